This design comes from an exercise in tuning for small area and few clock cycles on the open sky130 flow, not from production work.
The RTL was checked by simulation tests, not by an equivalence proof against the original design.
Runs are listed by start time; runs that overlapped did not see each other's results, and the first one shown may already differ from the original design.
Some runs may be left out. An edit can pass the tests and still lose a function that they never use.
The flow treats the clock pin as an ideal source, which a real chip does not have.
Power and IR drop assume default switching activity.

## config.mk

```make
export PLATFORM = sky130hd
export DESIGN_NAME = data_sender_top
export DESIGN_NICKNAME = data_sender_top
export VERILOG_FILES = /design/flow/design.v
export SDC_FILE = /design/flow/constraint.sdc
export NUM_CORES = 4
export LEC_CHECK = 0
export CAP_MARGIN = 20
export CORE_MARGIN = 2
export CORE_UTILIZATION = 40
export SLEW_MARGIN = 20
```

## constraint.sdc

```tcl
create_clock -name core_clock -period 10.0 [get_ports {clk}]
set_input_delay 2.0000 -clock core_clock [delete_from_list [all_inputs] [get_ports {clk}]]
set_output_delay 2.0000 -clock core_clock [all_outputs]
set_load 0.01 [all_outputs]
```

## design.v

```verilog
`timescale 1ns/1ns
package sender_pkg;
    localparam logic [7:0] ESC_BYTE   = 8'h10;
    localparam logic [7:0] START_CHAR = 8'h21;
    localparam logic [7:0] CR_CHAR    = 8'h0D;
    localparam logic [7:0] LF_CHAR    = 8'h0A;
endpackage
`timescale 1ns/1ns
`timescale 1ns/1ns
`timescale 1ns/1ns
`timescale 1ns/1ns
`timescale 1ns/1ns
`timescale 1ns/1ns
`timescale 1ns/1ns
module data_sender_top (
    input  logic         clk,
    input  logic         rst,
    input  logic [3:0]   msg_length,
    input  logic [119:0] msg_payload,
    input  logic         msg_ready,
    input  logic         cmd_valid,
    input  logic [7:0]   cmd_char,
    input  logic [31:0]  status_word,
    input  logic [2:0]   status_flags,
    output logic         txd,
    output logic         ready
);
    localparam logic [3:0] S_IDLE = 4'd0,
                           S_BANG = 4'd1,    
                           S_LEN  = 4'd2,    
                           S_PAY  = 4'd3,    
                           S_CR   = 4'd4,
                           S_LF   = 4'd5,
                           S_ESC  = 4'd6,    
                           S_CHR  = 4'd7,    
                           S_SW   = 4'd8,    
                           S_FLG  = 4'd9;    
    logic [7:0] ring [15];
    logic [3:0] len;
    logic [3:0] ph;         
    logic [3:0] idx;        
    logic [3:0] seq;
    logic       dup;        
    logic       buf_full;   
    logic       cmd_pend;   
    logic       c4, c2;     
    logic       p4, p2;     
    logic       busy;
    logic [3:0] cnt;        
    logic [3:0] bitc;       
    logic       nb;         
    logic       esc;        
    logic       txd_q;
    logic       cmd_go, load, owed, last_tick, frame_end, start, adv, valid, stuffable;
    logic [7:0] cur, hexc, cmdc;
    assign ready  = !buf_full && !cmd_pend;
    assign txd    = txd_q;
    assign load   = msg_ready && ready;
    assign cmd_go = cmd_valid &&
                    (cmd_char == 8'h43 || cmd_char == 8'h52 || cmd_char == 8'h57);
    assign owed      = (seq != S_IDLE) || buf_full || cmd_pend;
    assign last_tick = (cnt == 4'd15);
    assign frame_end = busy && last_tick && (bitc == 4'd10);
    assign start     = (!busy || frame_end) && owed;
    assign adv       = busy && last_tick && (bitc == 4'd8);
    assign hexc = (len < 4'd10) ? {4'h3, len} : 8'h37 + {4'h0, len};
    assign cmdc = {3'b010, c4, 1'b0, c2, 1'b1, !c4 || c2};
    always_comb begin
        cur       = 8'h00;
        valid     = 1'b1;
        stuffable = 1'b0;
        case (seq)
            S_BANG: cur = 8'h21;
            S_LEN:  cur = hexc;
            S_PAY: begin
                cur       = ring[0];
                valid     = (ph == idx);
                stuffable = 1'b1;
            end
            S_CR:   cur = 8'h0D;
            S_LF:   cur = 8'h0A;
            S_ESC:  cur = 8'h10;
            S_CHR:  cur = cmdc;
            S_SW: begin
                case (idx[1:0])
                    2'd0:    cur = status_word[31:24];
                    2'd1:    cur = status_word[23:16];
                    2'd2:    cur = status_word[15:8];
                    default: cur = status_word[7:0];
                endcase
                stuffable = 1'b1;
            end
            S_FLG:  cur = {5'b00000, status_flags};
            default: ;
        endcase
    end
    always_ff @(posedge clk) begin
        if (load) begin
            for (int k = 0; k < 15; k++) ring[k] <= msg_payload[119 - 8*k -: 8];
            len <= msg_length;
        end else begin
            for (int k = 0; k < 14; k++) ring[k] <= ring[k+1];
            ring[14] <= ring[0];
        end
    end
    always_ff @(posedge clk) begin
        if (load || ph == 4'd14) ph <= 4'd0;
        else                     ph <= ph + 4'd1;
    end
    always_ff @(posedge clk) begin
        if (valid) begin
            nb  <= cur[bitc[2:0]];
            esc <= stuffable && (cur == 8'h10);
        end
    end
    always_ff @(posedge clk) begin
        if (rst) begin
            busy  <= 1'b0;
            txd_q <= 1'b1;
            cnt   <= 4'd0;
            bitc  <= 4'd0;
        end else if (start) begin
            busy  <= 1'b1;
            txd_q <= 1'b0;
            cnt   <= 4'd0;
            bitc  <= 4'd0;
        end else if (frame_end) begin
            busy  <= 1'b0;
        end else if (busy) begin
            cnt <= cnt + 4'd1;
            if (last_tick) begin
                bitc  <= bitc + 4'd1;
                txd_q <= bitc[3] ? 1'b1 : nb;
            end
        end
    end
    always_ff @(posedge clk) begin
        if (rst) begin
            seq      <= S_IDLE;
            idx      <= 4'd0;
            dup      <= 1'b0;
            buf_full <= 1'b0;
            cmd_pend <= 1'b0;
            c4       <= 1'b0;
            c2       <= 1'b0;
            p4       <= 1'b0;
            p2       <= 1'b0;
        end else begin
            if (load) buf_full <= 1'b1;
            if (cmd_go) begin
                cmd_pend <= 1'b1;
                p4       <= cmd_char[4];
                p2       <= cmd_char[2];
            end
            if (start) begin
                if (cmd_pend) begin
                    seq      <= S_ESC;
                    c4       <= p4;
                    c2       <= p2;
                    dup      <= 1'b0;
                    buf_full <= 1'b0;
                    cmd_pend <= 1'b0;
                end else if (seq == S_IDLE) begin
                    seq <= S_BANG;
                end
            end else if (adv) begin
                if (esc && !dup) begin
                    dup <= 1'b1;
                end else begin
                    dup <= 1'b0;
                    case (seq)
                        S_BANG: seq <= S_LEN;
                        S_LEN: begin
                            idx <= 4'd0;
                            if (len == 4'd0) begin
                                seq      <= S_CR;
                                buf_full <= 1'b0;
                            end else begin
                                seq <= S_PAY;
                            end
                        end
                        S_PAY: begin
                            idx <= idx + 4'd1;
                            if (idx + 4'd1 == len) begin
                                seq      <= S_CR;
                                buf_full <= 1'b0;
                            end
                        end
                        S_CR:  seq <= S_LF;
                        S_LF:  seq <= S_IDLE;
                        S_ESC: seq <= S_CHR;
                        S_CHR: begin
                            idx <= 4'd0;
                            seq <= (c4 && !c2) ? S_SW : S_IDLE;
                        end
                        S_SW: begin
                            idx <= idx + 4'd1;
                            if (idx[1:0] == 2'd3) seq <= S_FLG;
                        end
                        S_FLG: seq <= S_CR;
                        default: seq <= S_IDLE;
                    endcase
                end
            end
        end
    end
endmodule
```

## run.sh

```bash
#!/bin/bash
# synth_recipe.tcl (not shown) runs the flow's synth.tcl, then flattens the netlist and writes it again
# the make line also repeats each setting of config.mk as NAME=value (left out here)
make -C /OpenROAD-flow-scripts/flow DESIGN_CONFIG=/design/flow/config.mk WORK_HOME=/design/flow/orfs CLKGATE_MAP_FILE= SYNTH_SCRIPT=/design/flow/synth_recipe.tcl finish
```

==> summary.txt, run 1 <==
most common library cell in the layout ignoring fill and taps=clkdlybuf4s50_1; Setup crit end kind=flip-flop; clock transition at the registers of the reported paths=0.06 ns; setup tns final=0 ns; Post-synth EDFFs=6; YS warnings=2; Netlist cell types=60; Critical path buffers and inverters=2; Mapped Avg Cell Area=11.1 um2; ranking of synthesized cells by area=dfxtp_1 46%, mux2_2 21%, edfxtp_1 2.8%; CTS tree=done; Final Setup Violations=0; I/O Pins=173; met2 WL=8290 um; RSZ-0062 raised after global routing=no; CP peak stage delay=0.81 ns; Max VDD drop=120 uV; worst-path fanout max=71; root buf cell=clkbuf_16; DRT Wirelength=16,300 um; DRT antenna net count=0; drt first pass iters=4; Top Layer Used=met4; worst-path cell chain=clkdlybuf4s50_1 -> and2_4 -> buf_4 -> mux2_2; Nets=926; sequential fraction of the synthesis area=48.8%; first-pass GRT wire length=26,000 um; DP Wirelength=12,000 um; P_leak=0.00343 uW; cts hold-fix bufs=0; Min-Delay Path Class=flip-flop to flip-flop; 1st-iter DRT viols=309; hold slack=0.455 ns; CP arrival=4.45 ns; post-synth top area share=46.0%; PwrDens=190 nW/um2; Overflow after GRT=0; Initial Utilization=40.8%; worst skew pair latency=0.41 ns; DRT met1 WL=6460 um; wire length on met3=1390 um; Core ar.=15,900 um2; die area=17,200 um2; CTS Sinks=155; Via Count=4,832; # diodes=0; Rel. slew slack=41.8%; internal reg-to-reg setup slack=6.91 ns; syn_nets=767; Post CTS Setup Buffer Count=0; slowest CP cell=buf_4; Fin Clk Skew=0.00906 ns; FF+latch count, synth=155; most area-hungry cell type in the Yosys netlist=dfxtp_1; largest net degree at the start of global routing=72; post-CTS sizing=0; Max clock buf depth=2; Die Ht=131 um; Slew @ Worst Pin=0.874 ns; minimum clock period=4.15 ns; share of cells above drive strength 1=22.0%; vias per std cell=4.97; GP Congestion=0.867; Crit path required time=10.30 ns; Mapped Cells=585; Max Cap Viol=0; fmax=241 MHz; CTS Buf Count=17; wire length per cell=16.7 um; status=finished clean; CP top delay family=buffers and inverters; initial antenna violation count=1; count of buffers inserted at the top-level ports=172; fillcell total=1,380; kind of critical path=primary input to flip-flop; Post-synth ARST share=0%; startpoint class of the critical path=primary input; H-tree Lvls=4; gr usage total=19.1%; Netlist Area Pre-Place=6480 um2; Fin. Hold Viols=0; Slew Viols, Final=0; Row Count=46; number of global-route vias before repair=5,016; DRC=0; Final Cycle Share=41.5%; most used flip-flop cell after synthesis=dfxtp_1; most frequent cells in the layout=172 x clkdlybuf4s50_1, 149 x dfxtp_1, 121 x mux2_2; Layout area overhead=38.0%; width of the die=131 um
==> power breakdown <==
| group | switching, uW | total, uW | internal, uW |
|---|---|---|---|
| Clock | 257 | 649 | 392 |
| Sequential | 52.5 | 773 | 720 |
| Combinational | 103 | 277 | 174 |
==> cell type report <==
| class | instances | area, um2 | area share [%] |
|---|---|---|---|
| sequential | 155 | 3160 | 35.4 |
| multi-input combinational | 373 | 3090 | 34.5 |
| timing repair buffer | 175 | 1740 | 19.5 |
| clock buffer | 21 | 470 | 5.26 |
| tap | 216 | 270 | 3.02 |
| clock inverter | 10 | 126 | 1.41 |
| inverter | 22 | 82.6 | 0.923 |
==> final timing paths <==
check,startpoint,end,cells past startpoint
setup / recovery,msg_ready,ring[11][1]$_DFF_P_,4
hold / removal,ring[4][4]$_DFF_P_,ring[3][4]$_DFF_P_,1
setup reg to reg,idx[0]$_SDFFE_PP0P_,seq[1]$_SDFFE_PP0P_,6
hold reg to reg,ring[4][4]$_DFF_P_,ring[3][4]$_DFF_P_,1
==> stage by stage <==
step	util, %	area, um2	cells	total power, uW	setup WS (ns)
2_1_floorplan	-	6480	585	944	6.64
3_3_place_gp	52.5	8340	941	1060	5.50
3_5_place_dp	52.5	8340	941	1060	5.46
4_1_cts	56.3	8940	972	1720	5.89
5_1_grt	56.3	8950	972	1780	5.75
6_report	56.3	8950	972	1700	5.85
==> Yosys cell counts (all sizes together) (8+ instances only) <==
| cell type | n |
|---|---|
| xor2 | 8 |
| nand3 | 12 |
| a22oi | 9 |
| ha | 11 |
| nor2b | 10 |
| clkbuf | 24 |
| buf | 11 |
| a21oi | 28 |
| nand2b | 11 |
| nand2 | 23 |
| dfxtp | 149 |
| mux2 | 121 |
| nor2 | 26 |
| xnor2 | 10 |
| o21ai | 13 |
| inv | 22 |
==> registers in the layout (all words and copies together) (netlist names) <==
name,flops
c2,1
txd_q,1
idx,4
busy,1
p4,1
len,4
esc,1
dup,1
c4,1
p2,1
bitc,4
seq,4
buf_full,1
nb,1
ring,120
ph,4
cmd_pend,1
cnt,4
==> metal layers <==
layer | track usage (%) | up-vias
met5 | 0 | -
met4 | 4.53 | 0
met3 | 8.29 | 10
met2 | 33.6 | 130
met1 | 21.4 | 2271
li1 | - | 2421
==> cells by family (layout without fill, tap and decap cells) <==
logic type	after synthesis	count (layout)	synth area share, %
flip-flops	155	155	48.8
multiplexers	126	126	21.8
AND/OR/NAND/NOR	117	117	9.92
AO/OA/AOI/OAI	101	101	11.3
buffers and inverters	57	228	3.67
XOR/XNOR	18	18	2.43
adder cells (fa/ha/maj)	11	11	2.12
Testbench counts, summed over its fixed seeds: cycles 819,920.
==> run 2: changes to the inputs <==
==> design.v (replaced) <==
`timescale 1ns/1ns
package sender_pkg;
    localparam logic [7:0] ESC_BYTE   = 8'h10;
    localparam logic [7:0] START_CHAR = 8'h21;
    localparam logic [7:0] CR_CHAR    = 8'h0D;
    localparam logic [7:0] LF_CHAR    = 8'h0A;
endpackage
`timescale 1ns/1ns
`timescale 1ns/1ns
`timescale 1ns/1ns
`timescale 1ns/1ns
`timescale 1ns/1ns
`timescale 1ns/1ns
`timescale 1ns/1ns
module data_sender_top (
    input  logic         clk,
    input  logic         rst,
    input  logic [3:0]   msg_length,
    input  logic [119:0] msg_payload,
    input  logic         msg_ready,
    input  logic         cmd_valid,
    input  logic [7:0]   cmd_char,
    input  logic [31:0]  status_word,
    input  logic [2:0]   status_flags,
    output logic         txd,
    output logic         ready
);
    localparam logic [2:0] S_IDLE = 3'd0,
                           S_BANG = 3'd1,    
                           S_LEN  = 3'd2,    
                           S_PAY  = 3'd3,    
                           S_CR   = 3'd4,
                           S_LF   = 3'd5,
                           S_ESC  = 3'd6,    
                           S_CHR  = 3'd7;    
    localparam logic [3:0] D_HEAD = 4'b0001;   
    logic [7:0] ring [15];
    logic       inv;        
    logic [3:0] rem;        
    logic [3:0] d;          
    logic [2:0] seq;
    logic       dup;        
    logic       buf_full;   
    logic       cmd_pend;   
    logic       c4, c2;     
    logic       p4, p2;     
    logic [3:0] cnt;        
    logic [3:0] bitc;       
    logic       nb;         
    logic       esc;        
    logic       txd_q;
    logic       cmd_go, load, lds, keep, nload, nkeep, owed, start, adv, valid;
    logic       bit_v, tick, last, next_byte;
    logic [2:0] b;
    logic [7:0] hexc, ctl;
    logic [39:0] st;
    assign ready  = !buf_full && !cmd_pend;
    assign txd    = txd_q;
    assign cmd_go = cmd_valid &&
                    (cmd_char == 8'h43 || cmd_char == 8'h52 || cmd_char == 8'h57);
    assign owed  = (seq != S_IDLE) || buf_full || cmd_pend;
    assign tick  = (cnt == 4'd15);
    assign last  = (bitc == 4'd10);
    assign start = tick && last && owed;
    assign adv   = tick && (bitc == 4'd7);
    assign b     = bitc[2:0];
    assign load  = msg_ready && ready;
    assign lds   = start && cmd_pend && p4 && !p2;
    assign keep  = (!msg_ready || buf_full) && !lds;
    assign nload = !load;
    assign nkeep = !keep;
    assign st    = {status_word, 5'b00000, status_flags};
    always_ff @(posedge clk) begin
        for (int k = 0; k < 5; k++)
            ring[k] <= ~((msg_payload[119 - 8*k -: 8] & {8{load}}) |
                         (st[39 - 8*k -: 8] & {8{lds}}) |
                         (ring[k + 1] & {8{keep}}));
        for (int k = 5; k < 15; k++)
            ring[k] <= ~((msg_payload[119 - 8*k -: 8] | {8{nload}}) &
                         (ring[(k + 1) % 15] | {8{nkeep}}));
        inv <= load || lds || !inv;
    end
    assign hexc = (rem < 4'd10) ? {4'h3, rem} : 8'h37 + {4'h0, rem};
    always_comb begin
        case (seq)
            S_BANG: ctl = 8'h21;
            S_LEN:  ctl = hexc;
            S_CR:   ctl = 8'h0D;
            S_LF:   ctl = 8'h0A;
            S_ESC:  ctl = 8'h10;
            S_CHR:  ctl = {3'b010, c4, 1'b0, c2, 1'b1, !c4 || c2};
            default: ctl = 8'h00;
        endcase
    end
    assign valid = (seq != S_PAY) || (d == D_HEAD);
    assign bit_v = (seq == S_PAY) ? ring[0][b] ^ inv : ctl[b];
    always_ff @(posedge clk) begin
        if (valid && !bitc[3]) begin
            nb  <= bit_v;
            esc <= (b == 3'd0 || esc) && (bit_v == (b == 3'd4));
        end
    end
    always_ff @(posedge clk) begin
        if (rst) begin
            cnt   <= 4'd0;
            bitc  <= 4'd10;
            txd_q <= 1'b1;
        end else begin
            cnt <= cnt + 4'd1;
            if (tick) begin
                if (last) begin
                    if (owed) bitc <= 4'd0;
                    txd_q <= !owed;
                end else begin
                    bitc  <= bitc + 4'd1;
                    txd_q <= bitc[3] || nb;
                end
            end
        end
    end
    assign next_byte = adv && !(seq == S_PAY && esc && !dup);
    always_ff @(posedge clk) begin
        if (rst) begin
            seq      <= S_IDLE;
            buf_full <= 1'b0;
            cmd_pend <= 1'b0;
        end else begin
            if (load) buf_full <= 1'b1;
            if (cmd_go) cmd_pend <= 1'b1;
            if (start) begin
                if (cmd_pend) begin
                    seq      <= S_ESC;
                    buf_full <= lds;
                    cmd_pend <= 1'b0;
                end else if (seq == S_IDLE) begin
                    seq <= S_BANG;
                end
            end else if (next_byte) begin
                case (seq)
                    S_BANG: seq <= S_LEN;
                    S_LEN: begin
                        if (rem == 4'd0) begin
                            seq      <= S_CR;
                            buf_full <= 1'b0;
                        end else begin
                            seq <= S_PAY;
                        end
                    end
                    S_PAY: begin
                        if (rem == 4'd1) begin
                            seq      <= S_CR;
                            buf_full <= 1'b0;
                        end
                    end
                    S_CR:  seq <= S_LF;
                    S_LF:  seq <= S_IDLE;
                    S_ESC: seq <= S_CHR;
                    S_CHR: seq <= (c4 && !c2) ? S_PAY : S_IDLE;
                    default: seq <= S_IDLE;
                endcase
            end
        end
    end
    always_ff @(posedge clk) begin
        if (adv) dup <= seq == S_PAY && esc && !dup;
        if (cmd_go) begin
            p4 <= cmd_char[4];
            p2 <= cmd_char[2];
        end
        if (start && cmd_pend) begin
            c4 <= p4;
            c2 <= p2;
        end
        if (load || lds) begin
            rem <= load ? msg_length : 4'd5;
            d   <= D_HEAD;
        end else begin
            if (next_byte && seq == S_PAY) rem <= rem - 4'd1;
            else d <= {d[2:0], d[3] ^ d[2]};
        end
    end
endmodule
==> flow/run.sh (new file) <==
#!/bin/bash
# The standard layout with three changes: plain buf_1 cells as the port
# buffers, a clock tree of clkbuf_4 cells without dummy loads, and the clock
# buffers with a high output slew upsized to clkbuf_8 after CTS.
set -euo pipefail
export BUFFER_PORTS_ARGS="-buffer_cell sky130_fd_sc_hd__buf_1"
export CTS_ARGS="-sink_clustering_enable -repair_clock_nets -dont_use_dummy_load -buf_list sky130_fd_sc_hd__clkbuf_4"
export POST_CTS_TCL="$PWD/flow/post_cts.tcl"
bash standard.sh > standard.log 2>&1
==> flow/post_cts.tcl (new file) <==
# After clock tree synthesis: upsize the clock buffers whose output slew is
# high, so every flip-flop clock pin stays well inside the slew limit, then
# legalise the placement again.
estimate_parasitics -placement
set upsized 0
foreach inst [[ord::get_db_block] getInsts] {
  set name [$inst getName]
  if {[[$inst getMaster] getName] ne "sky130_fd_sc_hd__clkbuf_4"} { continue }
  if {![string match "clkbuf_*" $name]} { continue }
  set slew [get_property [get_pins $name/X] slew_max]
  if {$slew > 0.095} {
    replace_cell [get_cells $name] sky130_fd_sc_hd__clkbuf_8
    puts "post_cts: upsized $name (slew $slew)"
    incr upsized
  }
}
if {$upsized > 0} {
  detailed_placement
  check_placement -verbose
}
==> standard.sh (new file) <==
#!/bin/bash
# synth_recipe.tcl (not shown) runs the flow's synth.tcl, then flattens the netlist and writes it again
# the make line also repeats each setting of config.mk as NAME=value (left out here)
make -C /OpenROAD-flow-scripts/flow DESIGN_CONFIG=/design/flow/config.mk WORK_HOME=/design/flow/orfs CLKGATE_MAP_FILE= SYNTH_SCRIPT=/design/flow/synth_recipe.tcl "${@:-finish}"
--- a/config.mk
+++ b/config.mk
@@ -6,6 +6,8 @@
 export NUM_CORES = 4
 export LEC_CHECK = 0
+export ABC_AREA = 0
 export CAP_MARGIN = 20
 export CORE_MARGIN = 2
-export CORE_UTILIZATION = 40
+export CORE_UTILIZATION = 60
+export PLACE_DENSITY = 0.72
 export SLEW_MARGIN = 20
removed: run.sh
==> run 2 against run 1 <==
Net effect: die area decreased by 44%; sequential power decreased by 6.5%; highest routed layer unchanged; still clean; via count decreased by 4.7%; critical endpoint is now ready; synthesized cell count decreased by 17%; critical path type is now flip-flop to primary output; wire length decreased by 16%; cell count decreased by 23%.
==> summary.txt, run 2 <==
first-pass GRT wire length=21,700 um (was 26,000 um); post-synth top area share=52.0% (was 46.0%); PwrDens=186 nW/um2 (was 190 nW/um2); Netlist Area Pre-Place=5350 um2 (was 6480 um2); CP arrival=1.32 ns (was 4.45 ns); DRT Wirelength=13,600 um (was 16,300 um); Post-synth EDFFs=11 (was 6); Die Ht=98.5 um (was 131 um); Mapped Avg Cell Area=11.0 um2 (was 11.1 um2); minimum clock period=3.32 ns (was 4.15 ns); DRT antenna net count=0 (unchanged); Netlist cell types=56 (was 60); worst-path fanout max=6 (was 71); FF+latch count, synth=150 (was 155); CTS tree=done (unchanged); final worst slack=6.68 ns (was 5.85 ns); Setup crit end kind=primary output (was flip-flop); P_leak=0.00222 uW (was 0.00343 uW); fin util=71.0% (was 56.3%); setup tns final=0 ns (unchanged); kind of critical path=flip-flop to primary output (was primary input to flip-flop); Layout area overhead=15.1% (was 38.0%); Mapped Cells=488 (was 585); Core ar.=8680 um2 (was 15,900 um2); hold slack=0.393 ns (was 0.455 ns); RSZ-0062 raised after global routing=no (unchanged); Fin. Hold Viols=0 (unchanged); status=finished clean (unchanged); die area=9690 um2 (was 17,200 um2); YS warnings=2 (unchanged); most common library cells after synthesis=139 x dfxtp_1, 81 x o22ai_1, 35 x a222oi_1, 23 x clkbuf_1 (was 149 x dfxtp_1, 121 x mux2_2, 28 x a21oi_1, 26 x nor2_1, 24 x clkbuf_1); Nets=817 (was 926); most common cell in the netlist=dfxtp_1 (unchanged); hold path cells=1 (unchanged); Crit path required time=8.00 ns (was 10.30 ns); Row Count=34 (was 46); drt first pass iters=7 (was 4); max reg flops=120 (unchanged); initial antenna violation count=0 (was 1); 1st-iter DRT viols=375 (was 309); Fin Clk Skew=0.0267 ns (was 0.00906 ns); Post-synth ARST share=0% (unchanged); GP Congestion=0.883 (was 0.867); width of the die=98.5 um (was 131 um); fillcell total=678 (was 1,380); share of cells above drive strength 1=4.69% (was 22.0%); Final Cycle Share=33.2% (was 41.5%); Max VDD drop=163 uV (was 120 uV); syn_nets=664 (was 767); DP Worst Slack=6.52 ns (was 5.46 ns); Final Setup Violations=0 (unchanged); R2R cell count=7 (was 6); most frequent cells in the layout=172 x buf_1, 139 x dfxtp_1, 81 x o22ai_1 (was 172 x clkdlybuf4s50_1, 149 x dfxtp_1, 121 x mux2_2); number of global-route vias before repair=4,568 (was 5,016); Max Cap Viol=0 (unchanged); most used flip-flop cell after synthesis=dfxtp_1 (unchanged); clock transition at the registers of the reported paths=0.08 ns (was 0.06 ns); Via Count=4,607 (was 4,832); Largest Register=ring (unchanged); startpoint class of the critical path=flip-flop (was primary input); vias per std cell=6.17 (was 4.97); fmax=301 MHz (was 241 MHz); worst skew pair latency=0.40 ns (was 0.41 ns); I/O Pins=173 (unchanged); Initial Utilization=61.7% (was 40.8%); most area-hungry cell type in the Yosys netlist=dfxtp_1 (unchanged); DRC=0 (unchanged); CTS Sinks=150 (was 155); gr usage total=28.0% (was 19.1%); # diodes=0 (unchanged); largest net degree at the start of global routing=72 (unchanged); count of buffers inserted at the top-level ports=172 (unchanged); DP Wirelength=9460 um (was 12,000 um); Slew @ Worst Pin=0.723 ns (was 0.874 ns); sequential fraction of the synthesis area=58.1% (was 48.8%); Slew Viols, Final=0 (unchanged); ranking of synthesized cells by area=dfxtp_1 52%, o22ai_1 9.5%, a222oi_1 6.5% (was dfxtp_1 46%, mux2_2 21%, edfxtp_1 2.8%); Overflow after GRT=0 (unchanged); wire length per cell=18.2 um (was 16.7 um); Rel. slew slack=51.8% (was 41.8%); most common library cell in the layout ignoring fill and taps=buf_1 (was clkdlybuf4s50_1); Min-Delay Path Class=flip-flop to flip-flop (unchanged)
run 2: final cells by class:
type / count / area (um2) / share of cell area, %
flip-flops and latches: 150 / 3110 / 50.5
multi-input cells: 285 / 2010 / 32.6
repair buffers: 177 / 683 / 11.1
clock buffers: 17 / 184 / 2.99
well taps: 108 / 135 / 2.19
inverters: 10 / 37.5 / 0.609
run 2: report_power, final:
group | leakage (uW) | switching [uW] | internal (uW) | total (uW)
clock network | 0.000102 | 177 | 117 | 294
registers | 0.00127 | 35.7 | 687 | 723
logic | 0.000848 | 66.3 | 63.9 | 130
run 2: critical path: stages, from the launching register on:
cell,delay [ns]
dfxtp_1,0.35
nor2_1,0.39
buf_1,0.20
run 2: logic make-up after synthesis:
kind of cell,synth area share (%)
flops,58.1
mux,2.15
compound gates,23.6
buf+inv,4.49
simple gates,9.28
fa+ha+maj,1.17
xor+xnor,1.15
run 2: path summary, 6_finish.rpt:
check / endpoint / slack [ns] / from
hold / removal: ring[11][2]$_DFF_P_ / 0.39 / ring[12][2]$_DFF_P_
hold reg to reg: ring[11][2]$_DFF_P_ / 0.39 / ring[12][2]$_DFF_P_
setup / recovery: ready / 6.68 / cmd_pend$_SDFF_PP0_
setup reg to reg: ring[11][3]$_DFF_P_ / 6.84 / cnt[0]$_SDFF_PP0_
run 2: layer usage:
| metal | routed length (um) | global-route usage, % | vias to the layer above |
|---|---|---|---|
| met1 | 5550 | 35.2 | 2190 |
| met5 | 0 | 0 | - |
| met2 | 6680 | 44.4 | 179 |
| met3 | 1030 | 10.1 | 30 |
| met4 | 379 | 11.3 | 0 |
| li1 | - | - | 2208 |
run 2: through the flow:
step | std cells | power (uW) | instance area, um2
finish | 747 | 1150 | 6160
global route | 747 | 1200 | 6160
detailed placement | 730 | 864 | 5980
global placement | 730 | 858 | 5980
floorplan | 488 | 809 | 5350
Testbench counts for the RTL of run 2, summed over its fixed seeds: cycles 820,024.
==> run 3: changes to the inputs <==
--- a/design.v
+++ b/design.v
@@ -32,6 +32,5 @@
                            S_CR   = 3'd4,
                            S_LF   = 3'd5,
-                           S_ESC  = 3'd6,    
-                           S_CHR  = 3'd7;    
+                           S_ESC  = 3'd6;    
     localparam logic [3:0] D_HEAD = 4'b0001;   
     logic [7:0] ring [15];
@@ -43,6 +42,6 @@
     logic       buf_full;   
     logic       cmd_pend;   
-    logic       c4, c2;     
     logic       p4, p2;     
+    logic       cw;         
     logic [3:0] cnt;        
     logic [3:0] bitc;       
@@ -54,5 +53,5 @@
     logic [2:0] b;
     logic [7:0] hexc, ctl;
-    logic [39:0] st;
+    logic [47:0] st;
     assign ready  = !buf_full && !cmd_pend;
     assign txd    = txd_q;
@@ -61,20 +60,21 @@
     assign owed  = (seq != S_IDLE) || buf_full || cmd_pend;
     assign tick  = (cnt == 4'd15);
-    assign last  = (bitc == 4'd10);
+    assign last  = (bitc == 4'd2);
     assign start = tick && last && owed;
-    assign adv   = tick && (bitc == 4'd7);
+    assign adv   = tick && (bitc == 4'd15);
     assign b     = bitc[2:0];
     assign load  = msg_ready && ready;
-    assign lds   = start && cmd_pend && p4 && !p2;
+    assign lds   = start && cmd_pend;
     assign keep  = (!msg_ready || buf_full) && !lds;
     assign nload = !load;
     assign nkeep = !keep;
-    assign st    = {status_word, 5'b00000, status_flags};
+    assign st    = {3'b010, p4, 1'b0, p2, 1'b1, !p4 || p2,
+                    status_word, 5'b00000, status_flags};
     always_ff @(posedge clk) begin
-        for (int k = 0; k < 5; k++)
+        for (int k = 0; k < 6; k++)
             ring[k] <= ~((msg_payload[119 - 8*k -: 8] & {8{load}}) |
-                         (st[39 - 8*k -: 8] & {8{lds}}) |
+                         (st[47 - 8*k -: 8] & {8{lds}}) |
                          (ring[k + 1] & {8{keep}}));
-        for (int k = 5; k < 15; k++)
+        for (int k = 6; k < 15; k++)
             ring[k] <= ~((msg_payload[119 - 8*k -: 8] | {8{nload}}) &
                          (ring[(k + 1) % 15] | {8{nkeep}}));
@@ -89,5 +89,4 @@
             S_LF:   ctl = 8'h0A;
             S_ESC:  ctl = 8'h10;
-            S_CHR:  ctl = {3'b010, c4, 1'b0, c2, 1'b1, !c4 || c2};
             default: ctl = 8'h00;
         endcase
@@ -96,5 +95,5 @@
     assign bit_v = (seq == S_PAY) ? ring[0][b] ^ inv : ctl[b];
     always_ff @(posedge clk) begin
-        if (valid && !bitc[3]) begin
+        if (valid && bitc[3]) begin
             nb  <= bit_v;
             esc <= (b == 3'd0 || esc) && (bit_v == (b == 3'd4));
@@ -104,5 +103,5 @@
         if (rst) begin
             cnt   <= 4'd0;
-            bitc  <= 4'd10;
+            bitc  <= 4'd2;
             txd_q <= 1'b1;
         end else begin
@@ -110,9 +109,9 @@
             if (tick) begin
                 if (last) begin
-                    if (owed) bitc <= 4'd0;
+                    if (owed) bitc <= 4'd8;
                     txd_q <= !owed;
                 end else begin
                     bitc  <= bitc + 4'd1;
-                    txd_q <= bitc[3] || nb;
+                    txd_q <= !bitc[3] || nb;
                 end
             end
@@ -127,5 +126,4 @@
         end else begin
             if (load) buf_full <= 1'b1;
-            if (cmd_go) cmd_pend <= 1'b1;
             if (start) begin
                 if (cmd_pend) begin
@@ -149,5 +147,5 @@
                     S_PAY: begin
                         if (rem == 4'd1) begin
-                            seq      <= S_CR;
+                            seq      <= cw ? S_IDLE : S_CR;
                             buf_full <= 1'b0;
                         end
@@ -155,9 +153,9 @@
                     S_CR:  seq <= S_LF;
                     S_LF:  seq <= S_IDLE;
-                    S_ESC: seq <= S_CHR;
-                    S_CHR: seq <= (c4 && !c2) ? S_PAY : S_IDLE;
+                    S_ESC: seq <= S_PAY;
                     default: seq <= S_IDLE;
                 endcase
             end
+            if (cmd_go) cmd_pend <= 1'b1;
         end
     end
@@ -168,10 +166,8 @@
             p2 <= cmd_char[2];
         end
-        if (start && cmd_pend) begin
-            c4 <= p4;
-            c2 <= p2;
-        end
+        if (lds)       cw <= !(p4 && !p2);
+        else if (load) cw <= 1'b0;
         if (load || lds) begin
-            rem <= load ? msg_length : 4'd5;
+            rem <= load ? msg_length : (p4 && !p2) ? 4'd6 : 4'd1;
             d   <= D_HEAD;
         end else begin
==> run 3 against run 2 <==
Net effect: cell area rose by 11%; register-to-register slack improved by 0.27 ns; fmax fell by 6.5%; sequential share of layout area decreased by 5.5 points; die area is 12% higher; worst hold slack worse by 0.0017 ns; clock-buffer cell count unchanged; flip-flop and latch count is 1 lower; critical endpoint is now ring[4][2]$_DFF_P_; via count increased by 13%; combinational power up 54%; critical path depth grew 3.
==> summary.txt, run 3 <==
Fin Clk Skew=0.0261 ns (was 0.0267 ns); Slew @ Worst Pin=0.989 ns (was 0.723 ns); number of global-route vias before repair=4,956 (was 4,568); DRT antenna net count=0 (unchanged); Mapped Avg Cell Area=9.95 um2 (was 11.0 um2); vias per std cell=5.87 (was 6.17); met2 WL=7370 um (was 6680 um); Netlist cell types=56 (unchanged); Mapped Cells=607 (was 488); Setup crit end kind=flip-flop (was primary output); syn_nets=782 (was 664); DRT Wirelength=15,300 um (was 13,600 um); count of buffers inserted at the top-level ports=172 (unchanged); worst-path cell chain=buf_1 -> nor2b_4 -> nor2_4 -> buf_4 -> a221oi_2 (was nor2_1 -> buf_1); internal reg-to-reg setup slack=7.11 ns (was 6.84 ns); Core ar.=9770 um2 (was 8680 um2); gr usage total=28.1% (was 28.0%); 1st-iter DRT viols=294 (was 375); CTS tree=done (unchanged); max reg flops=120 (unchanged); final worst slack=6.45 ns (was 6.68 ns); post-synth top area share=46.1% (was 52.0%); GP Congestion=0.882 (was 0.883); Layout area overhead=13.5% (was 15.1%); drt first pass iters=5 (was 7); wire length per cell=17.3 um (was 18.2 um); Max VDD drop=136 uV (was 163 uV); switch share=27.1% (was 24.3%); P_leak=0.00254 uW (was 0.00222 uW); first-pass GRT wire length=24,000 um (was 21,700 um); DRC=0 (unchanged); Post-synth EDFFs=10 (was 11); largest net degree at the start of global routing=73 (was 72); FF/Latch Area=3080 um2 (was 3110 um2); Nets=931 (was 817); DRT met1 WL=6440 um (was 5550 um); # diodes=0 (unchanged); width of the die=104 um (was 98.5 um); CP peak stage delay=0.83 ns (was 0.39 ns); slowest CP cell=nor2b_4 (was nor2_1); initial antenna violation count=0 (unchanged); Rel. slew slack=33.9% (was 51.8%); Largest Register=ring (unchanged); multi-input logic area=2680 um2 (was 2010 um2); most common cell in the netlist=dfxtp_1 (unchanged); Final Setup Violations=0 (unchanged); die area=10,900 um2 (was 9690 um2); worst-path fanout max=40 (was 6); share of cells above drive strength 1=9.95% (was 4.69%); Fin. Hold Viols=0 (unchanged); minimum clock period=3.55 ns (was 3.32 ns); kind of critical path=primary input to flip-flop (was flip-flop to primary output); Overflow after GRT=0 (unchanged); most common library cell in the layout ignoring fill and taps=buf_1 (unchanged); Row Count=36 (was 34); FF+latch count, synth=149 (was 150); Min-Delay Path Class=flip-flop to flip-flop (unchanged); Netlist Area Pre-Place=6040 um2 (was 5350 um2); I/O Pins=173 (unchanged); sequential fraction of the synthesis area=51.1% (was 58.1%); NetSw=338 uW (was 279 uW); clock power share=23.6% (was 25.7%); Final Cycle Share=35.5% (was 33.2%); setup tns final=0 ns (unchanged); fillcell total=818 (was 678); most frequent cells in the layout=172 x buf_1, 139 x dfxtp_1, 85 x nand2_1 (was 172 x buf_1, 139 x dfxtp_1, 81 x o22ai_1); startpoint class of the critical path=primary input (was flip-flop); fmax=282 MHz (was 301 MHz); most used flip-flop cell after synthesis=dfxtp_1 (unchanged); DP Wirelength=10,700 um (was 9460 um); RSZ-0062 raised after global routing=no (unchanged); CTS Sinks=149 (was 150); Die Ht=104 um (was 98.5 um); CP arrival=3.90 ns (was 1.32 ns); YS warnings=2 (unchanged); Max Cap Viol=0 (unchanged); Top Layer Used=met4 (unchanged); ranking of synthesized cells by area=dfxtp_1 46%, a221oi_2 9.7%, o22ai_1 7.6% (was dfxtp_1 52%, o22ai_1 9.5%, a222oi_1 6.5%); PwrDens=183 nW/um2 (was 186 nW/um2); Initial Utilization=61.8% (was 61.7%); clock transition at the registers of the reported paths=0.10 ns (was 0.08 ns); Post-synth ARST share=0% (unchanged); Internal=912 uW (was 868 uW); Crit path required time=10.35 ns (was 8.00 ns); most area-hungry cell type in the Yosys netlist=dfxtp_1 (unchanged); status=finished clean (unchanged); R2R cell count=6 (was 7); sequential share of power=60.4% (was 63.0%); hold path cells=1 (unchanged); worst skew pair latency=0.44 ns (was 0.40 ns); DP Worst Slack=6.01 ns (was 6.52 ns); Combinational Power Share=16.0% (was 11.4%); most common library cells after synthesis=139 x dfxtp_1, 86 x nand2_1, 73 x o22ai_1, 54 x a21oi_1, 39 x a221oi_2 (was 139 x dfxtp_1, 81 x o22ai_1, 35 x a222oi_1, 23 x clkbuf_1); Slew Viols, Final=0 (unchanged); Via Count=5,209 (was 4,607); wire length on met3=1300 um (was 1030 um)
[run 3: metrics by stage]
step                      util [%]  power [uW]  hold slack, ns  std cells  instance area [um2]
after floorplan                  -         889           0.366        607                 6040
after global placement        68.2         955           0.379        870                 6670
after detailed placement      68.2         965           0.385        870                 6670
after global routing          70.1        1310           0.389        887                 6850
final                         70.1        1250           0.391        887                 6850
[run 3: power by group through the flow]
stage	Combinational (uW)	Clock (uW)	Sequential, uW
6_report	200	295	755
5_1_grt	222	324	764
3_5_place_dp	198	0	767
3_3_place_gp	190	0	765
2_1_floorplan	145	0	745
[run 3: critical path: cells and delay by family]
kind	cells	cell delay, ns
and+or+nand+nor	2	1.08
buffers and inverters	2	0.50
AOI/OAI and AO/OA	1	0.28
[run 3: path summary, 6_finish.rpt]
path,from,end
worst max-delay path,msg_ready,ring[4][2]$_DFF_P_
worst max register to register,bitc[1]$_SDFFE_PP1P_,ring[0][0]$_DFF_P_
worst min-delay path,ring[12][4]$_DFF_P_,ring[11][4]$_DFF_P_
worst min register to register,ring[12][4]$_DFF_P_,ring[11][4]$_DFF_P_
[run 3: layout make-up]
type	instances	share of cell area, %
sequential	149	45.0
tap	133	2.43
timing repair buffer	179	10.2
multi-input combinational	399	39.1
clock buffer	17	2.69
inverter	10	0.548
[run 3: per-layer routing]
metal / global-route usage [%] / up-vias
met1: 36.6 / 2406
met2: 45.6 / 235
met4: 7.63 / 0
met3: 8.52 / 16
li1: - / 2552
met5: 0 / -
[run 3: cells by family (layout without fill, tap and decap cells)]
family / count (synthesis) / count (layout) / share of synthesized area (%)
AO/OA/AOI/OAI: 208 / 208 / 26.9
AND/OR/NAND/NOR: 166 / 166 / 12.6
flip-flops: 149 / 149 / 51.1
buffers and inverters: 59 / 206 / 4.77
multiplexers: 13 / 13 / 2.69
XOR/XNOR: 8 / 8 / 1.16
adder cells (fa/ha/maj): 4 / 4 / 0.829
Testbench counts for the RTL of run 3, summed over its fixed seeds: cycles 820,024.
==> run 4: changes to the inputs <==
--- a/design.v
+++ b/design.v
@@ -34,6 +34,5 @@
                            S_ESC  = 3'd6;    
     localparam logic [3:0] D_HEAD = 4'b0001;   
-    logic [7:0] ring [15];
-    logic       inv;        
+    logic [7:0] head;       
     logic [3:0] rem;        
     logic [3:0] d;          
@@ -53,5 +52,4 @@
     logic [2:0] b;
     logic [7:0] hexc, ctl;
-    logic [47:0] st;
     assign ready  = !buf_full && !cmd_pend;
     assign txd    = txd_q;
@@ -69,16 +67,9 @@
     assign nload = !load;
     assign nkeep = !keep;
-    assign st    = {3'b010, p4, 1'b0, p2, 1'b1, !p4 || p2,
-                    status_word, 5'b00000, status_flags};
-    always_ff @(posedge clk) begin
-        for (int k = 0; k < 6; k++)
-            ring[k] <= ~((msg_payload[119 - 8*k -: 8] & {8{load}}) |
-                         (st[47 - 8*k -: 8] & {8{lds}}) |
-                         (ring[k + 1] & {8{keep}}));
-        for (int k = 6; k < 15; k++)
-            ring[k] <= ~((msg_payload[119 - 8*k -: 8] | {8{nload}}) &
-                         (ring[(k + 1) % 15] | {8{nkeep}}));
-        inv <= load || lds || !inv;
-    end
+    sender_ring u_ring (
+        .clk(clk), .load(load), .lds(lds), .keep(keep), .nload(nload), .nkeep(nkeep),
+        .payload(msg_payload), .p4(p4), .p2(p2), .status_word(status_word),
+        .status_flags(status_flags), .head(head)
+    );
     assign hexc = (rem < 4'd10) ? {4'h3, rem} : 8'h37 + {4'h0, rem};
     always_comb begin
@@ -93,5 +84,5 @@
     end
     assign valid = (seq != S_PAY) || (d == D_HEAD);
-    assign bit_v = (seq == S_PAY) ? ring[0][b] ^ inv : ctl[b];
+    assign bit_v = (seq == S_PAY) ? head[b] : ctl[b];
     always_ff @(posedge clk) begin
         if (valid && bitc[3]) begin
@@ -177,2 +168,33 @@
     end
 endmodule
+module sender_ring (
+    input  logic         clk,
+    input  logic         load,
+    input  logic         lds,
+    input  logic         keep,
+    input  logic         nload,
+    input  logic         nkeep,
+    input  logic [119:0] payload,
+    input  logic         p4,
+    input  logic         p2,
+    input  logic [31:0]  status_word,
+    input  logic [2:0]   status_flags,
+    output logic [7:0]   head
+);
+    logic [7:0]  ring [15];
+    logic        inv;
+    logic [47:0] st;
+    assign st = {3'b010, p4, 1'b0, p2, 1'b1, !p4 || p2,
+                 status_word, 5'b00000, status_flags};
+    always_ff @(posedge clk) begin
+        for (int k = 0; k < 6; k++)
+            ring[k] <= ~((payload[119 - 8*k -: 8] & {8{load}}) |
+                         (st[47 - 8*k -: 8] & {8{lds}}) |
+                         (ring[k + 1] & {8{keep}}));
+        for (int k = 6; k < 15; k++)
+            ring[k] <= ~((payload[119 - 8*k -: 8] | {8{nload}}) &
+                         (ring[(k + 1) % 15] | {8{nkeep}}));
+        inv <= load || lds || !inv;
+    end
+    assign head = ring[0] ^ {8{inv}};
+endmodule
--- a/config.mk
+++ b/config.mk
@@ -12,2 +12,3 @@
 export PLACE_DENSITY = 0.72
 export SLEW_MARGIN = 20
+export SYNTH_HIERARCHICAL = 1
==> run 4 against run 3 <==
Net effect: critical endpoint is now u_ring.ring[2][3]$_DFF_P_; cell area decreased by 9.2%; fmax increased by 0.79%; synthesized area decreased by 8.9%; worst setup slack improved by 0.028 ns; flip-flop and latch count unchanged; clock-buffer cell count unchanged; cell count decreased by 15%; worst hold slack improved by 0.00058 ns.
==> summary.txt, run 4 <==
status=finished clean (unchanged); vias per std cell=6.02 (was 5.87); post-synth top area share=50.6% (was 46.1%); Via Count=4,536 (was 5,209); setup tns final=0 ns (unchanged); most area-hungry cell type in the Yosys netlist=dfxtp_1 (unchanged); CP most frequent cell=buf_4; worst-path fanout max=66 (was 40); most common library cells after synthesis=139 x dfxtp_1, 72 x o22ai_1, 38 x a222oi_1, 30 x nor2_1, 26 x buf_2 (was 139 x dfxtp_1, 86 x nand2_1, 73 x o22ai_1, 54 x a21oi_1, 39 x a221oi_2); initial antenna violation count=0 (unchanged); Critical path buffers and inverters=4 (was 2); Post-synth ARST share=0% (unchanged); FF/Latch Area=3080 um2 (unchanged); Die Ht=99.7 um (was 104 um); Row Count=34 (was 36); sequential fraction of the synthesis area=56.1% (was 51.1%); worst-path cell chain=buf_1 -> nand2_2 -> buf_4 -> inv_1 -> buf_4 -> a222oi_1 (was buf_1 -> nor2b_4 -> nor2_4 -> buf_4 -> a221oi_2); Fin. Hold Viols=0 (unchanged); worst skew pair latency=0.40 ns (was 0.44 ns); Rel. slew slack=39.8% (was 33.9%); gr usage total=25.9% (was 28.1%); Fin Clk Skew=0.0197 ns (was 0.0261 ns); most used flip-flop cell after synthesis=dfxtp_1 (unchanged); Final Cycle Share=35.2% (was 35.5%); min-delay src=u_ring.ring[7][3]$_DFF_P_ (was ring[12][4]$_DFF_P_); FF+latch count, synth=149 (unchanged); Initial Utilization=62.5% (was 61.8%); fmax=284 MHz (was 282 MHz); I/O Pins=173 (unchanged); Core ar.=8810 um2 (was 9770 um2); first-pass GRT wire length=20,200 um (was 24,000 um); fillcell total=704 (was 818); DRT antenna net count=0 (unchanged); most common cell in the netlist=dfxtp_1 (unchanged); CTS Sinks=149 (unchanged); Slew @ Worst Pin=0.902 ns (was 0.989 ns); Final Non-Filler Cells=754 (was 887); startpoint class of the critical path=primary input (unchanged); Final Setup Violations=0 (unchanged); most frequent cells in the layout=172 x buf_1, 139 x dfxtp_1, 72 x o22ai_1 (was 172 x buf_1, 139 x dfxtp_1, 85 x nand2_1); Mapped Avg Cell Area=11.1 um2 (was 9.95 um2); YS warnings=9 (was 2); Max Cap Viol=0 (unchanged); die area=9950 um2 (was 10,900 um2); kind of critical path=primary input to flip-flop (unchanged); wire length per cell=17.6 um (was 17.3 um); Crit path required time=10.27 ns (was 10.35 ns); Netlist Area Pre-Place=5500 um2 (was 6040 um2); minimum clock period=3.52 ns (was 3.55 ns); Setup crit end kind=flip-flop (unchanged); Post-synth EDFFs=10 (unchanged); RSZ-0062 raised after global routing=no (unchanged); Min-Delay Path Class=flip-flop to flip-flop (unchanged); Layout area overhead=13.1% (was 13.5%); crit path from=msg_ready (unchanged); number of global-route vias before repair=4,237 (was 4,956); Max VDD drop=132 uV (was 136 uV); GP Congestion=0.829 (was 0.882); DRT Wirelength=13,300 um (was 15,300 um); slowest CP cell=buf_4 (was nor2b_4); multi-input logic area=2090 um2 (was 2680 um2); Netlist cell types=63 (was 56); Overflow after GRT=0 (unchanged); clock transition at the registers of the reported paths=0.09 ns (was 0.10 ns); 1st-iter DRT viols=387 (was 294); PwrDens=181 nW/um2 (was 183 nW/um2); width of the die=99.7 um (was 104 um); drt first pass iters=6 (was 5); CP arrival=3.79 ns (was 3.90 ns); CP top delay family=buffers and inverters (was simple AND/OR/NAND/NOR gates); DRC=0 (unchanged); ranking of synthesized cells by area=dfxtp_1 51%, o22ai_1 8.2%, a222oi_1 6.9% (was dfxtp_1 46%, a221oi_2 9.7%, o22ai_1 7.6%); max reg flops=120 (unchanged); Mapped Cells=496 (was 607); count of buffers inserted at the top-level ports=172 (unchanged); Largest Register=u_ring.ring (was ring); CTS tree=done (unchanged); DP Wirelength=9290 um (was 10,700 um); startpoint of the worst register-to-register path=bitc[0]$_SDFFE_PP0P_ (was bitc[1]$_SDFFE_PP1P_); largest net degree at the start of global routing=74 (was 73); Nets=823 (was 931); Slew Viols, Final=0 (unchanged); share of cells above drive strength 1=6.66% (was 9.95%); number of placed cells counting well taps=737 (was 870); syn_nets=671 (was 782); # diodes=0 (unchanged); CP peak stage delay=0.57 ns (was 0.83 ns); most common library cell in the layout ignoring fill and taps=buf_1 (unchanged); P_leak=0.00233 uW (was 0.00254 uW)
## run 4: cell count changes in the layout (fill, tap and decap cells not counted), sizes merged, moves of 3 or more
cell,change
a21oi,-43
a221oi,-36
a222oi,+38
a311oi,+3
a31oi,+4
and3,-3
inv,+6
mux2i,-7
nand2,-75
nand2b,-6
xor2,+10
## run 4: power breakdown
group / internal, uW / total, uW / leakage (uW) / switching, uW
sequential: 679 / 715 / 0.00126 / 36.3
clock: 109 / 282 / 0.0000963 / 173
combinational: 66.2 / 128 / 0.000969 / 62.1
total: 854 / 1130 / 0.00233 / 272
## run 4: through the flow
step / area [um2] / total power [uW] / hold slack, ns / setup slack [ns] / utilization (%)
3_3_place_gp: 6050 / 849 / 0.393 / 6.22 / 68.7
5_1_grt: 6220 / 1180 / 0.398 / 6.30 / 70.6
2_1_floorplan: 5500 / 805 / 0.390 / 7.12 / -
6_report: 6220 / 1130 / 0.392 / 6.48 / 70.6
3_5_place_dp: 6050 / 855 / 0.399 / 6.13 / 68.7
## run 4: per-module statistics from Yosys (local to each module, per instance)
module           flops+latches  times used  area [um2]
sender_ring                121           1        3630
data_sender_top             28           1        1870
## run 4: layout make-up
type / instances / area share (%)
multi-input combinational: 287 / 33.5
sequential: 149 / 49.6
timing repair buffer: 177 / 11.0
tap: 108 / 2.17
clock buffer: 17 / 2.76
inverter: 16 / 0.966
## run 4: cells by family after synthesis
family                   synth area share (%)
adder cells (fa/ha/maj)                 0.910
buffers and inverters                    6.19
flip-flops                               56.1
AND/OR/NAND/NOR                          8.69
XOR/XNOR                                 2.71
multiplexers                             1.21
AO/OA/AOI/OAI                            24.2
## run 4: metal layers
layer  routed length (um)  GRT usage, %  part of all wire [%]  vias to the layer above
met2                 6150          41.6                    46                      199
met3                 1100          6.54                   8.3                       10
met1                 5870          34.9                    44                     2113
met4                  138          7.48                   1.0                        0
li1                     -             -                     -                     2214
met5                    0             0                     0                        -
## run 4: worst reg2reg max path: cells and delay by family, from the launching register on
| family | cells | cell delay (ns) |
|---|---|---|
| buf+inv | 3 | 0.95 |
| simple gates | 2 | 0.90 |
| flops | 1 | 0.60 |
| compound gates | 2 | 0.49 |
## run 4: path summary, 6_finish.rpt
kind                            cells past startpoint  slack (ns)                        end
worst min register to register                      1        0.39  u_ring.ring[6][3]$_DFF_P_
worst max register to register                      7        6.94  u_ring.ring[2][3]$_DFF_P_
worst min-delay path                                1        0.39  u_ring.ring[6][3]$_DFF_P_
worst max-delay path                                6        6.48  u_ring.ring[2][3]$_DFF_P_
Testbench counts for the RTL of run 4, summed over its fixed seeds: cycles 820,024.
==> run 5: changes to the inputs <==
--- a/design.v
+++ b/design.v
@@ -32,7 +32,9 @@
                            S_CR   = 3'd4,
                            S_LF   = 3'd5,
-                           S_ESC  = 3'd6;    
+                           S_ESC  = 3'd6,    
+                           S_PAYC = 3'd7;    
     localparam logic [3:0] D_HEAD = 4'b0001;   
     logic [7:0] head;       
+    logic       inv;        
     logic [3:0] rem;        
     logic [3:0] d;          
@@ -40,7 +42,7 @@
     logic       dup;        
     logic       buf_full;   
+    logic [1:0] pq;         
     logic       cmd_pend;   
     logic       p4, p2;     
-    logic       cw;         
     logic [3:0] cnt;        
     logic [3:0] bitc;       
@@ -49,7 +51,10 @@
     logic       txd_q;
     logic       cmd_go, load, lds, keep, nload, nkeep, owed, start, adv, valid;
-    logic       bit_v, tick, last, next_byte;
+    logic       bit_v, from_ring, tick, last, next_byte;
     logic [2:0] b;
     logic [7:0] hexc, ctl;
+    assign cmd_pend = pq[1] || pq[0];
+    assign p4     = pq[1];
+    assign p2     = pq[1] && pq[0];
     assign ready  = !buf_full && !cmd_pend;
     assign txd    = txd_q;
@@ -70,5 +75,5 @@
         .clk(clk), .load(load), .lds(lds), .keep(keep), .nload(nload), .nkeep(nkeep),
         .payload(msg_payload), .p4(p4), .p2(p2), .status_word(status_word),
-        .status_flags(status_flags), .head(head)
+        .status_flags(status_flags), .head(head), .inv(inv)
     );
     assign hexc = (rem < 4'd10) ? {4'h3, rem} : 8'h37 + {4'h0, rem};
@@ -83,6 +88,7 @@
         endcase
     end
-    assign valid = (seq != S_PAY) || (d == D_HEAD);
-    assign bit_v = (seq == S_PAY) ? head[b] : ctl[b];
+    assign from_ring = (seq == S_PAY) || (seq == S_PAYC);
+    assign valid = !from_ring || (d == D_HEAD);
+    assign bit_v = from_ring ? head[b] ^ inv : ctl[b];
     always_ff @(posedge clk) begin
         if (valid && bitc[3]) begin
@@ -114,5 +120,5 @@
             seq      <= S_IDLE;
             buf_full <= 1'b0;
-            cmd_pend <= 1'b0;
+            pq       <= 2'd0;
         end else begin
             if (load) buf_full <= 1'b1;
@@ -121,5 +127,5 @@
                     seq      <= S_ESC;
                     buf_full <= lds;
-                    cmd_pend <= 1'b0;
+                    pq       <= 2'd0;
                 end else if (seq == S_IDLE) begin
                     seq <= S_BANG;
@@ -138,5 +144,5 @@
                     S_PAY: begin
                         if (rem == 4'd1) begin
-                            seq      <= cw ? S_IDLE : S_CR;
+                            seq      <= S_CR;
                             buf_full <= 1'b0;
                         end
@@ -144,19 +150,17 @@
                     S_CR:  seq <= S_LF;
                     S_LF:  seq <= S_IDLE;
-                    S_ESC: seq <= S_PAY;
+                    S_ESC: seq <= rem[0] ? S_PAYC : S_PAY;
+                    S_PAYC: begin
+                        seq      <= S_IDLE;
+                        buf_full <= 1'b0;
+                    end
                     default: seq <= S_IDLE;
                 endcase
             end
-            if (cmd_go) cmd_pend <= 1'b1;
+            if (cmd_go) pq <= {cmd_char[4], !cmd_char[4] || cmd_char[2]};
         end
     end
     always_ff @(posedge clk) begin
         if (adv) dup <= seq == S_PAY && esc && !dup;
-        if (cmd_go) begin
-            p4 <= cmd_char[4];
-            p2 <= cmd_char[2];
-        end
-        if (lds)       cw <= !(p4 && !p2);
-        else if (load) cw <= 1'b0;
         if (load || lds) begin
             rem <= load ? msg_length : (p4 && !p2) ? 4'd6 : 4'd1;
@@ -180,8 +184,8 @@
     input  logic [31:0]  status_word,
     input  logic [2:0]   status_flags,
-    output logic [7:0]   head
+    output logic [7:0]   head,
+    output logic         inv
 );
     logic [7:0]  ring [15];
-    logic        inv;
     logic [47:0] st;
     assign st = {3'b010, p4, 1'b0, p2, 1'b1, !p4 || p2,
@@ -197,4 +201,4 @@
         inv <= load || lds || !inv;
     end
-    assign head = ring[0] ^ {8{inv}};
+    assign head = ring[0];
 endmodule
==> run 5 against run 4 <==
Net effect: worst setup slack got worse by 0.78 ns; wire length fell by 1.5%; synthesized cell count fell by 2.2%; cell count fell by 1.7%; sequential power barely moved; sequential share of layout area rose by 0.52 points; fmax fell by 18%; register-to-register slack got worse by 0.23 ns; core utilization fell by 0.97 points; critical endpoint is now u_ring.ring[4][4]$_DFF_P_; flip-flop and latch count fell by 2; clock skew rose by 0.013 ns.
==> summary.txt, run 5 <==
status=finished clean (unchanged); gr usage total=27.6% (was 25.9%); DRT antenna net count=0 (unchanged); worst-path cell chain=buf_1 -> nor2b_1 -> nand2_2 -> buf_4 -> clkinv_1 -> buf_4 -> a222oi_1 (was buf_1 -> nand2_2 -> buf_4 -> inv_1 -> buf_4 -> a222oi_1); Nets=810 (was 823); number of global-route vias before repair=4,309 (was 4,237); count of buffers inserted at the top-level ports=172 (unchanged); wire length per cell=17.6 um (about the same); Slew Viols, Final=0 (unchanged); largest net degree at the start of global routing=75 (was 74); min-delay src=u_ring.ring[7][6]$_DFF_P_ (was u_ring.ring[7][3]$_DFF_P_); Die Ht=97.8 um (was 99.7 um); clock transition at the registers of the reported paths=0.08 ns (was 0.09 ns); CP arrival=4.59 ns (was 3.79 ns); most used flip-flop cell after synthesis=dfxtp_1 (unchanged); Slew @ Worst Pin=0.819 ns (was 0.902 ns); R2R cell count=8 (was 7); RSZ-0062 raised after global routing=no (unchanged); fillcell total=743 (was 704); FF+latch count, synth=147 (was 149); initial antenna violation count=0 (unchanged); YS warnings=9 (unchanged); die area=9570 um2 (was 9950 um2); DRT Wirelength=13,100 um (was 13,300 um); Max Cap Viol=0 (unchanged); reg-to-reg endpoint=u_ring.ring[0][0]$_DFF_P_ (was u_ring.ring[2][3]$_DFF_P_); DP Wirelength=9210 um (was 9290 um); Max VDD drop=144 uV (was 132 uV); most area-hungry cell type in the Yosys netlist=dfxtp_1 (unchanged); share of cells above drive strength 1=4.58% (was 6.66%); startpoint of the worst register-to-register path=bitc[1]$_SDFFE_PP1P_ (was bitc[0]$_SDFFE_PP0P_); syn_nets=660 (was 671); vias per std cell=6.09 (was 6.02); number of placed cells counting well taps=724 (was 737); CP peak stage delay=0.85 ns (was 0.57 ns); startpoint class of the critical path=primary input (unchanged); setup tns final=0 ns (unchanged); post-synth top area share=53.1% (was 50.6%); Crit path required time=10.29 ns (was 10.27 ns); Layout area overhead=13.9% (was 13.1%); fmax=232 MHz (was 284 MHz); Core ar.=8640 um2 (was 8810 um2); drt first pass iters=8 (was 6); Fin. Hold Viols=0 (unchanged); I/O Pins=173 (unchanged); max reg flops=120 (unchanged); ranking of synthesized cells by area=dfxtp_1 53%, o22ai_1 8.8%, a222oi_1 7.2% (was dfxtp_1 51%, o22ai_1 8.2%, a222oi_1 6.9%); Netlist cell types=58 (was 63); internal reg-to-reg setup slack=6.71 ns (was 6.94 ns); multi-input logic area=1960 um2 (was 2090 um2); minimum clock period=4.30 ns (was 3.52 ns); Final Non-Filler Cells=741 (was 754); most frequent cells in the layout=172 x buf_1, 140 x dfxtp_1, 74 x o22ai_1 (was 172 x buf_1, 139 x dfxtp_1, 72 x o22ai_1); DP Worst Slack=5.27 ns (was 6.13 ns); Overflow after GRT=0 (unchanged); Mapped Cells=485 (was 496); Netlist Area Pre-Place=5280 um2 (was 5500 um2); Via Count=4,515 (was 4,536); slowest CP cell=clkinv_1 (was buf_4); most common library cell in the layout ignoring fill and taps=buf_1 (unchanged); Design Area, Final=6010 um2 (was 6220 um2); Min-Delay Path Class=flip-flop to flip-flop (unchanged); Initial Utilization=61.1% (was 62.5%); kind of critical path=primary input to flip-flop (unchanged); CP most frequent cell=buf_4 (unchanged); Largest Register=u_ring.ring (unchanged); Setup crit end kind=flip-flop (unchanged); hold path cells=1 (unchanged); width of the die=97.8 um (was 99.7 um); worst skew pair latency=0.41 ns (was 0.40 ns); Critical path buffers and inverters=4 (unchanged); DRC=0 (unchanged); GP Congestion=0.908 (was 0.829); hold path endpoint=u_ring.ring[6][6]$_DFF_P_ (was u_ring.ring[6][3]$_DFF_P_); Mapped Avg Cell Area=10.9 um2 (was 11.1 um2); final worst slack=5.70 ns (was 6.48 ns); PwrDens=188 nW/um2 (was 181 nW/um2); # diodes=0 (unchanged); Row Count=34 (unchanged); Post-synth EDFFs=7 (was 10); CTS Sinks=147 (was 149); most common cell in the netlist=dfxtp_1 (unchanged); Final Setup Violations=0 (unchanged); Rel. slew slack=45.3% (was 39.8%); Fin Clk Skew=0.0324 ns (was 0.0197 ns); Final Cycle Share=43.0% (was 35.2%); worst-path fanout max=74 (was 66); first-pass GRT wire length=21,000 um (was 20,200 um); Post-synth ARST share=0% (unchanged); CTS tree=done (unchanged); most common library cells after synthesis=140 x dfxtp_1, 74 x o22ai_1, 38 x a222oi_1, 22 x nor2_1, 20 x buf_2 (was 139 x dfxtp_1, 72 x o22ai_1, 38 x a222oi_1, 30 x nor2_1, 26 x buf_2); placed cell areas=5830 um2 (was 6050 um2); FF/Latch Area=3010 um2 (was 3080 um2); 1st-iter DRT viols=396 (was 387); CP top delay family=buffers and inverters (unchanged); sequential fraction of the synthesis area=57.1% (was 56.1%); P_leak=0.00222 uW (was 0.00233 uW)
## run 5: cell types whose count changed after synthesis, sizes merged, moves of 5 or more
cell    delta
xor2       -9
nand2      +7
nor2       -9
inv        -5
buf        -8
clkbuf     +9
nor3       +7
## run 5: power by group
| part | total, uW | switching, uW | internal (uW) |
|---|---|---|---|
| Combinational | 133 | 66.3 | 66.9 |
| Clock | 287 | 170 | 117 |
| Sequential | 713 | 38.5 | 675 |
## run 5: cells by family after synthesis
logic type,count (synthesis),share of synthesized area (%)
AO/OA/AOI/OAI,175,24.7
AND/OR/NAND/NOR,85,8.20
flip-flops,147,57.1
multiplexers,8,1.75
buffers and inverters,57,5.88
adder cells (fa/ha/maj),4,0.948
XOR/XNOR,9,1.49
## run 5: cell type report
type	instances	share of cell area, %
multi-input cells	281	32.6
flip-flops and latches	147	50.1
clock buffers	17	3.06
inverters	12	0.749
well taps	108	2.25
repair buffers	176	11.2
## run 5: how the worst max path moves through the flow
stage               slack, ns   startpoint  cells past startpoint                         to
floorplan                6.90  cmd_char[7]                      5         pq[0]$_SDFFE_PP0P_
detailed placement       5.27    msg_ready                      7  u_ring.ring[4][4]$_DFF_P_
global placement         5.45    msg_ready                      7  u_ring.ring[4][1]$_DFF_P_
global route             5.41    msg_ready                      7  u_ring.ring[4][4]$_DFF_P_
finish                   5.70    msg_ready                      7  u_ring.ring[4][4]$_DFF_P_
## run 5: routing by layer
metal / track usage, % / vias to the layer above / wire length [um]
met4: 9.94 / 0 / 267
met1: 36.5 / 2122 / 5450
met2: 42.4 / 187 / 6200
met5: 0 / - / 0
li1: - / 2182 / -
met3: 9.66 / 24 / 1140
## run 5: Yosys stat by module, one instance, submodules excluded
module	times used	area, um2	cells
data_sender_top	1	1730	210
sender_ring	1	3550	275
## run 5: worst reg2reg max path: stages, from the launching register on
cell and delay, ns:
dfxtp_1 0.59, nor4b_2 0.48, nand2_1 0.27, or2_1 0.40, nand2_2 0.11, buf_4 0.54
inv_1 0.11, buf_4 0.30, a222oi_1 0.42
## run 5: through the flow
stage | total power, uW | utilization (%) | hold slack (ns)
global placement | 852 | 67.5 | 0.381
detailed placement | 856 | 67.5 | 0.381
floorplan | 801 | - | 0.370
finish | 1130 | 69.6 | 0.395
global route | 1190 | 69.6 | 0.410
Testbench counts for the RTL of run 5, summed over its fixed seeds: cycles 820,024.
==> run 6: changes to the inputs <==
--- a/flow/post_cts.tcl
+++ b/flow/post_cts.tcl
@@ -9,5 +9,5 @@
   if {![string match "clkbuf_*" $name]} { continue }
   set slew [get_property [get_pins $name/X] slew_max]
-  if {$slew > 0.095} {
+  if {$slew > 0.108} {
     replace_cell [get_cells $name] sky130_fd_sc_hd__clkbuf_8
     puts "post_cts: upsized $name (slew $slew)"
--- a/config.mk
+++ b/config.mk
@@ -7,8 +7,8 @@
 export LEC_CHECK = 0
 export ABC_AREA = 0
-export CAP_MARGIN = 20
+export CAP_MARGIN = 0
 export CORE_MARGIN = 2
 export CORE_UTILIZATION = 60
 export PLACE_DENSITY = 0.72
-export SLEW_MARGIN = 20
+export SLEW_MARGIN = 0
 export SYNTH_HIERARCHICAL = 1
==> run 6 against run 5 <==
Net effect: still clean on timing, DRC and antenna; fmax decreased by 0.78%; via count is 0.91% higher; synthesized cell count unchanged; global-route usage down 0.061 points; power shrank 2.2%; first-iteration DRC count increased by 0.51%; cell count unchanged.
==> summary.txt, run 6 <==
Top Layer Used=met4 (unchanged); Mapped Avg Cell Area=10.9 um2 (unchanged); fmax=231 MHz (was 232 MHz); Largest Register=u_ring.ring (unchanged); Max Cap Viol=0 (unchanged); Row Count=34 (unchanged); Crit path required time=10.26 ns (was 10.29 ns); CP arrival=4.60 ns (was 4.59 ns); syn_nets=660 (unchanged); number of placed cells counting well taps=724 (unchanged); wire length on met3=1100 um (was 1140 um); first-pass GRT wire length=21,000 um (about the same); NetSw=271 uW (was 275 uW); P_leak=0.00221 uW (was 0.00222 uW); clock transition at the registers of the reported paths=0.11 ns (was 0.08 ns); most common cell in the netlist=dfxtp_1 (unchanged); number of global-route vias before repair=4,295 (was 4,309); Fin. Hold Viols=0 (unchanged); Fin Clk Skew=0.0352 ns (was 0.0324 ns); DRT Wirelength=13,000 um (was 13,100 um); startpoint class of the critical path=primary input (unchanged); DRT met1 WL=5470 um (was 5450 um); DRT antenna net count=0 (unchanged); Setup crit end kind=flip-flop (unchanged); Mapped Cells=485 (unchanged); wire length per cell=17.6 um (about the same); Final Cycle Share=43.4% (was 43.0%); FF/Latch Area=3010 um2 (unchanged); Post-synth ARST share=0% (unchanged); Initial Utilization=61.1% (unchanged); CTS Sinks=147 (unchanged); PwrDens=185 nW/um2 (was 188 nW/um2); count of buffers inserted at the top-level ports=172 (unchanged); worst-path cell chain=buf_1 -> nor2b_1 -> nand2_2 -> buf_4 -> clkinv_1 -> buf_4 -> a222oi_1 (unchanged); switch share=24.4% (was 24.2%); worst skew pair latency=0.40 ns (was 0.41 ns); width of the die=97.8 um (unchanged); RSZ-0062 raised after global routing=no (unchanged); Rel. slew slack=45.3% (about the same); CP most frequent cell=buf_4 (unchanged); worst-path fanout max=74 (unchanged); slowest CP cell=clkinv_1 (unchanged); # diodes=0 (unchanged); Via Count=4,556 (was 4,515); Slew @ Worst Pin=0.820 ns (was 0.819 ns); Post-synth EDFFs=7 (unchanged); drt first pass iters=10 (was 8); largest net degree at the start of global routing=75 (unchanged); met2 WL=6170 um (was 6200 um); most frequent cells in the layout=172 x buf_1, 140 x dfxtp_1, 74 x o22ai_1 (unchanged); Final Non-Filler Cells=741 (unchanged); minimum clock period=4.34 ns (was 4.30 ns); most used flip-flop cell after synthesis=dfxtp_1 (unchanged); Critical path buffers and inverters=4 (unchanged); YS warnings=9 (unchanged); I/O Pins=173 (unchanged); DP Wirelength=9210 um (unchanged); 1st-iter DRT viols=398 (was 396); FF+latch count, synth=147 (unchanged); startpoint of the worst register-to-register path=bitc[1]$_SDFFE_PP1P_ (unchanged); post-synth top area share=53.1% (unchanged); Max VDD drop=131 uV (was 144 uV); vias per std cell=6.15 (was 6.09); min-delay src=u_ring.ring[7][3]$_DFF_P_ (was u_ring.ring[7][6]$_DFF_P_); gr usage total=27.5% (was 27.6%); fillcell total=742 (was 743); sequential share of power=64.3% (was 62.9%); multi-input logic area=1960 um2 (unchanged); Netlist cell types=58 (unchanged); Die Ht=97.8 um (unchanged); setup tns final=0 ns (unchanged); most common library cells after synthesis=140 x dfxtp_1, 74 x o22ai_1, 38 x a222oi_1, 22 x nor2_1, 20 x buf_2 (unchanged); Overflow after GRT=0 (unchanged); die area=9570 um2 (unchanged); initial antenna violation count=0 (unchanged); clock power share=23.7% (was 25.3%); hold slack=0.388 ns (was 0.395 ns); Core ar.=8640 um2 (unchanged); Combinational Power Share=12.0% (was 11.8%); CP peak stage delay=0.85 ns (about the same); GP Congestion=0.908 (unchanged); kind of critical path=primary input to flip-flop (unchanged); ranking of synthesized cells by area=dfxtp_1 53%, o22ai_1 8.8%, a222oi_1 7.2% (unchanged); Internal=838 uW (was 859 uW); max reg flops=120 (unchanged); share of cells above drive strength 1=4.58% (unchanged); DRC=0 (unchanged); Netlist Area Pre-Place=5280 um2 (unchanged); Nets=810 (unchanged); Min-Delay Path Class=flip-flop to flip-flop (unchanged); crit path from=msg_ready (unchanged); status=finished clean (unchanged); most area-hungry cell type in the Yosys netlist=dfxtp_1 (unchanged); Slew Viols, Final=0 (unchanged); sequential fraction of the synthesis area=57.1% (unchanged); most common library cell in the layout ignoring fill and taps=buf_1 (unchanged); CP top delay family=buffers and inverters (unchanged); Layout area overhead=13.3% (was 13.9%); CTS tree=done (unchanged); Final Setup Violations=0 (unchanged); PnR Total Power=1110 uW (was 1130 uW)
run 6: cell counts after synthesis:
Identical to the previous run, type by type.
run 6: final timing paths:
| path | end | slack [ns] | cells past startpoint |
|---|---|---|---|
| worst min-delay path | u_ring.ring[6][3]$_DFF_P_ | 0.39 | 1 |
| worst min register to register | u_ring.ring[6][3]$_DFF_P_ | 0.39 | 1 |
| worst max register to register | u_ring.ring[0][0]$_DFF_P_ | 6.69 | 8 |
| worst max-delay path | u_ring.ring[4][4]$_DFF_P_ | 5.66 | 7 |
run 6: Yosys stat by module, one instance, submodules excluded:
module	cells	times used	flops+latches
sender_ring	275	1	121
data_sender_top	210	1	26
run 6: worst register-to-register path: stages, from the launching register on:
cell and delay (ns):
dfxtp_1 0.59, nor4b_2 0.48, nand2_1 0.26, or2_1 0.39, nand2_2 0.11, buf_4 0.53
inv_1 0.12, buf_4 0.29, a222oi_1 0.42
run 6: power groups by stage:
stage / registers [uW] / clock network (uW) / logic, uW
after global placement: 725 / 0 / 127
after global routing: 720 / 296 / 151
after floorplan: 706 / 0 / 95.7
final: 713 / 263 / 133
after detailed placement: 724 / 0 / 133
run 6: layout make-up:
class	instances	area share, %
Multi-Input combinational cell	281	32.8
Inverter	12	0.753
Timing Repair Buffer	176	11.3
Tap cell	108	2.26
Sequential cell	147	50.4
Clock buffer	17	2.55
run 6: metrics by stage:
step | setup slack, ns | util [%] | area (um2)
after floorplan | 6.90 | - | 5280
after global placement | 5.45 | 67.5 | 5830
after detailed placement | 5.27 | 67.5 | 5830
after global routing | 5.39 | 69.3 | 5980
final | 5.66 | 69.3 | 5980
run 6: logic make-up (layout without fill, tap and decap cells):
kind of cell	count (synthesis)	count (layout)	synth area share [%]
AOI/OAI and AO/OA	175	175	24.7
xor gates and xnor gates	9	9	1.49
adders and majority gates	4	4	0.948
buffers and inverters	57	205	5.88
DFF	147	147	57.1
muxes	8	8	1.75
and+or+nand+nor	85	85	8.20
run 6: routing by layer:
layer / vias up / track usage (%)
met2: 209 / 42.1
met5: - / 0
met4: 0 / 9.94
met3: 25 / 9.66
met1: 2143 / 36.6
li1: 2179 / -
==> run 7: changes to the inputs <==
--- a/config.mk
+++ b/config.mk
@@ -9,6 +9,6 @@
 export CAP_MARGIN = 0
 export CORE_MARGIN = 2
-export CORE_UTILIZATION = 60
-export PLACE_DENSITY = 0.72
+export CORE_UTILIZATION = 72
+export PLACE_DENSITY = 0.82
 export SLEW_MARGIN = 0
 export SYNTH_HIERARCHICAL = 1
==> run 7 against run 6 <==
Net effect: register-to-register slack better by 0.09 ns; core utilization increased by 14 points; synthesized cell count stayed put; cell count shrank 1.2%; global-route usage up 3.5 points; die area is 16% lower; synthesized area unchanged; critical path type unchanged; highest routed layer unchanged; clock skew about the same; worst setup slack improved by 0.76 ns; wire length down 0.42%; sequential power barely moved; clock power increased by 2%.
==> summary.txt, run 7 <==
number of global-route vias before repair=4,057 (was 4,295); P_leak=0.00221 uW (about the same); Final Cycle Share=35.7% (was 43.4%); GP Congestion=0.867 (was 0.908); hold slack=0.386 ns (was 0.388 ns); sequential fraction of the synthesis area=57.1% (unchanged); Row Count=31 (was 34); Largest Register=u_ring.ring (unchanged); most area-hungry cell type in the Yosys netlist=dfxtp_1 (unchanged); # diodes=0 (unchanged); Design Area, Final=5980 um2 (about the same); gr usage total=31.0% (was 27.5%); Core ar.=7180 um2 (was 8640 um2); count of buffers inserted at the top-level ports=172 (unchanged); Post-synth ARST share=0% (unchanged); largest net degree at the start of global routing=75 (unchanged); Max VDD drop=152 uV (was 131 uV); wire length per cell=17.7 um (was 17.6 um); CP top delay family=buffers and inverters (unchanged); Critical path buffers and inverters=4 (unchanged); most common library cell in the layout ignoring fill and taps=buf_1 (unchanged); Crit path required time=10.13 ns (was 10.26 ns); ranking of synthesized cells by area=dfxtp_1 53%, o22ai_1 8.8%, a222oi_1 7.2% (unchanged); placed cell areas=5820 um2 (was 5830 um2); minimum clock period=3.57 ns (was 4.34 ns); Die Ht=89.6 um (was 97.8 um); worst-path fanout max=74 (unchanged); most common cell in the netlist=dfxtp_1 (unchanged); setup tns final=0 ns (unchanged); Slew Viols, Final=0 (unchanged); 1st-iter DRT viols=483 (was 398); startpoint class of the critical path=primary input (unchanged); I/O Pins=173 (unchanged); DRT antenna net count=0 (unchanged); max reg flops=120 (unchanged); Setup crit end kind=flip-flop (unchanged); Slew @ Worst Pin=0.822 ns (was 0.820 ns); syn_nets=660 (unchanged); Rel. slew slack=45.2% (was 45.3%); most frequent cells in the layout=172 x buf_1, 140 x dfxtp_1, 74 x o22ai_1 (unchanged); kind of critical path=primary input to flip-flop (unchanged); initial antenna violation count=0 (unchanged); most used flip-flop cell after synthesis=dfxtp_1 (unchanged); Layout area overhead=13.2% (was 13.3%); worst skew pair latency=0.42 ns (was 0.40 ns); Final Setup Violations=0 (unchanged); Overflow after GRT=0 (unchanged); Initial Utilization=73.6% (was 61.1%); most common library cells after synthesis=140 x dfxtp_1, 74 x o22ai_1, 38 x a222oi_1, 22 x nor2_1, 20 x buf_2 (unchanged); YS warnings=9 (unchanged); DP Wirelength=9010 um (was 9210 um); Max Cap Viol=0 (unchanged); CP peak stage delay=0.55 ns (was 0.85 ns); CP most frequent cell=buf_4 (unchanged); PnR Total Power=1110 uW (about the same); RSZ-0062 raised after global routing=no (unchanged); Min-Delay Path Class=flip-flop to flip-flop (unchanged); Netlist cell types=58 (unchanged); Fin Clk Skew=0.0357 ns (was 0.0352 ns); Via Count=4,599 (was 4,556); drt first pass iters=13 (was 10); first-pass GRT wire length=18,600 um (was 21,000 um); die area=8030 um2 (was 9570 um2); status=finished clean (unchanged); Fin. Hold Viols=0 (unchanged); Netlist Area Pre-Place=5280 um2 (unchanged); clock transition at the registers of the reported paths=0.10 ns (was 0.11 ns); CTS Sinks=147 (unchanged); DRT Wirelength=13,000 um (about the same); DRC=0 (unchanged); Post-synth EDFFs=7 (unchanged); width of the die=89.6 um (was 97.8 um); Mapped Avg Cell Area=10.9 um2 (unchanged); CP arrival=3.71 ns (was 4.60 ns); FF+latch count, synth=147 (unchanged); CTS tree=done (unchanged); share of cells above drive strength 1=4.58% (unchanged); fmax=280 MHz (was 231 MHz); post-synth top area share=53.1% (unchanged); Mapped Cells=485 (unchanged); fin util=83.3% (was 69.3%); slowest CP cell=buf_4 (was clkinv_1); worst-path cell chain=buf_1 -> nor2b_1 -> nand2_2 -> buf_4 -> clkinv_1 -> buf_4 -> nor2_1 -> nand2_1 (was buf_1 -> nor2b_1 -> nand2_2 -> buf_4 -> clkinv_1 -> buf_4 -> a222oi_1); vias per std cell=6.28 (was 6.15); Nets=810 (unchanged); PwrDens=186 nW/um2 (was 185 nW/um2)
run 7: layer usage:
metal  vias up  global-route usage [%]  wire length [um]
met4         0                    9.91               255
li1       2177                       -                 -
met3        24                    10.2              1280
met5         -                       0                 0
met1      2151                    41.0              5310
met2       247                    48.6              6130
run 7: metrics by stage:
| step | setup slack [ns] | cells |
|---|---|---|
| 5_1_grt | 6.28 | 732 |
| 3_3_place_gp | 6.08 | 715 |
| 6_report | 6.43 | 732 |
| 2_1_floorplan | 6.90 | 485 |
| 3_5_place_dp | 6.04 | 715 |
run 7: modules after synthesis, one instance, submodules excluded:
| module | area (um2) | cells | flops+latches | times used |
|---|---|---|---|---|
| sender_ring | 3550 | 275 | 121 | 1 |
| data_sender_top | 1730 | 210 | 26 | 1 |
run 7: power by group:
group	internal, uW	switching (uW)	total [uW]	leakage [uW]
Sequential	674	37.5	712	0.00124
Clock	100	167	267	0.0000912
Combinational	67.1	67.3	134	0.000876
Total	842	271	1110	0.00221
run 7: final timing paths:
check	from	to	slack (ns)	cells past startpoint
max reg2reg	bitc[1]$_SDFFE_PP1P_	u_ring.ring[1][2]$_DFF_P_	6.78	8
min	u_ring.ring[7][5]$_DFF_P_	u_ring.ring[6][5]$_DFF_P_	0.39	1
max	msg_ready	rem[3]$_DFFE_PP_	6.43	8
min reg2reg	u_ring.ring[7][5]$_DFF_P_	u_ring.ring[6][5]$_DFF_P_	0.39	1
run 7: area by class of cell:
| cell class | count | area [um2] |
|---|---|---|
| clock buffer | 17 | 159 |
| fill | 454 | 1200 |
| inverter | 12 | 45.0 |
| multi-input combinational | 281 | 1960 |
| sequential | 147 | 3010 |
| tap | 99 | 124 |
| timing repair buffer | 176 | 676 |
run 7: kinds of logic (layout without fill, tap and decap cells):
| group | count (synthesis) | in the layout | share of synthesized area (%) |
|---|---|---|---|
| muxes | 8 | 8 | 1.75 |
| adders and majority gates | 4 | 4 | 0.948 |
| buffers and inverters | 57 | 205 | 5.88 |
| and+or+nand+nor | 85 | 85 | 8.20 |
| xor gates and xnor gates | 9 | 9 | 1.49 |
| DFF | 147 | 147 | 57.1 |
| AOI/OAI and AO/OA | 175 | 175 | 24.7 |

==> afterwards: timing with drivers on the ports <==
How much do the figures lean on ideal ports? The routed layouts below were timed once more, with nothing changed but the port constraints.
Step 1, drivers: a clkbuf_16 drives clk and a buf_2 each remaining input, both assumed.
Step 2, shift: input delay + t, output delay - t, t = (earliest + latest rising clock arrival at the registers) / 2. This alone moves slack from input paths to output paths.
a / b / c = no drivers / after step 1 / after step 2; a / b = the first two.
| run | t (ns) | setup WS [ns] | worst hold slack (ns) | cell pins on the clock port's net |
|---|---|---|---|---|
| run 1 | 0.447 | 5.849 / 5.860 / 5.414 | 0.455 / 0.455 / 0.455 | 1 |
| run 2 | 0.425 | 6.680 / 6.646 / 6.476 | 0.393 / 0.393 / 0.393 | 1 |
| run 3 | 0.455 | 6.451 / 6.464 / 6.010 | 0.391 / 0.391 / 0.391 | 1 |
| run 4 | 0.424 | 6.479 / 6.490 / 6.066 | 0.392 / 0.392 / 0.392 | 1 |
| run 5 | 0.429 | 5.697 / 5.709 / 5.280 | 0.395 / 0.395 / 0.395 | 1 |
| run 6 | 0.419 | 5.663 / 5.675 / 5.256 | 0.388 / 0.388 / 0.388 | 1 |
| run 7 | 0.438 | 6.426 / 6.436 / 5.999 | 0.386 / 0.386 / 0.386 | 1 |
After both steps setup and hold are still met in every run listed. For run 3, which loses most, drivers alone change the setup slack by +0.013 ns; drivers and shift together by -0.441 ns.
